What follows belongs to an exercise in optimizing a design on an open flow for small area, a short achievable clock period and few clock cycles; a production flow would make more cautious choices. In this exercise RTL edits were held to simulation tests only and were not proved equivalent to the original. Runs are listed by start time; runs that overlapped did not see each other's results, and the first one shown may already differ from the original design. Some runs may be left out. An edit can pass the tests and still lose a function that they never use. Power is estimated from default activity; no workload was simulated.

`flow/config.mk`:
```
export PLATFORM = sky130hd
export DESIGN_NAME = mipsCpuBus
export DESIGN_NICKNAME = mipsCpuBus
export VERILOG_FILES = /design/flow/design.v
export SDC_FILE = /design/flow/constraint.sdc
export NUM_CORES = 4
export LEC_CHECK = 0
export CAP_MARGIN = 20
export CORE_MARGIN = 2
export CORE_UTILIZATION = 40
export SETUP_SLACK_MARGIN = 5
export SLEW_MARGIN = 20
```
`flow/constraint.sdc`:
```
create_clock -name core_clock -period 10.0 [get_ports {clk}]
set_input_delay 2.0000 -clock core_clock [delete_from_list [all_inputs] [get_ports {clk}]]
set_output_delay 2.0000 -clock core_clock [all_outputs]
set_load 0.01 [all_outputs]
```
`flow/design.v`:
```
`default_nettype none
package cpuPkg;
    typedef logic [31:0] cpuWord;
    typedef logic [4:0] regIndex;
    localparam logic [29:0] resetWord = 30'h2FF0_0000;    
endpackage
`default_nettype wire
`default_nettype none
module alu (
    input cpuPkg::cpuWord a,
    input cpuPkg::cpuWord b,
    input logic sub,
    input logic selSum,
    input logic selAnd,
    input logic selOr,
    input logic selXor,
    input logic selSlt,
    input logic selSltu,
    input logic selShift,
    input logic selB,
    input logic shiftRight,
    input logic shiftArith,
    input logic [4:0] shiftAmount,
    output cpuPkg::cpuWord sum,
    output cpuPkg::cpuWord result
);
    logic [32:0] wide;
    logic carry;
    logic lessSigned;
    cpuPkg::cpuWord shiftIn;
    cpuPkg::cpuWord shifted;
    cpuPkg::cpuWord shiftOut;
    assign wide = {1'b0, a} + {1'b0, sub ? ~b : b} + {32'b0, sub};
    assign sum = wide[31:0];
    assign carry = wide[32];
    assign lessSigned = (a[31] ^ b[31]) ? a[31] : sum[31];
    always_comb begin
        for (int i = 0; i < 32; i++) shiftIn[i] = shiftRight ? b[i] : b[31 - i];
    end
    assign shifted = $signed({shiftArith & b[31], shiftIn}) >>> shiftAmount;
    always_comb begin
        for (int i = 0; i < 32; i++) shiftOut[i] = shiftRight ? shifted[i] : shifted[31 - i];
    end
    assign result = ({32{selSum}} & sum)
                  | ({32{selAnd}} & (a & b))
                  | ({32{selOr}} & (a | b))
                  | ({32{selXor}} & (a ^ b))
                  | {31'b0, (selSlt & lessSigned) | (selSltu & !carry)}
                  | ({32{selShift}} & shiftOut)
                  | ({32{selB}} & b);
endmodule
`default_nettype wire
`default_nettype none
module registerFile (
    input logic clk,
    input logic writeEnable,
    input cpuPkg::regIndex writeIndex,
    input cpuPkg::cpuWord writeData,
    input cpuPkg::regIndex readA,
    input cpuPkg::regIndex readB,
    output cpuPkg::cpuWord dataA,
    output cpuPkg::cpuWord dataB,
    output cpuPkg::cpuWord registerV0
);
    cpuPkg::cpuWord regs [1:31];
    always_ff @(posedge clk) begin
        if (writeEnable && writeIndex != '0) begin
            regs[writeIndex] <= writeData;
        end
    end
    assign dataA = (readA == '0) ? '0 : regs[readA];
    assign dataB = (readB == '0) ? '0 : regs[readB];
    assign registerV0 = regs[2];
endmodule
`default_nettype wire
`default_nettype none
module mipsCpuBus (
    input logic clk,
    input logic reset,
    output logic active,
    output cpuPkg::cpuWord registerV0,
    output cpuPkg::cpuWord address,
    output logic read,
    output logic write,
    output cpuPkg::cpuWord writedata,
    input cpuPkg::cpuWord readdata,
    input logic waitrequest
);
    function automatic logic [31:0] byteSwap(input logic [31:0] value);
        byteSwap = {value[7:0], value[15:8], value[23:16], value[31:24]};
    endfunction
    logic halted;
    logic [29:0] pcF;           
    logic pcFZero;              
    logic [29:0] pcD;           
    logic arrive;               
    logic bufValid;             
    cpuPkg::cpuWord bufIns;
    logic redirPend;            
    logic [29:0] redirTgt;
    logic redirTgtZero;
    logic memPending;           
    logic memW;
    logic [29:0] memAddr;
    cpuPkg::cpuWord memData;
    cpuPkg::regIndex mRd;       
    logic dataCycle;            
    cpuPkg::regIndex dRd;
    logic xValid;
    logic xWr;                  
    cpuPkg::regIndex xRd, xRs, xRt;
    logic xBReg;                
    logic xIsLoad, xIsStore, xIsMem;
    logic xIsJr;
    logic xBeq, xBne, xBlez, xBgtz, xBltz, xBgez, xIsBr;
    logic xPred;                
    logic xDsF;                 
    logic [29:0] xTgt;
    cpuPkg::cpuWord xA, xB, xS;
    logic xSub, xSelSum, xSelAnd, xSelOr, xSelXor, xSelSlt, xSelSltu, xSelShift, xSelB;
    logic xShR, xShA, xVar;
    logic [4:0] xSa;
    logic dValid;
    logic fetchEn, fetchAcc;
    assign dValid = arrive || bufValid;
    assign fetchEn = !halted && !memPending && !pcFZero && !(dValid && dataCycle);
    assign fetchAcc = fetchEn && !waitrequest;
    assign address = {memPending ? memAddr : pcF, 2'b00};
    assign read = memPending ? !memW : fetchEn;
    assign write = memPending && memW;
    assign writedata = byteSwap(memData);
    assign active = !halted;
    cpuPkg::cpuWord ins;
    logic [5:0] op, fn;
    cpuPkg::regIndex rs, rt, rd;
    logic [4:0] sa;
    logic [15:0] imm;
    assign ins = bufValid ? bufIns : readdata;
    assign op = ins[31:26];
    assign rs = ins[25:21];
    assign rt = ins[20:16];
    assign rd = ins[15:11];
    assign sa = ins[10:6];
    assign fn = ins[5:0];
    assign imm = ins[15:0];
    logic opSpecial, opRegimm, opJ, opJal, opBeq, opBne, opBlez, opBgtz;
    logic opAddiu, opSlti, opSltiu, opAndi, opOri, opXori, opLui, opLw, opSw;
    logic fnShift, fnShiftV, fnJr, fnJalr, fnAddu, fnSubu, fnAnd, fnOr, fnXor, fnSlt, fnSltu;
    assign opSpecial = op == 6'h00;
    assign opRegimm = op == 6'h01;
    assign opJ = op == 6'h02;
    assign opJal = op == 6'h03;
    assign opBeq = op == 6'h04;
    assign opBne = op == 6'h05;
    assign opBlez = op == 6'h06;
    assign opBgtz = op == 6'h07;
    assign opAddiu = op == 6'h09;
    assign opSlti = op == 6'h0A;
    assign opSltiu = op == 6'h0B;
    assign opAndi = op == 6'h0C;
    assign opOri = op == 6'h0D;
    assign opXori = op == 6'h0E;
    assign opLui = op == 6'h0F;
    assign opLw = op == 6'h23;
    assign opSw = op == 6'h2B;
    assign fnShift = opSpecial && fn[5:3] == 3'b000;         
    assign fnShiftV = fnShift && fn[2];
    assign fnJr = opSpecial && fn == 6'h08;
    assign fnJalr = opSpecial && fn == 6'h09;
    assign fnAddu = opSpecial && fn == 6'h21;
    assign fnSubu = opSpecial && fn == 6'h23;
    assign fnAnd = opSpecial && fn == 6'h24;
    assign fnOr = opSpecial && fn == 6'h25;
    assign fnXor = opSpecial && fn == 6'h26;
    assign fnSlt = opSpecial && fn == 6'h2A;
    assign fnSltu = opSpecial && fn == 6'h2B;
    logic dLinkBr, dCondBr, dImmI, dRtype, dLink;
    assign dLinkBr = opRegimm && rt[4];
    assign dCondBr = opRegimm || opBeq || opBne || opBlez || opBgtz;
    assign dImmI = opAddiu || opSlti || opSltiu || opAndi || opOri || opXori || opLui;
    assign dRtype = fnShift || fnAddu || fnSubu || fnAnd || fnOr || fnXor || fnSlt || fnSltu;
    assign dLink = opJal || fnJalr || dLinkBr;
    cpuPkg::regIndex dDest;
    always_comb begin
        if (opJal || dLinkBr) dDest = 5'd31;
        else if (dRtype || fnJalr) dDest = rd;
        else if (dImmI) dDest = rt;
        else dDest = 5'd0;
    end
    logic dJr, jrHaz, dPred;
    assign dJr = fnJr || fnJalr;
    assign jrHaz = (xValid && xIsLoad && xRt == rs) || (memPending && mRd == rs);
    assign dPred = opJ || opJal || (dJr && !jrHaz)
                 || (dCondBr && (opBne ? rs != rt
                                       : (imm[15]
                                          || (opBeq && rs == rt)
                                          || ((opBlez || (opRegimm && rt[0])) && rs == 5'd0))));
    logic [29:0] pcD1, pcD2, dTgtBJ, dTgt;
    logic dTgtZero;
    assign pcD1 = pcD + 30'd1;
    assign pcD2 = pcD + 30'd2;
    assign dTgtBJ = (opJ || opJal) ? {pcD1[29:26], ins[25:0]} : pcD1 + {{14{imm[15]}}, imm};
    assign dTgt = dJr ? rsVal[31:2] : dTgtBJ;
    assign dTgtZero = dJr ? rs == 5'd0 : dTgtBJ == '0;
    cpuPkg::cpuWord rfA, rfB, rsVal, rtVal, xRes, xSum;
    assign rsVal = (xWr && xRd == rs) ? xRes : rfA;
    assign rtVal = (xWr && xRd == rt) ? xRes : rfB;
    cpuPkg::cpuWord immExt, bNext, sNext;
    always_comb begin
        if (opLui) immExt = {imm, 16'b0};
        else if (opAndi || opOri || opXori) immExt = {16'b0, imm};
        else immExt = {{16{imm[15]}}, imm};
    end
    always_comb begin
        if (dImmI || opLw || opSw) bNext = immExt;
        else if (dLink) bNext = {pcD2, 2'b00};
        else if (opBlez || opBgtz) bNext = '0;
        else bNext = rtVal;
    end
    assign sNext = opSw ? rtVal : {pcD2, 2'b00};
    logic hazard, xStall, xAdv, dAdv;
    logic ldNZ;
    assign ldNZ = memPending && mRd != 5'd0;
    assign hazard = ldNZ && (xRs == mRd || xRt == mRd || xRd == mRd);
    assign xStall = dataCycle || hazard;
    assign xAdv = xValid && !xStall && !(xIsMem && memPending && waitrequest);
    assign dAdv = dValid && !dataCycle && (!xValid || xAdv);
    logic [4:0] shAmt;
    assign shAmt = xVar ? xA[4:0] : xSa;
    alu arith (
        .a(xA),
        .b(xB),
        .sub(xSub),
        .selSum(xSelSum),
        .selAnd(xSelAnd),
        .selOr(xSelOr),
        .selXor(xSelXor),
        .selSlt(xSelSlt),
        .selSltu(xSelSltu),
        .selShift(xSelShift),
        .selB(xSelB),
        .shiftRight(xShR),
        .shiftArith(xShA),
        .shiftAmount(shAmt),
        .sum(xSum),
        .result(xRes)
    );
    logic eq, taken, xCtl, xCorr;
    logic [29:0] corrAddr;
    assign eq = xA == xB;
    assign taken = (xBeq && eq) || (xBne && !eq) || (xBlez && (xA[31] || eq))
                || (xBgtz && !xA[31] && !eq) || (xBltz && xA[31]) || (xBgez && !xA[31]);
    assign xCtl = xValid && !xStall;
    assign xCorr = xCtl && (xIsJr ? (!xPred || xA[31:2] == '0) : (xIsBr && taken != xPred));
    assign corrAddr = xIsJr ? xA[31:2] : (taken ? xTgt : xS[31:2]);
    cpuPkg::cpuWord loadData;
    assign loadData = byteSwap(readdata);
    registerFile registers (
        .clk(clk),
        .writeEnable(dataCycle || (xWr && !xStall)),
        .writeIndex(dataCycle ? dRd : xRd),
        .writeData(dataCycle ? loadData : xRes),
        .readA(rs),
        .readB(rt),
        .dataA(rfA),
        .dataB(rfB),
        .registerV0(registerV0)
    );
    logic [29:0] pcFNext;
    logic pcFZeroNext, redirPendNext, kill;
    always_comb begin
        pcFNext = pcF;
        pcFZeroNext = pcFZero;
        redirPendNext = redirPend;
        kill = 1'b0;
        if (xCorr) begin
            if (xDsF || fetchAcc) begin
                pcFNext = corrAddr;
                pcFZeroNext = corrAddr == '0;
                redirPendNext = 1'b0;
                kill = xDsF;
            end else begin
                redirPendNext = 1'b1;
            end
        end else if (fetchAcc) begin
            if (dAdv && dPred) begin
                pcFNext = dTgt;
                pcFZeroNext = dTgtZero;
            end else if (redirPend) begin
                pcFNext = redirTgt;
                pcFZeroNext = redirTgtZero;
                redirPendNext = 1'b0;
            end else begin
                pcFNext = pcF + 30'd1;
                pcFZeroNext = &pcF;
            end
        end else if (dAdv && dPred) begin
            redirPendNext = 1'b1;
        end
    end
    logic memPendingNext, dataCycleNext, haltNext;
    assign memPendingNext = (memPending && waitrequest) || (xAdv && xIsMem);
    assign dataCycleNext = memPending && !memW && !waitrequest;
    assign haltNext = pcFZeroNext && !redirPendNext && !(fetchAcc && !kill) && !(dValid && !dAdv)
                    && !dAdv && !(xValid && !xAdv) && !memPendingNext && !dataCycleNext;
    always_ff @(posedge clk) begin
        if (reset) begin
            pcF <= cpuPkg::resetWord;
            pcFZero <= 1'b0;
            redirPend <= 1'b0;
            arrive <= 1'b0;
            bufValid <= 1'b0;
            halted <= 1'b0;
            memPending <= 1'b0;
            dataCycle <= 1'b0;
            xValid <= 1'b0;
            xWr <= 1'b0;
        end else begin
            pcF <= pcFNext;
            pcFZero <= pcFZeroNext;
            redirPend <= redirPendNext;
            arrive <= fetchAcc && !kill;
            bufValid <= dValid && !dAdv;
            halted <= halted || haltNext;
            memPending <= memPendingNext;
            dataCycle <= dataCycleNext;
            if (dAdv) begin
                xValid <= 1'b1;
                xWr <= dDest != 5'd0;
            end else if (xAdv) begin
                xValid <= 1'b0;
                xWr <= 1'b0;
            end
        end
    end
    always_ff @(posedge clk) begin
        if (xCorr) begin
            redirTgt <= corrAddr;
            redirTgtZero <= corrAddr == '0;
        end else if (!redirPend) begin
            redirTgt <= dTgt;
            redirTgtZero <= dTgtZero;
        end
        if (fetchAcc) pcD <= pcF;
        if (arrive) bufIns <= readdata;
        dRd <= mRd;
        if (xAdv && xIsMem) begin
            memAddr <= xSum[31:2];
            memW <= xIsStore;
            memData <= xS;
            mRd <= xIsLoad ? xRt : 5'd0;
        end
    end
    always_ff @(posedge clk) begin
        if (dAdv) begin
            xRd <= dDest;
            xRs <= rs;
            xRt <= rt;
            xBReg <= !(dImmI || opLw || opSw || dLink || opBlez || opBgtz);
            xIsLoad <= opLw;
            xIsStore <= opSw;
            xIsMem <= opLw || opSw;
            xIsJr <= fnJr || fnJalr;
            xBeq <= opBeq;
            xBne <= opBne;
            xBlez <= opBlez;
            xBgtz <= opBgtz;
            xBltz <= opRegimm && !rt[0];
            xBgez <= opRegimm && rt[0];
            xIsBr <= dCondBr;
            xPred <= dPred;
            xDsF <= fetchAcc;
            xTgt <= dTgt;
            xA <= rsVal;
            xB <= bNext;
            xS <= sNext;
            xSub <= fnSubu || fnSlt || fnSltu || opSlti || opSltiu;
            xSelSum <= fnAddu || fnSubu || opAddiu;
            xSelAnd <= fnAnd || opAndi;
            xSelOr <= fnOr || opOri;
            xSelXor <= fnXor || opXori;
            xSelSlt <= fnSlt || opSlti;
            xSelSltu <= fnSltu || opSltiu;
            xSelShift <= fnShift;
            xSelB <= opLui || dLink;
            xShR <= fn[1];
            xShA <= fn[0];
            xVar <= fnShiftV;
            xSa <= sa;
        end else begin
            if (xValid) xDsF <= xDsF || fetchAcc;
            if (dataCycle && dRd != 5'd0) begin
                if (xRs == dRd) xA <= loadData;
                if (xRt == dRd && xBReg) xB <= loadData;
                if (xRt == dRd && xIsStore) xS <= loadData;
            end
        end
    end
endmodule
`default_nettype wire
```
`flow/run.sh`:
```
#!/bin/bash
# synth_recipe.tcl (not shown) runs the flow's synth.tcl, then flattens the netlist and writes it again
# the make line also repeats each setting of config.mk as NAME=value (left out here)
make -C /OpenROAD-flow-scripts/flow DESIGN_CONFIG=/design/flow/config.mk WORK_HOME=/design/flow/orfs CLKGATE_MAP_FILE= SYNTH_SCRIPT=/design/flow/synth_recipe.tcl finish
```
==> results of run 1 <==
[state kept, by name (all words and copies together) (netlist names), 30 cells and up]
register	count
bufIns	32
registers.regs	992
xTgt	30
xS	32
redirTgt	30
memData	32
pcF	30
pcD	30
xB	32
memAddr	30
xA	32
[per-stage QoR]
| step | hold slack (ns) | util (%) |
|---|---|---|
| 3_3_place_gp | 0.404 | 42.6 |
| 2_1_floorplan | 0.346 | - |
| 6_report | 0.440 | 46.9 |
| 5_1_grt | 0.453 | 46.9 |
| 3_5_place_dp | 0.430 | 42.7 |
| 4_1_cts | 0.440 | 46.3 |
[placed cells by master, fill, tap and decap left out, types with 30 or more instances in the layout]
| cell | count |
|---|---|
| nand2_1 | 2229 |
| edfxtp_1 | 1325 |
| nand3_1 | 899 |
| a311oi_1 | 326 |
| nor2_1 | 272 |
| buf_4 | 241 |
| a21oi_1 | 216 |
| o21ai_0 | 188 |
| clkbuf_16 | 162 |
| and3_1 | 151 |
| inv_1 | 141 |
| ha_1 | 119 |
| xor2_1 | 113 |
| mux2i_1 | 113 |
| clkdlybuf4s50_1 | 105 |
| o211ai_1 | 102 |
| a31oi_1 | 93 |
| xnor2_1 | 91 |
| mux2_2 | 71 |
| o21ai_1 | 55 |
| a211oi_1 | 50 |
| o22ai_1 | 50 |
| a21oi_2 | 47 |
| nor3_1 | 41 |
| a21o_1 | 39 |
| dfxtp_1 | 39 |
| clkbuf_1 | 35 |
| clkinv_1 | 35 |
| nor4_1 | 32 |
| nand4_1 | 30 |
[power by group]
group	internal (W)	total, W	leakage (nW)	switching, W
clock	0.00317	0.00565	2.38	0.00247
sequential	0.00707	0.00739	12.3	0.000316
combinational	0.00177	0.00610	17.6	0.00433
[worst max path at each step]
stage                  from      endpoint  slack (ns)  depth (start not counted)
5_1_grt                xSub  redirTgt[28]        4.86                         15
3_3_place_gp   readdata[22]       pcF[20]        2.50                         12
6_report       readdata[14]       pcFZero        4.89                         17
4_1_cts        readdata[18]        xS[19]        4.97                         12
3_5_place_dp   readdata[22]       pcF[20]        2.56                         12
2_1_floorplan   readdata[1]  redirTgtZero        4.94                         15
[layer usage]
| layer | up-vias | GRT usage (%) | routed length (µm) |
|---|---|---|---|
| li1 | 30100 | - | - |
| met1 | 35200 | 45.3 | 132000 |
| met2 | 5665 | 53.4 | 158000 |
| met3 | 1200 | 8.72 | 47300 |
| met4 | 10 | 22.8 | 29900 |
| met5 | - | 0 | 81 |
[cells by family after synthesis]
| kind of cell | Yosys count |
|---|---|
| multiplexers | 262 |
| flip-flops | 1369 |
| buffers and inverters | 802 |
| adder cells (fa/ha/maj) | 132 |
| AND/OR/NAND/NOR | 3844 |
| AO/OA/AOI/OAI | 1540 |
| XOR/XNOR | 215 |
| other | 1 |
[critical path: cells and delay by family]
kind	cells	cell delay, ns
mux	2	0.44
simple gates	5	0.61
xor+xnor	1	0.28
buf+inv	4	1.00
fa+ha+maj	1	0.41
compound gates	4	1.02
[what timing repair did]
action                     in CTS  in global routing
setup endpoints to repair     581                443
gates cloned                   18                  8
resized for setup             352                140
pin swaps                      25                 27
setup buffers                  64                 30
[final cells by class]
cell class / instances / area [µm²] / share of cell area, %
Sequential cell: 1369 / 40700 / 45.0
Multi-Input combinational cell: 6001 / 36100 / 39.9
Timing Repair Buffer: 456 / 4790 / 5.29
Clock buffer: 195 / 4100 / 4.53
Tap cell: 2526 / 3160 / 3.49
Clock inverter: 83 / 787 / 0.870
Inverter: 167 / 785 / 0.867
Timing Repair inverter: 6 / 57.6 / 0.0636
Antenna cell: 11 / 27.5 / 0.0304
==> run summary, run 1 <==
outcome no timing/DRC/antenna violations; clock skew 0.0307 ns; post-synth top area share approximately half; Compound-Gate Fraction of Synth Area between 10% and 20%; final hold viol count 0; gr usage total approximately 35%; R2R Path Start xShR; core box area about 190000 µm²; Post-Route WL 367000 µm; setup violators final 0; xor and xnor area share after synthesis about 2.4%; Mapped Cells slightly above 8000; critical path class in2reg; syn_area_per_cell roughly 9.5 µm²; most common cell in the synthesized netlist nand2_1; worst-path cell chain dlygate4sd2_1, mux2i_1, buf_4, inv_1, ha_4, nand2_2, nor2_2, nand3_1, a211oi_4, o21ai_1, o221ai_1, mux2i_1, nor2_1, xnor2_2, nor4_4, buf_4, o41a_1; Vias/cell roughly 6.7; Worst EP required 10.68 ns; Port Buffers 131; Die Ht 445 µm; fin crit share between 50% and 60%; Crit Path Max Fanout 6; Seq/Total Area, Yosys between 50% and 60%; largest family of logic cells by synthesized area simple AND/OR/NAND/NOR gates; CTS tree done; Synth Register Bits between 1000 and 1500; Critical Path AT 5.79 ns; Commonest cells post-synth 2240 x nand2_1, 1325 x edfxtp_1, 902 x nand3_1; Post-Route Setup TNS 0 ns; # DRC 0; Root Driver clkbuf_16; capture point of the worst reg-to-reg path pcF[18]; cell area after layout ~90000 µm²; Via Count between 70000 and 80000; Hold Path Class reg2reg; crit-path max cell delay approximately 0.4 ns; # clock sinks between 1000 and 1500; cell taking the most area after synthesis edfxtp_1; CP Capture Type flop; type of origin of the critical path primary input; first drt pass iteration count 7; Filler cells roughly 18000; EDFF count, synth 1325; PwrDens around 210 nW/µm²; setup ws final a little under 5 ns; share of flip-flops with an asynchronous set or reset 0%; GPL Wtd Cong 1.11; placed cell area around 82000 µm²; Die X-Extent 445 µm; synth unique cells 95; number of buffers created by CTS around 160; Area contributors post-synth edfxtp_1 51%, nand2_1 11%, nand3_1 5.8%, a311oi_1 3.9%, ha_1 2.1%; yosys warns 3; Worst slew margin about a quarter; f_max 0.196 GHz; IO Pins 134; Synth Flop Type edfxtp_1; initial antenna violation count 21; WL per Instance around 34 µm; mux cell area share after synthesis 3.98%; adder-cell share of the synthesized area under 10%; Hold Crit Start xS[1]; Final Max Tran Viols 0; share of cells above drive strength 1 12.4%; simple-gate share of the synthesized area between 20% and 30%; antenna viol nets, final 0; Netlist Area Pre-Place between 70000 and 80000 µm²; global-route wire length before repair 503000 µm; Tot Pwr between 0.015 and 0.02 W; Iter 0 DRT Violations roughly 12000; die footprint 198000 µm²; starting density of the core just over 40%; Hold Path Sink memData[1]; Final HPWL DP 224000 µm; Worst Max-Slew Pin Slew between 1 and 1.5 ns; Post-CTS Hold Fix Bufs 0; Max IR drop VDD 0.000190 V; total grt overflow 0; clock-pin slew on the worst setup and hold paths approximately 0.06 ns; Area Overhead vs Synth 16.2%; pin count of the biggest net entering global routing ~130; Final nets about 8300; reg2reg setup slack around 5 ns; CP max-delay cell ha_4; Clock Tree Buf Depth 3; static leakage about 32 nW; worst skew pair latency about 0.82 ns; fin cells between 10000 and 15000; max-cap violation count 0; Hold Path Cell Cnt 0; FF-to-FF path depth 13; vias in the first global route 65700; RSZ-0062 raised after global routing yes; Min Clock Period, post-route a little over 5 ns; FP Rows between 150 and 200; H-Tree Depth 4; DP Cell Count 10400; pre-CTS WS between 2 and 3 ns
Testbench counts, summed over its fixed seeds: cycles 66,471.
==> run 2, diff against run 1 <==
--- a/flow/config.mk
+++ b/flow/config.mk
@@ -6,4 +6,5 @@
 export NUM_CORES = 4
 export LEC_CHECK = 0
+export ABC_CLOCK_PERIOD_IN_PS = 4500
 export CAP_MARGIN = 20
 export CORE_MARGIN = 2
==> run 2 against run 1 <==
  * Critical path depth is the same
  * Synthesized cell count unchanged
  * Sequential power barely moved
  * Die area did not move
  * Non-clock buffer count unchanged
  * Clock power about the same
  * Count of clock-buffer cells in the layout did not move
  * Total power did not move
  * Global-route usage unchanged
  * Final cell count did not move
  * Sequential share of layout area unchanged
  * First-iteration DRC count stayed put
  * Critical path type unchanged
  * Highest routed layer unchanged
==> run summary, run 2 <==
worst skew pair latency 0.82 ns; Commonest cells post-synth 2240 x nand2_1, 1325 x edfxtp_1, 902 x nand3_1; static leakage ~32 nW; CTS tree done; final hold viol count 0; H-Tree Depth 4; Crit Path Max Fanout 6; synth unique cells 95; Post-CTS Hold Fix Bufs 0; Mapped Cells between 8000 and 9000; type of origin of the critical path primary input; Hold Path Class reg2reg; f_max 0.196 GHz; antenna viol nets, final 0; Synth Flop Type edfxtp_1; starting density of the core about two fifths; Final nets ~8300; WP buf/inv 4; Synth Register Bits roughly 1400; # DRC 0; post-synth top area share around half; Post-Route Setup TNS 0 ns; PwrDens around 210 nW/µm²; share of cells above drive strength 1 between 10% and 20%; commonest non-fill, non-tap cell in the layout nand2_1; Vias/cell 6.67; fin crit share approximately half; Root Driver clkbuf_16; Final HPWL DP between 200000 and 250000 µm; initial antenna violation count 21; yosys warns 3; IO Pins 134; Hold Path Cell Cnt 0; WL per Instance about 34 µm; Switching Fraction between 30% and 40%; outcome no timing/DRC/antenna violations; Sw Pwr slightly above 0.007 W; number of buffers created by CTS around 160; Area Overhead vs Synth 16.2%; sequential group share of total power between 30% and 40%; Tot Pwr around 0.019 W; max-cap violation count 0; total grt overflow 0; Worst EP required 10.68 ns; Die Ht roughly 450 µm; Die X-Extent about 450 µm; Min Clock Period, post-route 5.11 ns; syn_area_per_cell between 9 and 10 µm²; cell taking the most area after synthesis edfxtp_1; Logic pwr share between 30% and 40%; die footprint 198000 µm²; vias in the first global route 65700; max reg flops approximately 990; Layout Utilization between 40 and 50%; Via Count slightly above 70000; Int Pwr around 0.012 W; FP Rows 161; most common cell in the synthesized netlist nand2_1; clock network power share 29.5%; FF-to-FF path depth 13; RSZ-0062 raised after global routing yes; clock skew about 0.03 ns; DP Cell Count 10400; EDFF count, synth roughly 1300; GPL Wtd Cong ~1.1; Top delay family on crit path compound AO/OA/AOI/OAI gates; WP depth 17; Max IR drop VDD roughly 0.00019 V; first drt pass iteration count 7; Worst Max-Slew Pin Slew 1.11 ns; Seq/Total Area, Yosys a little over half; fin cells around 11000; Largest Register registers.regs; # clock sinks between 1000 and 1500; core box area around 190000 µm²; CP Capture Type flop; Clock Tree Buf Depth 3; Iter 0 DRT Violations 12100; Netlist Area Pre-Place a little under 80000 µm²; clock-pin slew on the worst setup and hold paths roughly 0.06 ns; Filler cells 17800; Post-Route WL between 300000 and 400000 µm; global-route wire length before repair roughly 500000 µm; Port Buffers 131; commonest cells after routing, fill and taps aside 2229 x nand2_1, 1325 x edfxtp_1, 899 x nand3_1; critical path class in2reg; Final Max Tran Viols 0; Critical Path AT just under 6 ns; crit-path max cell delay slightly above 0.4 ns; worst-path cell chain dlygate4sd2_1, mux2i_1, buf_4, inv_1, ha_4, nand2_2, nor2_2, nand3_1, a211oi_4, o21ai_1, o221ai_1, mux2i_1, nor2_1, xnor2_2, nor4_4, buf_4, o41a_1; Area contributors post-synth edfxtp_1 51%, nand2_1 11%, nand3_1 5.8%, a311oi_1 3.9%, ha_1 2.1%; gr usage total 35.4%; share of flip-flops with an asynchronous set or reset 0%; pin count of the biggest net entering global routing roughly 130; Worst slew margin between 20% and 30%; CP max-delay cell ha_4; setup violators final 0
## run 2: cell counts in the layout (fill, tap and decap cells not counted)
Identical to the previous run, type by type.
## run 2: worst reg2reg max path, delay by kind of cell, from the launching register on
family | cells | cell delay [ns]
muxes | 4 | 1.28
AOI/OAI and AO/OA | 7 | 2.46
buffers and inverters | 2 | 0.88
DFF | 1 | 0.34
## run 2: cells by family (layout without fill, tap and decap cells)
kind of cell    after synthesis  after routing  synth area share, %
fa+ha+maj                   132            132                 2.14
flops                      1369           1369                 52.2
other cells                   1             13              0.00481
buf+inv                     802            907                 4.10
mux                         262            264                 3.98
compound gates             1540           1544                 13.9
xor+xnor                    215            215                 2.42
simple gates               3844           3844                 21.3
## run 2: layout make-up
class / count / area (µm²) / area share (%)
multi-input cells: 6001 / 36100 / 39.9
inverters: 167 / 785 / 0.867
repair inverters: 6 / 57.6 / 0.0636
well taps: 2526 / 3160 / 3.49
clock buffers: 195 / 4100 / 4.53
repair buffers: 456 / 4790 / 5.29
diodes: 11 / 27.5 / 0.0304
flip-flops and latches: 1369 / 40700 / 45.0
clock inverters: 83 / 787 / 0.870
## run 2: final timing paths
check	from	end	slack, ns
setup / recovery	readdata[14]	pcFZero	4.89
hold / removal	xS[1]	memData[1]	0.44
setup reg to reg	xShR	pcF[18]	4.94
hold reg to reg	xS[1]	memData[1]	0.44
## run 2: per-stage QoR
stage	hold slack [ns]	setup WS, ns	cell area [µm²]
floorplan	0.346	4.94	78000
global placement	0.404	2.50	82300
detailed placement	0.430	2.56	82300
CTS	0.440	4.97	89400
global route	0.453	4.86	90500
finish	0.440	4.89	90500
## run 2: layer usage
metal  global-route usage [%]  share of wire, %
met1                     45.3                36
met2                     53.4                43
met3                     8.72                13
met4                     22.8               8.2
met5                        0             0.022
## run 2: power by group through the flow
stage | clock network [W] | logic, W | registers [W]
floorplan | 0 | 0.00308 | 0.00733
global placement | 0 | 0.00526 | 0.00751
detailed placement | 0 | 0.00529 | 0.00751
CTS | 0.00567 | 0.00567 | 0.00736
global route | 0.00587 | 0.00629 | 0.00738
finish | 0.00565 | 0.00610 | 0.00739
## run 2: repair_timing
| action | in CTS | in global routing |
|---|---|---|
| setup buffers | 64 | 30 |
| pin swaps | 25 | 27 |
| gates cloned | 18 | 8 |
| endpoints found under the setup margin | 581 | 443 |
| resized for setup | 352 | 140 |
==> run 3, diff against run 2 <==
--- a/flow/design.v
+++ b/flow/design.v
@@ -95,6 +95,4 @@
     logic [29:0] pcD;           
     logic arrive;               
-    logic bufValid;             
-    cpuPkg::cpuWord bufIns;
     logic redirPend;            
     logic [29:0] redirTgt;
@@ -121,8 +119,7 @@
     logic xShR, xShA, xVar;
     logic [4:0] xSa;
-    logic dValid;
+    logic drop;                 
     logic fetchEn, fetchAcc;
-    assign dValid = arrive || bufValid;
-    assign fetchEn = !halted && !memPending && !pcFZero && !(dValid && dataCycle);
+    assign fetchEn = !halted && !memPending && !pcFZero;
     assign fetchAcc = fetchEn && !waitrequest;
     assign address = {memPending ? memAddr : pcF, 2'b00};
@@ -136,5 +133,5 @@
     logic [4:0] sa;
     logic [15:0] imm;
-    assign ins = bufValid ? bufIns : readdata;
+    assign ins = readdata;
     assign op = ins[31:26];
     assign rs = ins[25:21];
@@ -225,5 +222,6 @@
     assign xStall = dataCycle || hazard;
     assign xAdv = xValid && !xStall && !(xIsMem && memPending && waitrequest);
-    assign dAdv = dValid && !dataCycle && (!xValid || xAdv);
+    assign dAdv = arrive && (!xValid || xAdv);
+    assign drop = arrive && xValid && !xAdv;
     logic [4:0] shAmt;
     assign shAmt = xVar ? xA[4:0] : xSa;
@@ -283,4 +281,8 @@
                 redirPendNext = 1'b1;
             end
+        end else if (drop) begin
+            pcFNext = pcD;
+            pcFZeroNext = 1'b0;
+            redirPendNext = 1'b1;
         end else if (fetchAcc) begin
             if (dAdv && dPred) begin
@@ -302,5 +304,5 @@
     assign memPendingNext = (memPending && waitrequest) || (xAdv && xIsMem);
     assign dataCycleNext = memPending && !memW && !waitrequest;
-    assign haltNext = pcFZeroNext && !redirPendNext && !(fetchAcc && !kill) && !(dValid && !dAdv)
+    assign haltNext = pcFZeroNext && !redirPendNext && !(fetchAcc && !kill) && !drop
                     && !dAdv && !(xValid && !xAdv) && !memPendingNext && !dataCycleNext;
     always_ff @(posedge clk) begin
@@ -310,5 +312,4 @@
             redirPend <= 1'b0;
             arrive <= 1'b0;
-            bufValid <= 1'b0;
             halted <= 1'b0;
             memPending <= 1'b0;
@@ -321,5 +322,4 @@
             redirPend <= redirPendNext;
             arrive <= fetchAcc && !kill;
-            bufValid <= dValid && !dAdv;
             halted <= halted || haltNext;
             memPending <= memPendingNext;
@@ -338,4 +338,7 @@
             redirTgt <= corrAddr;
             redirTgtZero <= corrAddr == '0;
+        end else if (drop) begin
+            redirTgt <= pcF;
+            redirTgtZero <= pcFZero;
         end else if (!redirPend) begin
             redirTgt <= dTgt;
@@ -343,5 +346,4 @@
         end
         if (fetchAcc) pcD <= pcF;
-        if (arrive) bufIns <= readdata;
         dRd <= mRd;
         if (xAdv && xIsMem) begin
@@ -389,5 +391,6 @@
             xSa <= sa;
         end else begin
-            if (xValid) xDsF <= xDsF || fetchAcc;
+            if (drop) xDsF <= 1'b0;
+            else if (xValid) xDsF <= xDsF || fetchAcc;
             if (dataCycle && dRd != 5'd0) begin
                 if (xRs == dRd) xA <= loadData;
==> flow/flow/run.sh (new file) <==
#!/bin/bash
# Standard ORFS layout, with timing repair aimed below the clock period:
# repair_timing keeps working until every path has 6.0 ns of setup slack.
set -euo pipefail
bash standard.sh SETUP_SLACK_MARGIN=6.0 > standard_flow.log 2>&1
==> flow/standard.sh (new file) <==
#!/bin/bash
# synth_recipe.tcl (not shown) runs the flow's synth.tcl, then flattens the netlist and writes it again
# the make line also repeats each setting of config.mk as NAME=value (left out here)
make -C /OpenROAD-flow-scripts/flow DESIGN_CONFIG=/design/flow/config.mk WORK_HOME=/design/flow/orfs CLKGATE_MAP_FILE= SYNTH_SCRIPT=/design/flow/synth_recipe.tcl "${@:-finish}"
--- a/flow/config.mk
+++ b/flow/config.mk
@@ -6,8 +6,6 @@
 export NUM_CORES = 4
 export LEC_CHECK = 0
-export ABC_CLOCK_PERIOD_IN_PS = 4500
 export CAP_MARGIN = 20
 export CORE_MARGIN = 2
-export CORE_UTILIZATION = 40
-export SETUP_SLACK_MARGIN = 5
+export CORE_UTILIZATION = 55
 export SLEW_MARGIN = 20
removed: flow/run.sh
==> run 3 against run 2 <==
  * Critical path type is now reg2reg
  * Still clean on timing, DRC and antenna
  * Sequential power shrank 12%
  * Total power down 20%
  * Global-route usage is 11 points higher
==> run summary, run 3 <==
outcome no timing/DRC/antenna violations; Seq/Total Area, Yosys 53.0%; Mapped Cells 5566; Post-Route Setup TNS 0 ns; EDFF count, synth roughly 1300; vias in the first global route around 56000; CP Capture Type flop; first drt pass iteration count 10; gr usage total 46.4%; Worst slew margin a little under a quarter; most common cell in the synthesized netlist edfxtp_1; share of cells above drive strength 1 a little under two fifths; critical path class reg2reg; yosys warns 3; Worst Max-Slew Pin Slew ~1.1 ns; Die Ht about 370 µm; Hold Path Class reg2reg; total grt overflow 0; Final nets approximately 6300; commonest cells after routing, fill and taps aside 1293 x edfxtp_1, 567 x mux4_2, 416 x buf_4; max reg flops approximately 1000; Synth Register Bits 1336; met2 wire len roughly 140000 µm; fin cells 8033; # DRC 0; IO Pins around 130; die footprint approximately 140000 µm²; H-Tree Depth 4; worst skew pair latency a little over 0.8 ns; max-cap violation count 0; Largest Register registers.regs; cell taking the most area after synthesis edfxtp_1; Min Clock Period, post-route ~4.8 ns; CTS tree done; clock-pin slew on the worst setup and hold paths roughly 0.060 ns; WL met1 between 100000 and 150000 µm; Vias/cell 7.63; met3 WL post-DR about 51000 µm; pre-CTS WS between 3 and 4 ns; pin count of the biggest net entering global routing 75; Clock Tree Buf Depth 3; GPL Wtd Cong roughly 1.0; WL per Instance ~42 µm; antenna viol nets, final 0; Post-Route WL 337000 µm; fin crit share 47.7%; setup violators final 0; Via Count roughly 61000; DP Cell Count 7172; Max IR drop VDD ~0.00018 V; Root Driver clkbuf_16; Port Buffers roughly 130; top routing layer used met5; syn_area_per_cell roughly 13 µm²; final hold viol count 0; Final HPWL DP 192000 µm; post-synth top area share 51.9%; Final Max Tran Viols 0; type of origin of the critical path flop; Synth Flop Type edfxtp_1; initial antenna violation count 16; FP Rows 135; Worst EP required about 11 ns; # clock sinks 1336; PwrDens between 150 and 200 nW/µm²; Commonest cells post-synth 1293 x edfxtp_1, 567 x mux4_2, 440 x nand2_1; RSZ-0062 raised after global routing yes; starting density of the core 55.3%; Crit Path Max Fanout 4; Netlist Area Pre-Place between 70000 and 80000 µm²; setup ws final roughly 5.2 ns; core box area 135000 µm²; global-route wire length before repair 447000 µm; commonest non-fill, non-tap cell in the layout edfxtp_1; number of buffers created by CTS 143; synth unique cells 94; static leakage 32.9 nW; share of flip-flops with an asynchronous set or reset 0%; Area Overhead vs Synth 27.3%; clock skew roughly 0.047 ns; Die X-Extent ~370 µm; f_max around 0.21 GHz; Iter 0 DRT Violations 11300; Critical Path AT roughly 5.4 ns; Area contributors post-synth edfxtp_1 52%, mux4_2 17%, mux2i_1 2.7%, nand2_1 2.2%, a21oi_1 2.2%; Layout Utilization between 70% and 80%
## run 3: final cells by class
cell class	instances	area, µm²
fill	8957	40000
sequential	1336	39700
multi-input combinational	3701	38300
timing repair buffer	827	9890
clock buffer	175	3750
tap	1781	2230
clock inverter	85	901
inverter	120	494
antenna	8	20.0
## run 3: where the power goes
group          total, W  internal (W)  switching [W]
Combinational   0.00350       0.00139        0.00211
Sequential      0.00652       0.00639       0.000129
Clock           0.00535       0.00299        0.00236
Total            0.0154        0.0108        0.00460
## run 3: final timing paths
kind	end	slack [ns]	cells past startpoint	from
worst max-delay path	redirTgtZero	5.23	20	pcD[4]
worst min register to register	memW	0.50	0	xIsStore
worst max register to register	redirTgtZero	5.23	20	pcD[4]
worst min-delay path	memW	0.50	0	xIsStore
## run 3: timing repair
item / in CTS / in global routing
pin swaps: 174 / 199
hold buffers: 0 / 0
gates resized for setup: 961 / 414
gates cloned: 77 / 43
setup buffers: 322 / 151
endpoints found under the setup margin: 1803 / 1077
hold endpoints to repair: 0 / 0
## run 3: layer usage
| layer | track usage (%) | vias up |
|---|---|---|
| li1 | - | 23500 |
| met1 | 58.7 | 30500 |
| met2 | 67.9 | 5853 |
| met3 | 14.5 | 1445 |
| met4 | 33.5 | 12 |
| met5 | 0 | - |
## run 3: kinds of logic after synthesis
group	share of synthesized area (%)
AND/OR/NAND/NOR	7.78
buffers and inverters	3.08
AO/OA/AOI/OAI	10.5
multiplexers	21.0
XOR/XNOR	2.41
flip-flops	53.0
adder cells (fa/ha/maj)	2.26
other	0.00501
## run 3: worst max-delay path: stages (launching register included)
cell and delay, ns:
edfxtp_1 0.54, nand2_2 0.13, nor3_4 0.21, and4_4 0.25
and3_4 0.19, and3_4 0.18, and3_4 0.19, and2_4 0.19
nand3_4 0.11, xnor2_4 0.18, ha_4 0.30, nand4_1 0.18
or3_1 0.37, o31a_1 0.36, a31oi_2 0.20, mux2i_2 0.30
xnor2_2 0.20, nand2_1 0.11, nor3_2 0.16, o22ai_1 0.08
o21bai_1 0.17
## run 3: stage by stage
step	hold slack [ns]	area (µm²)	total power (W)
after floorplan	0.346	76600	0.00807
after global placement	0.461	78600	0.00897
after detailed placement	0.451	78600	0.00898
after CTS	0.477	91400	0.0148
after global routing	0.477	95300	0.0156
final	0.496	95300	0.0154
Testbench counts for the RTL of run 3, summed over its fixed seeds: cycles 66,471.
==> run 4, diff against run 3 <==
--- a/flow/design.v
+++ b/flow/design.v
@@ -93,5 +93,5 @@
     logic [29:0] pcF;           
     logic pcFZero;              
-    logic [29:0] pcD;           
+    logic [29:0] pcD1;          
     logic arrive;               
     logic redirPend;            
@@ -111,5 +111,5 @@
     logic xIsLoad, xIsStore, xIsMem;
     logic xIsJr;
-    logic xBeq, xBne, xBlez, xBgtz, xBltz, xBgez, xIsBr;
+    logic xBeq, xBne, xBlez, xBgtz, xBltz, xBgez, xAlways, xIsBr;
     logic xPred;                
     logic xDsF;                 
@@ -193,11 +193,10 @@
                                           || (opBeq && rs == rt)
                                           || ((opBlez || (opRegimm && rt[0])) && rs == 5'd0))));
-    logic [29:0] pcD1, pcD2, dTgtBJ, dTgt;
+    logic [29:0] pcD2, dTgtBJ, dTgt;
     logic dTgtZero;
-    assign pcD1 = pcD + 30'd1;
-    assign pcD2 = pcD + 30'd2;
+    assign pcD2 = pcD1 + 30'd1;
     assign dTgtBJ = (opJ || opJal) ? {pcD1[29:26], ins[25:0]} : pcD1 + {{14{imm[15]}}, imm};
     assign dTgt = dJr ? rsVal[31:2] : dTgtBJ;
-    assign dTgtZero = dJr ? rs == 5'd0 : dTgtBJ == '0;
+    assign dTgtZero = dJr && rs == 5'd0;
     cpuPkg::cpuWord rfA, rfB, rsVal, rtVal, xRes, xSum;
     assign rsVal = (xWr && xRd == rs) ? xRes : rfA;
@@ -248,7 +247,8 @@
     assign eq = xA == xB;
     assign taken = (xBeq && eq) || (xBne && !eq) || (xBlez && (xA[31] || eq))
-                || (xBgtz && !xA[31] && !eq) || (xBltz && xA[31]) || (xBgez && !xA[31]);
+                || (xBgtz && !xA[31] && !eq) || (xBltz && xA[31]) || (xBgez && !xA[31]) || xAlways;
     assign xCtl = xValid && !xStall;
-    assign xCorr = xCtl && (xIsJr ? (!xPred || xA[31:2] == '0) : (xIsBr && taken != xPred));
+    assign xCorr = xCtl && (xIsJr ? (!xPred || xA[31:2] == '0)
+                                  : (xIsBr && (taken != xPred || (xPred && xTgt == '0))));
     assign corrAddr = xIsJr ? xA[31:2] : (taken ? xTgt : xS[31:2]);
     cpuPkg::cpuWord loadData;
@@ -282,5 +282,5 @@
             end
         end else if (drop) begin
-            pcFNext = pcD;
+            pcFNext = pcD1 - 30'd1;
             pcFZeroNext = 1'b0;
             redirPendNext = 1'b1;
@@ -345,5 +345,5 @@
             redirTgtZero <= dTgtZero;
         end
-        if (fetchAcc) pcD <= pcF;
+        if (fetchAcc) pcD1 <= pcF + 30'd1;
         dRd <= mRd;
         if (xAdv && xIsMem) begin
@@ -370,8 +370,9 @@
             xBltz <= opRegimm && !rt[0];
             xBgez <= opRegimm && rt[0];
-            xIsBr <= dCondBr;
+            xIsBr <= dCondBr || opJ || opJal;
+            xAlways <= opJ || opJal;
             xPred <= dPred;
             xDsF <= fetchAcc;
-            xTgt <= dTgt;
+            xTgt <= dTgtBJ;
             xA <= rsVal;
             xB <= bNext;
==> run 4 against run 3 <==
  * Now fails the layout checks on max-capacitance violations, max-slew violations
  * Global-route usage grew 2.1 points
  * Total power grew 0.22%
  * Worst setup slack gained 0.29 ns
  * Non-clock buffer count grew 36
  * Worst hold slack lost 0.050 ns
  * First-iteration DRC count shrank 1.6%
  * Sequential share of layout area shrank 0.72 points
  * Clock power grew 1%
  * Count of clock-buffer cells in the layout grew 7
  * Die area grew 0.66%
  * Critical endpoint is now pcF[6]
  * Largest cell class unchanged
==> run summary, run 4 <==
outcome failed layout checks; SO Viols max-capacitance violations, max-slew violations; GPL Wtd Cong approximately 1.1; PwrDens around 160 nW/µm²; Filler cells 8841; IO Pins 134; Netlist Area Pre-Place approximately 75000 µm²; worst skew pair latency 0.84 ns; # DRC 0; Max IR drop VDD roughly 0.00017 V; number of buffers created by CTS approximately 140; f_max between 0.2 and 0.25 GHz; critical path class in2reg; most common cell in the synthesized netlist edfxtp_1; multi-input logic area a little under 40000 µm²; share of cells above drive strength 1 a little under two fifths; Worst Max-Slew Pin Slew between 1.5 and 2 ns; antenna viol nets, final 0; Final nets approximately 6400; static leakage 33.4 nW; Mapped Cells 5597; share of flip-flops with an asynchronous set or reset 0%; WL per Instance approximately 43 µm; CP Capture Type flop; Via Count ~62000; Post-Route Setup TNS 0 ns; Worst slew margin -14.1%; Layout Utilization a little under three quarters; Area contributors post-synth edfxtp_1 52%, mux4_2 17%, mux2i_1 3.1%, ha_1 2.1%, nor2_1 2.0%; clock skew between 0.06 and 0.07 ns; H-Tree Depth 4; initial antenna violation count 20; Vias/cell slightly below 8; CTS tree done; Post-Route WL roughly 350000 µm; max-cap violation count 1; max reg flops slightly below 1000; commonest cells after routing, fill and taps aside 1294 x edfxtp_1, 571 x mux4_2, 406 x buf_4; fin crit share ~45%; Critical Path AT ~5.2 ns; starting density of the core between 50% and 60%; fin cells around 8000; Min Clock Period, post-route roughly 4.5 ns; EDFF count, synth 1294; Seq/Total Area, Yosys between 50% and 60%; commonest non-fill, non-tap cell in the layout edfxtp_1; syn_area_per_cell between 10 and 15 µm²; Tot Pwr roughly 0.015 W; Clock Tree Buf Depth 3; die footprint between 100000 and 150000 µm²; gr usage total between 40 and 50%; total grt overflow 0; # clock sinks about 1300; synth unique cells between 90 and 100; core box area around 140000 µm²; Port Buffers between 100 and 150; Hold Path Class reg2reg; setup violators final 0; Die Ht ~370 µm; vias in the first global route 57500; Largest Register registers.regs; Final HPWL DP 201000 µm; Root Driver clkbuf_16; Iter 0 DRT Violations 11100; Synth Register Bits around 1300; FP Rows 135; pin count of the biggest net entering global routing 70; pre-CTS WS about 3.2 ns; DP Cell Count just over 7000; Worst EP required 10.71 ns; Synth Flop Type edfxtp_1; RSZ-0062 raised after global routing yes; type of origin of the critical path primary input; yosys warns 3; Commonest cells post-synth 1294 x edfxtp_1, 571 x mux4_2, 401 x nor2_1; Crit Path Max Fanout 7; first drt pass iteration count 8; clock-pin slew on the worst setup and hold paths around 0.060 ns; setup ws final 5.51 ns; Die X-Extent roughly 370 µm; final hold viol count 0; post-synth top area share between 50% and 60%; Final Max Tran Viols between 60 and 70; global-route wire length before repair roughly 470000 µm; cell taking the most area after synthesis edfxtp_1; FF+latch area roughly 40000 µm²; Area Overhead vs Synth 28.8%
run 4: final timing paths:
kind,endpoint,depth (start not counted),startpoint,slack (ns)
max,pcF[6],14,readdata[31],5.51
min,memData[1],0,xS[1],0.45
min reg2reg,memData[1],0,xS[1],0.45
max reg2reg,registers.regs[4][0],18,xSub,5.62
run 4: cell type report:
type / instances / share of cell area (%)
repair inverters: 5 / 0.0490
diodes: 25 / 0.0644
multi-input cells: 3714 / 40.2
well taps: 1781 / 2.30
clock buffers: 182 / 3.87
repair buffers: 863 / 11.0
inverters: 138 / 0.601
clock inverters: 73 / 0.967
flip-flops and latches: 1337 / 40.9
run 4: logic make-up (layout without fill, tap and decap cells):
| kind of cell | Yosys count | after routing | synth area share [%] |
|---|---|---|---|
| mux | 883 | 912 | 21.3 |
| compound gates | 1202 | 1206 | 10.8 |
| flops | 1337 | 1337 | 52.7 |
| simple gates | 1260 | 1267 | 7.67 |
| fa+ha+maj | 130 | 130 | 2.17 |
| buf+inv | 587 | 1261 | 3.07 |
| xor+xnor | 197 | 197 | 2.29 |
| other cells | 1 | 27 | 0.00498 |
run 4: where the power goes:
part / internal [W] / switching [W] / leakage [nW]
clock network: 0.00301 / 0.00241 / 2.23
logic: 0.00139 / 0.00206 / 19.2
registers: 0.00638 / 0.000156 / 11.9
total: 0.0108 / 0.00462 / 33.4
run 4: routing by layer:
metal	track usage [%]	part of all wire [%]	vias up
met3	17.6	16	1546
met1	59.9	32	31000
met5	0	0.022	-
li1	-	-	23800
met2	69.3	42	6154
met4	38.2	10	10
run 4: metrics by stage:
stage               hold slack [ns]  cell area, µm²
global placement              0.405           79300
finish                        0.445           97100
global route                  0.437           97000
detailed placement            0.425           79300
floorplan                     0.346           77100
CTS                           0.439           92700
run 4: critical path: stages:
cell,delay [ns]
buf_8,0.10
buf_4,0.19
buf_4,0.16
or2_2,0.37
nor2_1,0.82
a41oi_4,0.31
buf_6,0.23
nand2b_4,0.21
buf_4,0.17
buf_6,0.11
o31ai_4,0.17
a221oi_2,0.08
nor3_1,0.19
nor2_1,0.06
run 4: repair_timing:
| item | in CTS | in global routing |
|---|---|---|
| hold buffers | 0 | 0 |
| gates resized for setup | 967 | 464 |
| setup endpoints to repair | 1497 | 1397 |
| setup buffers | 301 | 183 |
| hold endpoints to repair | 0 | 0 |
| pin swaps | 181 | 203 |
| cloned | 80 | 41 |
Testbench counts for the RTL of run 4, summed over its fixed seeds: cycles 66,471.
==> run 5, diff against run 4 <==
==> flow/run.sh (new file) <==
#!/bin/bash
# synth_recipe.tcl (not shown) runs the flow's synth.tcl, then flattens the netlist and writes it again
# the make line also repeats each setting of config.mk as NAME=value (left out here)
make -C /OpenROAD-flow-scripts/flow DESIGN_CONFIG=/design/flow/config.mk WORK_HOME=/design/flow/orfs CLKGATE_MAP_FILE= SYNTH_SCRIPT=/design/flow/synth_recipe.tcl finish
--- a/flow/config.mk
+++ b/flow/config.mk
@@ -9,3 +9,6 @@
 export CORE_MARGIN = 2
 export CORE_UTILIZATION = 55
+export CTS_BUF_LIST = sky130_fd_sc_hd__clkbuf_8
+export CTS_CLUSTER_SIZE = 30
+export SETUP_SLACK_MARGIN = 5
 export SLEW_MARGIN = 20
removed: flow/flow/run.sh
removed: flow/standard.sh
==> run 5 against run 4 <==
  * Final cell count shrank 4.7%
  * Flip-flop and latch count is the same
  * First-iteration DRC count shrank 14%
  * Final area shrank 13%
  * Combinational power shrank 29%
  * Now clean on timing, DRC and antenna
  * Sequential power is essentially flat
  * Critical path depth shrank 6
  * Sequential share of layout area grew 6.0 points
  * Routed wire length shrank 13%
==> run summary, run 5 <==
outcome no timing/DRC/antenna violations; Worst Setup SP readdata[18]; Final Max Tran Viols 0; Crit Path Max Fanout 34; Worst EP required approximately 11 ns; Layout Utilization between 60% and 70%; Mapped Cells about 5600; RSZ-0062 raised after global routing yes; die footprint 140000 µm²; # DRC 0; setup violators final 0; max-cap violation count 0; f_max 0.197 GHz; # clock sinks roughly 1300; clock skew 0.0782 ns; Post-CTS Hold Fix Bufs 0; Worst slew margin around 17%; Clock Tree Buf Depth 3; share of cells above drive strength 1 between 20% and 30%; Final nets 5927; Min Clock Period, post-route 5.08 ns; Area contributors post-synth edfxtp_1 52%, mux4_2 17%, mux2i_1 3.1%, ha_1 2.1%, nor2_1 2.0%; CTS tree done; vias in the first global route 53600; crit-path most repeated cell buf_4; Commonest cells post-synth 1294 x edfxtp_1, 571 x mux4_2, 401 x nor2_1; total grt overflow 0; Die Ht between 300 and 400 µm; commonest non-fill, non-tap cell in the layout edfxtp_1; yosys warns 3; worst-path cell chain buf_6, buf_4, buf_4, mux4_2, mux2i_1, o2bb2ai_1, a221oi_1, nor3_1; R2R Path Start xVar; FP Rows around 140; DP Cell Count a little over 7000; Worst Max-Slew Pin Slew approximately 1.3 ns; crit-path max cell delay just under 0.7 ns; Iter 0 DRT Violations roughly 9500; Critical Path AT roughly 5.8 ns; Max IR drop VDD 0.000160 V; Final HPWL DP ~200000 µm; static leakage 28.6 nW; Via Count between 50000 and 60000; Vias/cell between 7 and 8; pin count of the biggest net entering global routing between 100 and 150; Post-Route WL 305000 µm; H-Tree Depth 4; Tot Pwr between 0.01 and 0.015 W; share of flip-flops with an asynchronous set or reset 0%; Netlist Area Pre-Place roughly 75000 µm²; antenna viol nets, final 0; WL per Instance between 30 and 40 µm; syn_area_per_cell 13.5 µm²; Largest Register registers.regs; Hold Path Class reg2reg; Area Overhead vs Synth 12.2%; Hold Crit Start memW; Post-Route Setup TNS 0 ns; Port Buffers 131; max reg flops 992; synth unique cells roughly 90; GPL Wtd Cong approximately 1.1; Synth Register Bits around 1300; post-synth top area share between 50% and 60%; starting density of the core 55.5%; type of origin of the critical path primary input; Seq/Total Area, Yosys 52.7%; CP Capture Type flop; EDFF count, synth about 1300; critical path class in2reg; initial antenna violation count 19; Root Driver clkbuf_8; PwrDens around 160 nW/µm²; cell taking the most area after synthesis edfxtp_1; clock-pin slew on the worst setup and hold paths around 0.060 ns; core box area 136000 µm²; placed cell area between 70000 and 80000 µm²; fin cells 7735; number of buffers created by CTS 218; Synth Flop Type edfxtp_1; worst skew pair latency approximately 1.0 ns; IO Pins ~130; global-route wire length before repair 420000 µm; fin crit share 50.8%; gr usage total a little over two fifths; most common cell in the synthesized netlist edfxtp_1; CP max-delay cell mux2i_1; cell area after layout about 85000 µm²; commonest cells after routing, fill and taps aside 1294 x edfxtp_1, 571 x mux4_2, 373 x nand2_1; final hold viol count 0; first drt pass iteration count 9; Die X-Extent about 370 µm
run 5: cell counts after synthesis:
No cell type changed its count.
run 5: per-stage QoR:
step	hold slack (ns)	setup slack, ns
5_1_grt	0.496	4.83
6_report	0.483	4.92
3_5_place_dp	0.462	3.24
2_1_floorplan	0.346	4.97
4_1_cts	0.476	4.79
3_3_place_gp	0.461	3.31
run 5: layout make-up:
type,instances,area (µm²)
fillers,10400,51200
flip-flops and latches,1337,39700
multi-input cells,3678,34200
repair buffers,388,3530
clock buffers,220,3030
well taps,1781,2230
clock inverters,179,1280
inverters,138,557
diodes,12,30.0
repair inverters,2,13.8
run 5: critical path: cells and delay by family:
family,cells,cell delay [ns]
compound gates,2,0.62
simple gates,1,0.09
buf+inv,3,1.71
mux,2,1.14
run 5: routing by layer:
layer	global-route usage [%]	routed length (µm)	vias up
li1	-	-	22800
met3	12.3	39300	996
met1	56.8	108000	28900
met4	28.0	24100	10
met5	0	64	-
met2	63.3	134000	4456
run 5: path summary, 6_finish.rpt:
| path | slack [ns] | depth (start not counted) | endpoint |
|---|---|---|---|
| min reg2reg | 0.48 | 1 | dataCycle |
| max reg2reg | 4.99 | 12 | xB[1] |
| max | 4.92 | 8 | xB[19] |
| min | 0.48 | 1 | dataCycle |
run 5: logic make-up (layout without fill, tap and decap cells):
kind of cell    Yosys count  after routing  synth area share [%]
xor+xnor                197            197                  2.29
flops                  1337           1337                  52.7
mux                     883            883                  21.3
fa+ha+maj               130            130                  2.17
other cells               1             14               0.00498
compound gates         1202           1203                  10.8
simple gates           1260           1263                  7.67
buf+inv                 587            927                  3.07
run 5: power by group:
group,internal (W),switching [W],total (W),leakage (nW)
logic,0.000821,0.00162,0.00244,14.2
registers,0.00638,0.000142,0.00652,11.9
clock network,0.00243,0.00239,0.00482,2.44
run 5: timing repair:
item	CTS	global route
setup endpoints to repair	469	557
endpoints found under the hold margin	0	0
resized for setup	60	71
pin swaps	2	8
setup buffers	15	49
gates cloned	2	6
==> run 6, diff against run 5 <==
==> flow/flow/run.sh (new file) <==
#!/bin/bash
# Standard ORFS layout, with timing repair aimed below the clock period
# (every path should keep 5.7 ns of setup slack) and without gate cloning,
# which left unrepaired high-fanout select nets.
set -euo pipefail
bash standard.sh SETUP_SLACK_MARGIN=5.7 SKIP_GATE_CLONING=1 > standard_flow.log 2>&1
==> flow/standard.sh (new file) <==
#!/bin/bash
# synth_recipe.tcl (not shown) runs the flow's synth.tcl, then flattens the netlist and writes it again
# the make line also repeats each setting of config.mk as NAME=value (left out here)
make -C /OpenROAD-flow-scripts/flow DESIGN_CONFIG=/design/flow/config.mk WORK_HOME=/design/flow/orfs CLKGATE_MAP_FILE= SYNTH_SCRIPT=/design/flow/synth_recipe.tcl "${@:-finish}"
--- a/flow/config.mk
+++ b/flow/config.mk
@@ -11,4 +11,3 @@
 export CTS_BUF_LIST = sky130_fd_sc_hd__clkbuf_8
 export CTS_CLUSTER_SIZE = 30
-export SETUP_SLACK_MARGIN = 5
 export SLEW_MARGIN = 20
removed: flow/run.sh
==> run 6 against run 5 <==
  * Still clean on timing, DRC and antenna
  * First-iteration DRC count grew 4.3%
  * Routed wire length grew 4.2%
  * Critical path depth shrank 5
  * Clock skew shrank 0.038 ns
  * Clock power shrank 5.2%
  * Critical path type is now reg2out
==> run summary, run 6 <==
Synth Flop Type edfxtp_1; Hold Path Sink memData[10]; type of origin of the critical path flop; max reg flops around 1000; Final nets between 6000 and 7000; first drt pass iteration count 9; Min Clock Period, post-route 4.50 ns; RSZ-0062 raised after global routing yes; Sw Pwr between 0.004 and 0.005 W; outcome no timing/DRC/antenna violations; CP Capture Type primary output; CTS tree done; Commonest cells post-synth 1294 x edfxtp_1, 571 x mux4_2, 401 x nor2_1; Logic pwr share 20.2%; setup violators final 0; pin count of the biggest net entering global routing 77; Area Overhead vs Synth 17.7%; antenna viol nets, final 0; synth unique cells 91; busiest grt layer met2; Hold Path Cell Cnt 0; initial antenna violation count 16; Hold Path Class reg2reg; clock-pin slew on the worst setup and hold paths approximately 0.06 ns; critical path class reg2out; Seq/Total Area, Yosys between 50% and 60%; Post-Route WL roughly 320000 µm; PwrDens 157 nW/µm²; Worst Max-Slew Pin Slew around 1.2 ns; Vias/cell 7.44; Clock Tree Buf Depth 3; fin crit share 45.0%; Netlist Area Pre-Place roughly 75000 µm²; total grt overflow 0; static leakage around 30 nW; core box area ~140000 µm²; Crit Path Max Fanout roughly 40; share of flip-flops with an asynchronous set or reset 0%; # clock sinks about 1300; FF-to-FF path depth 12; Mapped Cells around 5600; Final Max Tran Viols 0; Post-Route Setup TNS 0 ns; gr usage total around 45%; f_max 0.222 GHz; met2 usage between 60% and 70%; Port Buffers 131; global-route wire length before repair 432000 µm; cell taking the most area after synthesis edfxtp_1; starting density of the core a little under three fifths; Synth Register Bits 1337; Root Driver clkbuf_8; R2R Path Start xVar; routing usage on met1 between 50% and 60%; setup ws final roughly 5.5 ns; sequential group share of total power between 40% and 50%; share of cells above drive strength 1 between 20% and 30%; Die Ht 374 µm; most common cell in the synthesized netlist edfxtp_1; Hold Crit Start xS[10]; yosys warns 3; worst skew pair latency about 1.0 ns; Largest Register registers.regs; WL per Instance 40.3 µm; Worst EP required roughly 8.0 ns; Final HPWL DP just under 200000 µm; commonest non-fill, non-tap cell in the layout edfxtp_1; Iter 0 DRT Violations slightly below 10000; commonest cells after routing, fill and taps aside 1294 x edfxtp_1, 571 x mux4_2, 364 x nand2_1; EDFF count, synth around 1300; number of buffers created by CTS 216; syn_area_per_cell about 13 µm²; vias in the first global route 54900; Int Pwr just under 0.01 W; clock network power share 32.9%; Max IR drop VDD 0.000149 V; # DRC 0; die footprint approximately 140000 µm²; GPL Wtd Cong 1.07; H-Tree Depth 4; FP Rows between 100 and 150; pre-CTS WS around 3.2 ns; reg2reg setup slack around 5.7 ns; capture point of the worst reg-to-reg path xS[20]; clock skew between 0.04 and 0.05 ns; post-synth top area share 51.6%; IO Pins roughly 130; Worst slew margin 18.9%; M3 GR Usage a little over an eighth; Via Count around 59000; Critical Path AT ~2.5 ns; Filler cells just over 10000; Switching Fraction a little under a third; Die X-Extent between 300 and 400 µm; max-cap violation count 0; Area contributors post-synth edfxtp_1 52%, mux4_2 17%, mux2i_1 3.1%, ha_1 2.1%, nor2_1 2.0%; final hold viol count 0
run 6: cell count changes in the layout (fill, tap and decap cells not counted), sizes merged, moves of 2 or more:
cell / change
buf: +162
bufinv: -7
clkbuf: +4
clkdlybuf4s15: +4
clkdlybuf4s50: -6
clkinv: +12
diode: +4
dlygate4sd2: -4
inv: -14
nand2b: -2
run 6: power by group through the flow:
stage	clock (W)	combinational (W)	sequential, W
after floorplan	0	0.00139	0.00655
after global placement	0	0.00222	0.00666
after detailed placement	0	0.00222	0.00666
after CTS	0.00458	0.00250	0.00651
after global routing	0.00481	0.00285	0.00652
final	0.00457	0.00280	0.00653
run 6: area by class of cell:
| cell class | count | area [µm²] | area share, % |
|---|---|---|---|
| Antenna cell | 16 | 40.0 | 0.0451 |
| Clock buffer | 221 | 3040 | 3.43 |
| Clock inverter | 171 | 1010 | 1.13 |
| Multi-Input combinational cell | 3674 | 36000 | 40.6 |
| Timing Repair Buffer | 548 | 6020 | 6.79 |
| Sequential cell | 1337 | 39700 | 44.8 |
| Tap cell | 1781 | 2230 | 2.51 |
| Inverter | 138 | 586 | 0.660 |
run 6: cells by family (layout without fill, tap and decap cells):
group | count (synthesis) | count (layout) | synth area share (%)
other cells | 1 | 18 | 0.00498
xor+xnor | 197 | 197 | 2.29
mux | 883 | 883 | 21.3
simple gates | 1260 | 1260 | 7.67
flops | 1337 | 1337 | 52.7
fa+ha+maj | 130 | 130 | 2.17
buf+inv | 587 | 1078 | 3.07
compound gates | 1202 | 1202 | 10.8
run 6: critical path: stages (launching register included):
cell             delay, ns
dfxtp_2               0.35
buf_12                0.25
mux2_2                0.38
clkdlybuf4s50_1       0.52
run 6: worst max-delay path by stage:
stage / start / endpoint / cells after the start / slack (ns)
5_1_grt: memPending / address[3] / 3 / 5.46
3_3_place_gp: readdata[26] / pcF[25] / 12 / 3.26
4_1_cts: memPending / address[3] / 3 / 5.47
6_report: memPending / address[3] / 3 / 5.50
2_1_floorplan: readdata[30] / halted / 13 / 4.99
3_5_place_dp: readdata[26] / pcF[25] / 12 / 3.18
run 6: repair_timing:
item,CTS,global route
setup endpoints to repair,1278,975
gates resized for setup,394,238
hold buffers,0,0
setup buffers,157,87
pin swaps,55,65
run 6: layer usage:
layer  vias up  part of all wire, %
met2      4975                   43
met4         8                  8.8
met3      1188                   14
met5         -                0.017
li1      23100                    -
met1     29400                   34
run 6: metrics by stage:
step / instance area [µm²] / utilization, % / cells / total power (W) / hold slack [ns]
after floorplan: 76300 / - / 5598 / 0.00794 / 0.346
after global placement: 79200 / 58.3 / 7228 / 0.00888 / 0.440
after detailed placement: 79200 / 58.3 / 7229 / 0.00889 / 0.443
after CTS: 86400 / 63.6 / 7778 / 0.0136 / 0.457
after global routing: 88700 / 65.3 / 7873 / 0.0142 / 0.475
final: 88700 / 65.3 / 7886 / 0.0139 / 0.459
==> run 7, diff against run 6 <==
==> flow/flow/run.sh (replaced) <==
#!/bin/bash
# Standard ORFS layout with three changes to how it is made:
#  - timing repair aims for 5.7 ns of setup slack on every path (below the clock period),
#  - no gate cloning in repair (it left unrepaired high-fanout select nets),
#  - ports are buffered with buf_4 rather than the default delay-cell buffer.
set -euo pipefail
bash standard.sh SETUP_SLACK_MARGIN=5.7 SKIP_GATE_CLONING=1 \
    "BUFFER_PORTS_ARGS=-buffer_cell sky130_fd_sc_hd__buf_4" > standard_flow.log 2>&1
--- a/flow/config.mk
+++ b/flow/config.mk
@@ -9,5 +9,3 @@
 export CORE_MARGIN = 2
 export CORE_UTILIZATION = 55
-export CTS_BUF_LIST = sky130_fd_sc_hd__clkbuf_8
-export CTS_CLUSTER_SIZE = 30
 export SLEW_MARGIN = 20
==> run 7 against run 6 <==
  * Still clean on timing, DRC and antenna
  * Combinational power about the same
  * Final area up 1.4%
  * Largest cell class unchanged
  * Routed wire length about the same
  * Total power up 7.7%
  * Via count down 0.51%
  * Worst hold slack worse by 0.040 ns
  * Sequential power about the same
  * Largest power group unchanged
  * Fmax down 1.6%
==> run summary, run 7 <==
outcome no timing/DRC/antenna violations; GPL Wtd Cong about 1.1; WL per Instance about 41 µm; total grt overflow 0; most common cell in the synthesized netlist edfxtp_1; share of cells above drive strength 1 31.2%; Final nets just over 6000; Min Clock Period, post-route roughly 4.6 ns; syn_area_per_cell about 13 µm²; Synth Flop Type edfxtp_1; Post-Route Setup TNS 0 ns; FF-to-FF path depth 16; R2R Path Start xSub; Seq/Total Area, Yosys 52.7%; initial antenna violation count 8; Worst slew margin 14.0%; cell taking the most area after synthesis edfxtp_1; global-route wire length before repair roughly 430000 µm; CTS tree done; synth unique cells 91; Commonest cells post-synth 1294 x edfxtp_1, 571 x mux4_2, 401 x nor2_1; Hold Path Cell Cnt 0; Vias/cell 7.51; die footprint 140000 µm²; IO Pins 134; worst skew pair latency 0.81 ns; Hold Crit Start xS[0]; reg2reg setup slack roughly 5.4 ns; Iter 0 DRT Violations ~10000; Post-Route WL between 300000 and 400000 µm; H-Tree Depth 4; max-cap violation count 0; # DRC 0; FP Rows 135; commonest non-fill, non-tap cell in the layout edfxtp_1; type of origin of the critical path flop; critical path class reg2reg; pin count of the biggest net entering global routing 79; Largest Register registers.regs; Layout Utilization 66.2%; number of buffers created by CTS 146; starting density of the core a little under three fifths; Critical Path AT 5.06 ns; max reg flops roughly 990; vias in the first global route 54000; commonest cells after routing, fill and taps aside 1294 x edfxtp_1, 571 x mux4_2, 406 x buf_4; RSZ-0062 raised after global routing yes; Area contributors post-synth edfxtp_1 52%, mux4_2 17%, mux2i_1 3.1%, ha_1 2.1%, nor2_1 2.0%; Synth Register Bits between 1000 and 1500; f_max 0.219 GHz; clock skew approximately 0.037 ns; PwrDens between 150 and 200 nW/µm²; Mapped Cells roughly 5600; Hold Path Sink memData[0]; Post-CTS Hold Fix Bufs 0; gr usage total ~44%; fin crit share a little under half; static leakage a little over 30 nW; setup violators final 0; Area Overhead vs Synth 19.3%; Clock Tree Buf Depth 3; # clock sinks between 1000 and 1500; post-synth top area share about half; share of flip-flops with an asynchronous set or reset 0%; Final HPWL DP ~200000 µm; capture point of the worst reg-to-reg path xB[0]; CP Capture Type flop; Worst EP required approximately 10 ns; Die Ht 374 µm; yosys warns 3; Port Buffers roughly 130; Die X-Extent roughly 370 µm; Worst Max-Slew Pin Slew between 1 and 1.5 ns; Final Max Tran Viols 0; antenna viol nets, final 0; final hold viol count 0; first drt pass iteration count 9; Via Count roughly 58000; Max IR drop VDD about 0.00017 V; Hold Path Class reg2reg; core box area approximately 140000 µm²; clock-pin slew on the worst setup and hold paths approximately 0.08 ns; Filler cells around 9800; EDFF count, synth around 1300; Netlist Area Pre-Place 75400 µm²; Crit Path Max Fanout 16; Root Driver clkbuf_16
## run 7: changes by cell type in the layout (fill, tap and decap cells not counted), moves of 18 or more
cell / delta
clkbuf_16: +148
clkbuf_1: +27
buf_4: +127
inv_1: -53
clkinv_1: -31
clkinv_2: -18
clkbuf_8: -222
clkdlybuf4s50_1: -104
## run 7: logic make-up after synthesis
| logic type | synth area share [%] |
|---|---|
| adders and majority gates | 2.17 |
| AOI/OAI and AO/OA | 10.8 |
| DFF | 52.7 |
| xor gates and xnor gates | 2.29 |
| other | 0.00498 |
| and+or+nand+nor | 7.67 |
| buffers and inverters | 3.07 |
| muxes | 21.3 |
## run 7: what timing repair did
| item | CTS | global route |
|---|---|---|
| setup buffers | 150 | 135 |
| endpoints found under the setup margin | 1128 | 1097 |
| gates resized for setup | 351 | 274 |
| pin swaps | 55 | 111 |
| hold endpoints to repair | 0 | 0 |
## run 7: per-stage QoR
| step | hold slack [ns] | cell area, µm² | total power [W] | setup slack [ns] | std cells |
|---|---|---|---|---|---|
| floorplan | 0.346 | 76300 | 0.00794 | 4.99 | 5598 |
| global placement | 0.407 | 78800 | 0.00887 | 3.67 | 7217 |
| detailed placement | 0.405 | 78800 | 0.00888 | 3.71 | 7217 |
| CTS | 0.419 | 87100 | 0.0146 | 5.54 | 7630 |
| global route | 0.447 | 89900 | 0.0152 | 5.43 | 7766 |
| finish | 0.419 | 89900 | 0.0150 | 5.43 | 7771 |
## run 7: final cells by class
cell class,instances,area (µm²),share of cell area [%]
antenna,6,15.0,0.0167
clock buffer,175,3800,4.23
clock inverter,88,1140,1.27
inverter,138,574,0.639
multi-input combinational,3674,36200,40.3
sequential,1337,39700,44.2
tap,1781,2230,2.48
timing repair buffer,572,6210,6.91
## run 7: how the worst max path moves through the flow
stage                     slack [ns]  depth (start not counted)           end    startpoint
after floorplan                 4.99                         13        halted  readdata[30]
after global placement          3.67                         10  redirTgt[12]  readdata[21]
after detailed placement        3.71                         10   redirTgt[9]  readdata[21]
after CTS                       5.54                         12        xS[10]          xVar
after global routing            5.43                         16         xB[0]          xSub
final                           5.43                         16         xB[0]          xSub
## run 7: layer usage
layer	track usage, %	share of wire, %	vias up
li1	-	-	23000
met1	58.1	34	29500
met3	11.9	13	1123
met4	29.0	8.3	4
met5	0	0.022	-
met2	65.2	44	4834
## run 7: critical path: stages, from the launching register on
cell and delay, ns:
edfxtp_1 0.42, buf_12 0.17, buf_16 0.17, xor2_1 0.17
ha_1 0.37, a21o_1 0.21, a211o_1 0.26, o32ai_2 0.34
a21oi_4 0.08, buf_4 0.17, a31oi_4 0.24, o21ai_2 0.09
a311oi_2 0.43, a311oi_4 0.10, buf_12 0.17, o22a_1 0.25
o211ai_1 0.62
## run 7: where the power goes
| part | internal, W | switching (W) |
|---|---|---|
| Combinational | 0.00102 | 0.00179 |
| Clock | 0.00328 | 0.00236 |
| Sequential | 0.00638 | 0.000143 |
| Total | 0.0107 | 0.00429 |
==> run 8, diff against run 7 <==
==> flow/flow/run.sh (replaced) <==
#!/bin/bash
# Standard ORFS layout with three changes to how it is made:
#  - timing repair aims for 6.1 ns of setup slack on every path (below the clock period),
#  - no gate cloning in repair (it left unrepaired high-fanout select nets),
#  - ports are buffered with buf_4 rather than the default delay-cell buffer.
set -euo pipefail
bash standard.sh SETUP_SLACK_MARGIN=6.1 SKIP_GATE_CLONING=1 \
    "BUFFER_PORTS_ARGS=-buffer_cell sky130_fd_sc_hd__buf_4" > standard_flow.log 2>&1
--- a/flow/config.mk
+++ b/flow/config.mk
@@ -8,4 +8,4 @@
 export CAP_MARGIN = 20
 export CORE_MARGIN = 2
-export CORE_UTILIZATION = 55
+export CORE_UTILIZATION = 60
 export SLEW_MARGIN = 20
==> run 8 against run 7 <==
  * Still clean
  * Non-clock buffer count is 282 higher
  * Final cell count is 2.0% higher
  * Fmax fell by 0.95%
  * Clock power is 3% lower
  * Critical path depth fell by 3
  * First-iteration DRC count rose by 33%
  * Count of clock-buffer cells in the layout is 7 higher
  * Largest cell class unchanged
  * Highest routed layer unchanged
==> run summary, run 8 <==
CTS tree done; pin count of the biggest net entering global routing 70; fin crit share 46.2%; Hold Crit Start xS[1]; Hold Path Cell Cnt 0; type of origin of the critical path primary input; syn_area_per_cell around 13 µm²; Area contributors post-synth edfxtp_1 52%, mux4_2 17%, mux2i_1 3.1%, ha_1 2.1%, nor2_1 2.0%; worst skew pair latency between 0.8 and 0.9 ns; EDFF count, synth 1294; share of cells above drive strength 1 between 30 and 40%; FP Rows 130; Hold Path Sink memData[1]; Worst slew margin between 10% and 20%; Final nets 6311; Iter 0 DRT Violations approximately 13000; global-route wire length before repair between 400000 and 500000 µm; Max IR drop VDD 0.000237 V; clock-pin slew on the worst setup and hold paths approximately 0.07 ns; Synth Register Bits between 1000 and 1500; Port Buffers 131; Seq/Total Area, Yosys 52.7%; capture point of the worst reg-to-reg path pcF[24]; Root Driver clkbuf_16; initial antenna violation count 23; Netlist Area Pre-Place roughly 75000 µm²; max-cap violation count 0; Clock Tree Buf Depth 3; setup violators final 0; total grt overflow 0; Hold Path Class reg2reg; die footprint around 130000 µm²; Largest Register registers.regs; cell taking the most area after synthesis edfxtp_1; IO Pins roughly 130; WL per Instance between 40 and 50 µm; critical path class in2reg; Worst EP required 10.79 ns; GPL Wtd Cong 1.04; Post-Route WL between 300000 and 400000 µm; Via Count about 64000; share of flip-flops with an asynchronous set or reset 0%; max reg flops 992; number of buffers created by CTS 142; commonest non-fill, non-tap cell in the layout edfxtp_1; PwrDens roughly 160 nW/µm²; gr usage total between 50% and 60%; static leakage about 33 nW; FF-to-FF path depth 12; synth unique cells between 90 and 100; H-Tree Depth 4; post-synth top area share 51.6%; final hold viol count 0; Final Max Tran Viols 0; Commonest cells post-synth 1294 x edfxtp_1, 571 x mux4_2, 401 x nor2_1; reg2reg setup slack about 5.5 ns; f_max between 0.2 and 0.25 GHz; antenna viol nets, final 0; RSZ-0062 raised after global routing yes; most common cell in the synthesized netlist edfxtp_1; outcome no timing/DRC/antenna violations; CP Capture Type flop; Worst Max-Slew Pin Slew approximately 1.2 ns; first drt pass iteration count 12; Die X-Extent around 360 µm; Synth Flop Type edfxtp_1; Final HPWL DP between 150000 and 200000 µm; starting density of the core about three fifths; clock skew 0.0737 ns; Mapped Cells 5597; yosys warns 3; Crit Path Max Fanout 14; Critical Path AT 5.40 ns; Layout Utilization 76.4%; core box area approximately 130000 µm²; Vias/cell about 8; Min Clock Period, post-route 4.62 ns; commonest cells after routing, fill and taps aside 1294 x edfxtp_1, 571 x mux4_2, 443 x buf_4; Area Overhead vs Synth 26.8%; Tot Pwr 0.0153 W; # DRC 0; # clock sinks ~1300; Post-Route Setup TNS 0 ns; Die Ht approximately 360 µm; R2R Path Start pcD1[0]; vias in the first global route about 60000
-- run 8: cell count changes in the layout (fill, tap and decap cells not counted), sizes merged --
cell,previous run,this run
inv,137,139
clkbuf,176,184
clkinvlp,10,5
buf,571,852
clkinv,58,55
diode,6,16
bufinv,21,11
-- run 8: through the flow --
step / area (µm²) / instances / setup slack, ns / hold slack, ns
after floorplan: 77300 / 5598 / 4.99 / 0.346
after global placement: 78700 / 7075 / 3.61 / 0.411
after detailed placement: 78700 / 7075 / 3.61 / 0.405
after CTS: 91200 / 7694 / 5.53 / 0.418
after global routing: 95500 / 7910 / 5.40 / 0.446
final: 95600 / 7923 / 5.38 / 0.419
-- run 8: worst max-delay path by stage --
stage                 startpoint      end
global placement    readdata[22]  pcF[20]
global route        readdata[22]  pcF[15]
CTS                 readdata[30]   halted
detailed placement  readdata[22]   halted
floorplan           readdata[30]   halted
finish              readdata[27]   halted
-- run 8: final cells by class --
type	instances	area, µm²
clock inverter	72	825
inverter	138	596
multi-input combinational	3674	37900
timing repair buffer	854	10600
tap	1650	2060
sequential	1337	39700
antenna	16	40.0
fill	7299	29500
clock buffer	182	3810
-- run 8: power by group --
group / total (W) / switching [W] / leakage, nW / internal, W
Clock: 0.00545 / 0.00244 / 2.25 / 0.00301
Combinational: 0.00337 / 0.00204 / 18.8 / 0.00133
Sequential: 0.00652 / 0.000145 / 11.9 / 0.00638
-- run 8: routing by layer --
| metal | up-vias | part of all wire (%) | global-route usage, % |
|---|---|---|---|
| met5 | - | 0.055 | 0 |
| met1 | 30800 | 30 | 63.9 |
| li1 | 23600 | - | - |
| met2 | 7243 | 41 | 74.6 |
| met3 | 2073 | 17 | 20.1 |
| met4 | 10 | 11 | 42.0 |
-- run 8: cell families after synthesis --
family	after synthesis	share of synthesized area [%]
AOI/OAI and AO/OA	1202	10.8
other	1	0.00498
adders and majority gates	130	2.17
and+or+nand+nor	1260	7.67
DFF	1337	52.7
buffers and inverters	587	3.07
xor gates and xnor gates	197	2.29
muxes	883	21.3
-- run 8: what timing repair did --
action,CTS,global route
hold buffers,0,0
setup buffers,365,210
gates resized for setup,754,409
endpoints found under the setup margin,1486,1575
pin swaps,160,143
-- run 8: worst max-delay path, stage by stage --
cell and delay [ns]:
buf_6 0.14, or4_4 0.49, or4_4 0.51, or4_4 0.56
clkinv_16 0.10, a31o_4 0.24, a41oi_4 0.12, nand2b_4 0.27
buf_12 0.17, mux2i_2 0.18, a21oi_1 0.10, a211o_1 0.30
o32ai_2 0.19
==> run 9, diff against run 8 <==
--- a/flow/design.v
+++ b/flow/design.v
@@ -118,5 +118,5 @@
     logic xSub, xSelSum, xSelAnd, xSelOr, xSelXor, xSelSlt, xSelSltu, xSelShift, xSelB;
     logic xShR, xShA, xVar;
-    logic [4:0] xSa;
+    logic [4:0] xSa;            
     logic drop;                 
     logic fetchEn, fetchAcc;
@@ -223,6 +223,4 @@
     assign dAdv = arrive && (!xValid || xAdv);
     assign drop = arrive && xValid && !xAdv;
-    logic [4:0] shAmt;
-    assign shAmt = xVar ? xA[4:0] : xSa;
     alu arith (
         .a(xA),
@@ -239,5 +237,5 @@
         .shiftRight(xShR),
         .shiftArith(xShA),
-        .shiftAmount(shAmt),
+        .shiftAmount(xSa),
         .sum(xSum),
         .result(xRes)
@@ -304,6 +302,5 @@
     assign memPendingNext = (memPending && waitrequest) || (xAdv && xIsMem);
     assign dataCycleNext = memPending && !memW && !waitrequest;
-    assign haltNext = pcFZeroNext && !redirPendNext && !(fetchAcc && !kill) && !drop
-                    && !dAdv && !(xValid && !xAdv) && !memPendingNext && !dataCycleNext;
+    assign haltNext = pcFZero && !redirPend && !arrive && !xValid && !memPending && !dataCycle;
     always_ff @(posedge clk) begin
         if (reset) begin
@@ -390,5 +387,5 @@
             xShA <= fn[0];
             xVar <= fnShiftV;
-            xSa <= sa;
+            xSa <= fnShiftV ? rsVal[4:0] : sa;
         end else begin
             if (drop) xDsF <= 1'b0;
@@ -396,4 +393,5 @@
             if (dataCycle && dRd != 5'd0) begin
                 if (xRs == dRd) xA <= loadData;
+                if (xRs == dRd && xVar) xSa <= loadData[4:0];
                 if (xRt == dRd && xBReg) xB <= loadData;
                 if (xRt == dRd && xIsStore) xS <= loadData;
==> flow/flow/run.sh (replaced) <==
#!/bin/bash
# Standard ORFS layout, with timing repair aimed below the clock period
# (every path should keep 5.7 ns of setup slack) and without gate cloning,
# which left unrepaired high-fanout select nets.
set -euo pipefail
bash standard.sh SETUP_SLACK_MARGIN=5.7 SKIP_GATE_CLONING=1 > standard_flow.log 2>&1
--- a/flow/config.mk
+++ b/flow/config.mk
@@ -8,4 +8,6 @@
 export CAP_MARGIN = 20
 export CORE_MARGIN = 2
-export CORE_UTILIZATION = 60
+export CORE_UTILIZATION = 55
+export CTS_BUF_LIST = sky130_fd_sc_hd__clkbuf_8
+export CTS_CLUSTER_SIZE = 30
 export SLEW_MARGIN = 20
==> run 9 against run 8 <==
  * Global-route usage decreased by 8.8 points
  * Sequential power increased by 2%
  * Combinational power decreased by 7.1%
  * Worst setup slack improved by 0.21 ns
  * Die area increased by 10%
  * Via count decreased by 9.2%
  * Clock skew decreased by 0.013 ns
  * Synthesized cell count decreased by 0.86%
  * Non-clock buffer count decreased by 381
  * Total power decreased by 5.5%
  * Critical path depth decreased by 1
  * Critical path type unchanged
  * Largest cell class unchanged
  * Highest routed layer unchanged
==> run summary, run 9 <==
crit-path max cell delay 0.40 ns; static leakage 29.8 nW; number of buffers created by CTS 220; Post-Route WL between 300000 and 400000 µm; H-Tree Depth 4; critical path class in2reg; EDFF count, synth approximately 1300; cell taking the most area after synthesis edfxtp_1; Min Clock Period, post-route 4.41 ns; post-synth top area share around half; Worst Setup SP readdata[18]; initial antenna violation count 18; Via Count around 58000; WL per Instance 40.5 µm; FP Rows about 140; total grt overflow 0; Crit Path Max Fanout 24; Hold Path Class reg2reg; max reg flops roughly 1000; syn_area_per_cell around 14 µm²; RSZ-0062 raised after global routing yes; Root Driver clkbuf_8; Area contributors post-synth edfxtp_1 51%, mux4_2 18%, mux2i_1 3.0%, ha_1 2.1%, a21oi_1 1.9%; Vias/cell approximately 7.4; Largest Register registers.regs; WL met1 between 100000 and 150000 µm; Worst Max-Slew Pin Slew 1.19 ns; Final HPWL DP between 150000 and 200000 µm; IO Pins around 130; DP Cell Count between 7000 and 8000; antenna viol nets, final 0; starting density of the core 55.4%; Port Buffers about 130; Synth Register Bits between 1000 and 1500; outcome no timing/DRC/antenna violations; Die X-Extent ~380 µm; core box area between 100000 and 150000 µm²; met3 WL post-DR around 42000 µm; Post-Route Setup TNS 0 ns; Netlist Area Pre-Place around 76000 µm²; Die Ht 376 µm; Max IR drop VDD ~0.00015 V; Synth Flop Type edfxtp_1; pin count of the biggest net entering global routing between 70 and 80; fin cells 7767; worst skew pair latency just over 1 ns; # clock sinks roughly 1300; setup violators final 0; crit-path most repeated cell o21ai_1; met2 wire len about 140000 µm; first drt pass iteration count 8; Clock Tree Buf Depth 3; die footprint between 100000 and 150000 µm²; Final Max Tran Viols 0; clock-pin slew on the worst setup and hold paths 0.07 ns; Worst slew margin roughly a fifth; Seq/Total Area, Yosys ~52%; share of flip-flops with an asynchronous set or reset 0%; type of origin of the critical path primary input; most common cell in the synthesized netlist edfxtp_1; fin crit share roughly 44%; FF-to-FF path depth 14; Critical Path AT 5.12 ns; Area Overhead vs Synth 15.4%; yosys warns 3; final hold viol count 0; cell area after layout 87900 µm²; commonest non-fill, non-tap cell in the layout edfxtp_1; Final nets slightly below 6000; Iter 0 DRT Violations approximately 9900; crit path to xS[15]; global-route wire length before repair about 430000 µm; share of cells above drive strength 1 between 20% and 30%; reg2reg setup slack ~5.6 ns; max-cap violation count 0; Mapped Cells 5549; clock skew about 0.061 ns; vias in the first global route ~54000; # DRC 0; Worst EP required around 11 ns; GPL Wtd Cong between 1 and 1.5; worst-path cell chain buf_6, buf_16, xor2_1, nor4_1, and3_1, buf_8, a21oi_1, buf_4, o2111ai_1, o21ai_1, o21ai_1, o21ai_0; placed cell area around 79000 µm²; top routing layer used met5; CP max-delay cell nor4_1; synth unique cells 103; R2R Path Start xB[13]; CP Capture Type flop; capture point of the worst reg-to-reg path redirTgtZero; commonest cells after routing, fill and taps aside 1294 x edfxtp_1, 618 x mux4_2, 344 x nor2_1; Commonest cells post-synth 1294 x edfxtp_1, 618 x mux4_2, 384 x nor2_1; CTS tree done; PwrDens roughly 170 nW/µm²; f_max around 0.23 GHz; gr usage total between 40% and 50%
## run 9: cell count changes in the layout (fill, tap and decap cells not counted), sizes merged, moves of 26 or more
| cell | change |
|---|---|
| buf | -504 |
| clkdlybuf4s50 | +73 |
| inv | +56 |
| mux4 | +50 |
| a21oi | +26 |
| a31o | -27 |
| nand3 | -31 |
| nand2 | -43 |
| clkinv | +46 |
| a21o | +26 |
| o21ai | -36 |
| clkbuf | +55 |
## run 9: repair_timing
item | 4_1_cts | 5_1_grt
gates resized for setup | 369 | 204
setup endpoints to repair | 1469 | 928
pin swaps | 42 | 47
hold buffers | 0 | 0
setup buffers | 103 | 70
hold endpoints to repair | 0 | 0
cloned | 0 | 0
## run 9: logic make-up after synthesis
group | share of synthesized area (%)
AND/OR/NAND/NOR | 7.25
XOR/XNOR | 2.38
flip-flops | 52.1
buffers and inverters | 3.33
other | 0.00492
multiplexers | 22.3
adder cells (fa/ha/maj) | 2.19
AO/OA/AOI/OAI | 10.4
## run 9: area by class of cell
cell class	instances	area, µm²
clock buffers	223	3070
diodes	16	40.0
fillers	10300	49600
flip-flops and latches	1337	39700
inverters	132	518
well taps	1794	2240
multi-input cells	3615	35900
clock inverters	177	1090
repair buffers	473	5290
## run 9: metrics by stage
step | utilization, % | hold WS [ns] | total power [W] | setup WS [ns]
global route | 63.9 | 0.442 | 0.0148 | 5.60
detailed placement | 57.8 | 0.422 | 0.00944 | 3.08
CTS | 62.7 | 0.440 | 0.0142 | 5.58
global placement | 57.8 | 0.413 | 0.00943 | 3.22
floorplan | - | 0.346 | 0.00834 | 5.45
finish | 63.9 | 0.444 | 0.0145 | 5.59
## run 9: metal layers
layer,vias up,GRT usage [%]
li1,22800,-
met1,29200,57.7
met2,4729,63.8
met3,1042,11.8
met4,10,28.4
met5,-,0
## run 9: worst max-delay path, delay by kind of cell
| kind | cells | cell delay [ns] |
|---|---|---|
| AND/OR/NAND/NOR | 2 | 0.72 |
| XOR/XNOR | 1 | 0.10 |
| buffers and inverters | 4 | 1.13 |
| AO/OA/AOI/OAI | 5 | 1.12 |
## run 9: worst min-delay path by stage
stage,from,cells past startpoint,to
final,xS[0],0,memData[0]
after global routing,xS[0],0,memData[0]
after CTS,xS[0],0,memData[0]
after detailed placement,xS[0],0,memData[0]
after global placement,xS[0],0,memData[0]
after floorplan,mRd[0],0,dRd[0]
## run 9: where the power goes
group          total, W  internal, W  switching [W]  leakage, nW
clock           0.00469      0.00231        0.00238         2.37
combinational   0.00313      0.00111        0.00202         15.5
sequential      0.00668      0.00648       0.000196         12.0
Testbench counts for the RTL of run 9, summed over its fixed seeds: cycles 66,519.
==> run 10, diff against run 9 <==
--- a/flow/config.mk
+++ b/flow/config.mk
@@ -12,2 +12,3 @@
 export CTS_CLUSTER_SIZE = 30
 export SLEW_MARGIN = 20
+export TNS_END_PERCENT = 10
==> run 10 against run 9 <==
  * Clock skew decreased by 0.013 ns
  * Synthesized cell count unchanged
  * Still clean on timing, DRC and antenna
  * Worst hold slack improved by 0.015 ns
  * Critical path depth increased by 1
  * Flip-flop and latch count unchanged
  * Highest routed layer unchanged
  * Non-clock buffer count decreased by 45
  * Combinational power decreased by 4%
  * Critical endpoint is now xB[5]
  * Die area unchanged
  * Worst setup slack got worse by 0.28 ns
==> run summary, run 10 <==
outcome no timing/DRC/antenna violations; Worst Max-Slew Pin Slew between 1 and 1.5 ns; Commonest cells post-synth 1294 x edfxtp_1, 618 x mux4_2, 384 x nor2_1; clock-pin slew on the worst setup and hold paths roughly 0.07 ns; Synth Flop Type edfxtp_1; setup violators final 0; worst skew pair latency about 1.0 ns; pre-CTS WS 3.18 ns; DP Cell Count between 7000 and 8000; Area Overhead vs Synth 14.0%; RSZ-0062 raised after global routing yes; Final Max Tran Viols 0; total grt overflow 0; FF-to-FF path depth 13; FF+latch area 39700 µm²; commonest cells after routing, fill and taps aside 1294 x edfxtp_1, 619 x mux4_2, 345 x nor2_1; most common cell in the synthesized netlist edfxtp_1; f_max 0.214 GHz; setup ws final about 5.3 ns; yosys warns 3; Via Count around 57000; Netlist Area Pre-Place between 70000 and 80000 µm²; type of origin of the critical path flop; Final HPWL DP 197000 µm; H-Tree Depth 4; die footprint roughly 140000 µm²; R2R Path Start xSub; antenna viol nets, final 0; Post-CTS Hold Fix Bufs 0; global-route wire length before repair approximately 420000 µm; Mapped Cells ~5500; Crit Path Max Fanout 8; share of cells above drive strength 1 ~27%; EDFF count, synth between 1000 and 1500; multi-input logic area 35500 µm²; Post-Route WL just over 300000 µm; Port Buffers between 100 and 150; GPL Wtd Cong roughly 1.1; Synth Register Bits about 1300; Iter 0 DRT Violations 9283; Die Ht 376 µm; max reg flops roughly 990; Area contributors post-synth edfxtp_1 51%, mux4_2 18%, mux2i_1 3.0%, ha_1 2.1%, a21oi_1 1.9%; Min Clock Period, post-route roughly 4.7 ns; starting density of the core ~55%; IO Pins 134; PwrDens about 170 nW/µm²; post-synth top area share between 50 and 60%; final hold viol count 0; core box area around 140000 µm²; Worst slew margin 14.0%; cell taking the most area after synthesis edfxtp_1; Hold Path Sink memData[0]; Max IR drop VDD around 0.00014 V; reg2reg setup slack about 5.3 ns; Final nets just under 6000; Hold Path Cell Cnt 0; fin cells approximately 7700; number of buffers created by CTS approximately 220; Hold Path Class reg2reg; syn_area_per_cell between 10 and 15 µm²; capture point of the worst reg-to-reg path xB[5]; Clock Tree Buf Depth 3; initial antenna violation count 20; Root Driver clkbuf_8; critical path class reg2reg; pin count of the biggest net entering global routing 107; Vias/cell approximately 7.4; clock skew 0.0482 ns; Hold Crit Start xS[0]; Filler cells 10400; WL per Instance 39.8 µm; share of flip-flops with an asynchronous set or reset 0%; max-cap violation count 0; Critical Path AT 5.39 ns; gr usage total between 40% and 50%; Die X-Extent about 380 µm; # DRC 0; FP Rows 136; vias in the first global route approximately 54000; Largest Register registers.regs; synth unique cells between 100 and 150; Post-Route Setup TNS 0 ns; CP Capture Type flop; Seq/Total Area, Yosys 52.1%; static leakage just under 30 nW; CTS tree done; fin crit share 46.8%; commonest non-fill, non-tap cell in the layout edfxtp_1; # clock sinks between 1000 and 1500; Worst EP required 10.71 ns; first drt pass iteration count 8
## run 10: final cells by class
type	count	area share, %
sequential	1337	45.8
multi-input combinational	3615	40.9
timing repair buffer	428	5.21
clock buffer	223	3.54
tap	1794	2.59
clock inverter	174	1.37
inverter	132	0.605
antenna	6	0.0173
## run 10: timing repair
action	4_1_cts	5_1_grt
setup buffers	79	33
endpoints found under the setup margin	1537	1115
pin swaps	33	22
gates resized for setup	269	166
## run 10: metal layers
layer | vias to the layer above | track usage [%] | wire (µm)
li1 | 22700 | - | -
met1 | 28900 | 56.4 | 109000
met2 | 4555 | 63.1 | 135000
met3 | 1026 | 11.6 | 38300
met4 | 12 | 28.8 | 24800
met5 | - | 0 | 73
## run 10: worst max-delay path, stage by stage, from the launching register on
cell and delay, ns:
edfxtp_1 0.42, buf_12 0.17, buf_12 0.14, xor2_1 0.16, ha_1 0.39, a21o_1 0.21, a31oi_1 0.42, o21ai_0 0.20
xor2_1 0.61, a221o_1 0.63, a22oi_1 0.23, o22ai_1 0.20, nor2_1 0.06, nor3_1 0.56
## run 10: worst max-delay path by stage
stage / start / cells past startpoint / end / slack, ns
after detailed placement: waitrequest / 8 / xA[17] / 3.18
after floorplan: readdata[16] / 8 / registers.regs[10][8] / 5.32
after global placement: waitrequest / 8 / xA[8] / 3.34
after global routing: readdata[22] / 12 / redirTgt[2] / 5.32
final: xSub / 13 / xB[5] / 5.32
after CTS: memPending / 3 / address[4] / 5.27
## run 10: stage by stage
step | hold slack, ns | utilization (%) | area, µm² | power (W)
floorplan | 0.346 | - | 76400 | 0.00831
global placement | 0.420 | 57.8 | 79500 | 0.00941
detailed placement | 0.436 | 57.8 | 79500 | 0.00942
CTS | 0.455 | 62.3 | 85700 | 0.0143
global route | 0.467 | 63.1 | 86800 | 0.0148
finish | 0.459 | 63.1 | 86800 | 0.0145
## run 10: logic make-up after synthesis
group / Yosys count / share of synthesized area, %
AO/OA/AOI/OAI: 1172 / 10.4
other: 1 / 0.00492
AND/OR/NAND/NOR: 1190 / 7.25
multiplexers: 912 / 22.3
buffers and inverters: 598 / 3.33
XOR/XNOR: 207 / 2.38
flip-flops: 1337 / 52.1
adder cells (fa/ha/maj): 132 / 2.19
## run 10: where the power goes
part	internal, W	switching (W)	total (W)
registers	0.00648	0.000185	0.00667
logic	0.00106	0.00196	0.00302
clock network	0.00239	0.00239	0.00478
total	0.00994	0.00453	0.0145
==> run 11, diff against run 10 <==
--- a/flow/config.mk
+++ b/flow/config.mk
@@ -8,7 +8,6 @@
 export CAP_MARGIN = 20
 export CORE_MARGIN = 2
-export CORE_UTILIZATION = 55
+export CORE_UTILIZATION = 65
 export CTS_BUF_LIST = sky130_fd_sc_hd__clkbuf_8
 export CTS_CLUSTER_SIZE = 30
 export SLEW_MARGIN = 20
-export TNS_END_PERCENT = 10
==> run 11 against run 10 <==
  * Still clean on timing, DRC and antenna
  * First-iteration DRC count rose by 36%
  * Routed wire length is 6.5% higher
  * Final cell count fell by 3.3%
  * Total power fell by 1.9%
  * Non-clock buffer count is 43 higher
  * Final area down 0.17%
  * Sequential share of layout area is 0.083 points higher
  * Combinational power rose by 4%
  * Fmax increased by 4.2%
  * Worst hold slack worse by 0.022 ns
==> run summary, run 11 <==
Worst slew margin 22.3%; critical path class reg2reg; WL per Instance 43.8 µm; Vias/cell 8.29; cell taking the most area after synthesis edfxtp_1; synth unique cells ~100; Final Max Tran Viols 0; global-route wire length before repair 436000 µm; Seq/Total Area, Yosys between 50% and 60%; die footprint between 100000 and 150000 µm²; Critical Path AT approximately 5 ns; commonest cells after routing, fill and taps aside 1294 x edfxtp_1, 618 x mux4_2, 344 x nor2_1; IO Pins ~130; clock-pin slew on the worst setup and hold paths approximately 0.070 ns; GPL Wtd Cong 1.07; # clock sinks ~1300; Filler cells ~7000; share of cells above drive strength 1 a little over a quarter; vias in the first global route between 50000 and 60000; CTS tree done; first drt pass iteration count 9; Die Ht 346 µm; Mapped Cells 5549; final hold viol count 0; worst skew pair latency roughly 1.0 ns; Netlist Area Pre-Place 76200 µm²; Iter 0 DRT Violations 12600; cell area after layout about 87000 µm²; antenna viol nets, final 0; Crit Path Max Fanout 25; Hold Path Class reg2reg; setup violators final 0; yosys warns 3; clock skew around 0.066 ns; max-cap violation count 0; most common cell in the synthesized netlist edfxtp_1; Worst EP required around 11 ns; Via Count between 60000 and 70000; Area Overhead vs Synth 13.8%; Max IR drop VDD 0.000151 V; Clock Tree Buf Depth 3; Synth Flop Type edfxtp_1; Post-Route WL ~330000 µm; RSZ-0062 raised after global routing yes; # DRC 0; placed cell area 79200 µm²; f_max ~0.22 GHz; Root Driver clkbuf_8; Min Clock Period, post-route ~4.5 ns; pin count of the biggest net entering global routing 125; Post-Route Setup TNS 0 ns; post-synth top area share between 50 and 60%; EDFF count, synth between 1000 and 1500; max reg flops between 900 and 1000; share of flip-flops with an asynchronous set or reset 0%; gr usage total a little over half; Worst Max-Slew Pin Slew roughly 1.2 ns; FP Rows around 130; syn_area_per_cell 13.7 µm²; Final nets ~6000; Area contributors post-synth edfxtp_1 51%, mux4_2 18%, mux2i_1 3.0%, ha_1 2.1%, a21oi_1 1.9%; number of buffers created by CTS 207; starting density of the core roughly 66%; type of origin of the critical path flop; total grt overflow 0; H-Tree Depth 4; Die X-Extent ~350 µm; static leakage slightly below 30 nW; Synth Register Bits ~1300; Final HPWL DP ~200000 µm; CP Capture Type flop; Port Buffers about 130; initial antenna violation count 17; PwrDens 164 nW/µm²; core box area roughly 120000 µm²; Largest Register registers.regs; commonest non-fill, non-tap cell in the layout edfxtp_1; fin crit share between 40% and 50%; Commonest cells post-synth 1294 x edfxtp_1, 618 x mux4_2, 384 x nor2_1; outcome no timing/DRC/antenna violations
-- run 11: cell counts after synthesis --
No cell type changed its count.
-- run 11: cell families after synthesis --
| kind of cell | synth area share, % |
|---|---|
| AO/OA/AOI/OAI | 10.4 |
| XOR/XNOR | 2.38 |
| adder cells (fa/ha/maj) | 2.19 |
| buffers and inverters | 3.33 |
| flip-flops | 52.1 |
| multiplexers | 22.3 |
| other | 0.00492 |
| AND/OR/NAND/NOR | 7.25 |
-- run 11: where the power goes --
group / leakage (nW) / internal (W) / switching (W) / total, W
logic: 15.4 / 0.00110 / 0.00203 / 0.00313
clock network: 2.09 / 0.00199 / 0.00240 / 0.00439
registers: 12.0 / 0.00648 / 0.000195 / 0.00668
total: 29.5 / 0.00957 / 0.00462 / 0.0142
-- run 11: critical path: stages, from the launching register on --
cell and delay (ns):
edfxtp_1 0.53, xnor2_1 0.19, nand3_1 0.35, nor2_1 0.11, o31ai_2 0.63, a21oi_1 0.36, nor2_1 0.35, nand3_1 0.40
nor2_4 0.65, buf_6 0.50
-- run 11: what timing repair did --
action / 4_1_cts / 5_1_grt
gates resized for setup: 325 / 205
pin swaps: 43 / 49
hold buffers: 0 / 0
setup endpoints to repair: 1603 / 982
setup buffers: 79 / 90
-- run 11: final cells by class --
type	count	area, µm²	area share, %
Sequential cell	1337	39700	45.8
Multi-Input combinational cell	3615	35700	41.2
Timing Repair Buffer	471	5140	5.94
Tap cell	1524	1910	2.20
Antenna cell	8	20.0	0.0231
Clock buffer	209	2880	3.32
Clock inverter	157	787	0.908
Inverter	132	514	0.593
-- run 11: worst paths after layout --
kind                              from                      to  slack [ns]  depth (start not counted)
worst max-delay path            mRd[0]  registers.regs[18][29]        5.51                          9
worst min-delay path             xS[0]              memData[0]        0.44                          0
worst max register to register  mRd[0]  registers.regs[18][29]        5.51                          9
worst min register to register   xS[0]              memData[0]        0.44                          0
-- run 11: per-layer routing --
layer | vias to the layer above | wire length (µm) | track usage [%]
li1 | 22800 | - | -
met1 | 29400 | 96100 | 63.4
met3 | 2156 | 55600 | 19.2
met5 | - | 54 | 0.0400
met4 | 8 | 36900 | 41.0
met2 | 7504 | 138000 | 75.3
-- run 11: per-stage QoR --
stage                     total power, W  utilization (%)  hold WS (ns)  cells  setup slack [ns]
after floorplan                  0.00834                -         0.346   5550              5.45
after global placement           0.00935             68.1         0.421   6909              2.95
after detailed placement         0.00939             68.2         0.423   6909              2.77
after CTS                         0.0137             73.0         0.435   7354              5.63
after global routing              0.0144             74.6         0.458   7447              5.61
final                             0.0142             74.6         0.437   7453              5.51
==> run 12, diff against run 11 <==
--- a/flow/design.v
+++ b/flow/design.v
@@ -216,7 +216,4 @@
     assign sNext = opSw ? rtVal : {pcD2, 2'b00};
     logic hazard, xStall, xAdv, dAdv;
-    logic ldNZ;
-    assign ldNZ = memPending && mRd != 5'd0;
-    assign hazard = ldNZ && (xRs == mRd || xRt == mRd || xRd == mRd);
     assign xStall = dataCycle || hazard;
     assign xAdv = xValid && !xStall && !(xIsMem && memPending && waitrequest);
@@ -250,4 +247,6 @@
                                   : (xIsBr && (taken != xPred || (xPred && xTgt == '0))));
     assign corrAddr = xIsJr ? xA[31:2] : (taken ? xTgt : xS[31:2]);
+    logic corrZero;
+    assign corrZero = xIsJr ? xA[31:2] == '0 : (taken ? xTgt == '0 : xS[31:2] == '0);
     cpuPkg::cpuWord loadData;
     assign loadData = byteSwap(readdata);
@@ -273,5 +272,5 @@
             if (xDsF || fetchAcc) begin
                 pcFNext = corrAddr;
-                pcFZeroNext = corrAddr == '0;
+                pcFZeroNext = corrZero;
                 redirPendNext = 1'b0;
                 kill = xDsF;
@@ -303,4 +302,12 @@
     assign dataCycleNext = memPending && !memW && !waitrequest;
     assign haltNext = pcFZero && !redirPend && !arrive && !xValid && !memPending && !dataCycle;
+    cpuPkg::regIndex mRdNext, xRsNext, xRtNext, xRdNext;
+    logic hazardNext;
+    assign mRdNext = (xAdv && xIsMem) ? (xIsLoad ? xRt : 5'd0) : mRd;
+    assign xRsNext = dAdv ? rs : xRs;
+    assign xRtNext = dAdv ? rt : xRt;
+    assign xRdNext = dAdv ? dDest : xRd;
+    assign hazardNext = memPendingNext && mRdNext != 5'd0
+                      && (xRsNext == mRdNext || xRtNext == mRdNext || xRdNext == mRdNext);
     always_ff @(posedge clk) begin
         if (reset) begin
@@ -311,4 +318,5 @@
             halted <= 1'b0;
             memPending <= 1'b0;
+            hazard <= 1'b0;
             dataCycle <= 1'b0;
             xValid <= 1'b0;
@@ -321,4 +329,5 @@
             halted <= halted || haltNext;
             memPending <= memPendingNext;
+            hazard <= hazardNext;
             dataCycle <= dataCycleNext;
             if (dAdv) begin
@@ -334,5 +343,5 @@
         if (xCorr) begin
             redirTgt <= corrAddr;
-            redirTgtZero <= corrAddr == '0;
+            redirTgtZero <= corrZero;
         end else if (drop) begin
             redirTgt <= pcF;
--- a/flow/config.mk
+++ b/flow/config.mk
@@ -8,5 +8,5 @@
 export CAP_MARGIN = 20
 export CORE_MARGIN = 2
-export CORE_UTILIZATION = 65
+export CORE_UTILIZATION = 55
 export CTS_BUF_LIST = sky130_fd_sc_hd__clkbuf_8
 export CTS_CLUSTER_SIZE = 30
==> run 12 against run 11 <==
  * Still clean on timing, DRC and antenna
  * Non-clock buffer count fell by 39
  * Critical path depth did not move
  * Worst hold slack got worse by 0.046 ns
  * Sequential share of layout area fell by 0.88 points
  * Final area rose by 1.5%
  * Clock power rose by 5.0%
==> run summary, run 12 <==
share of flip-flops with an asynchronous set or reset 0%; R2R Path Start xSa[2]; DP Cell Count between 7000 and 8000; CP max-delay cell a211oi_1; cell taking the most area after synthesis edfxtp_1; initial antenna violation count 21; pin count of the biggest net entering global routing 76; Critical Path AT 5.07 ns; Hold Crit Start mRd[3]; worst-path cell chain buf_12, buf_16, buf_12, a21oi_1, a211oi_1, a211oi_2, a21oi_1, o21bai_1, mux2_2; Worst Max-Slew Pin Slew around 1.3 ns; Port Buffers around 130; worst skew pair latency 0.99 ns; Mapped Cells approximately 5800; clock network power share between 30% and 40%; Vias/cell ~7.5; f_max around 0.23 GHz; EDFF count, synth approximately 1300; FF+latch area approximately 40000 µm²; Root Driver clkbuf_8; Iter 0 DRT Violations 9874; Final HPWL DP ~210000 µm; commonest non-fill, non-tap cell in the layout edfxtp_1; fin cells 8032; IO Pins 134; Synth Register Bits between 1000 and 1500; Max IR drop VDD 0.000162 V; Min Clock Period, post-route approximately 4.4 ns; Via Count about 60000; pre-CTS WS ~3.6 ns; multi-input logic area 36600 µm²; crit-path max cell delay 0.73 ns; Die Ht 378 µm; max-cap violation count 0; # clock sinks roughly 1300; number of buffers created by CTS roughly 220; core box area 139000 µm²; Die X-Extent 378 µm; share of cells above drive strength 1 around a quarter; Tot Pwr roughly 0.015 W; Clock Tree Buf Depth 3; Area contributors post-synth edfxtp_1 50%, mux4_2 17%, mux2i_1 2.9%, a21oi_1 2.2%, ha_1 2.1%; synth unique cells 95; FP Rows between 100 and 150; gr usage total around 45%; Worst slew margin 13.6%; static leakage approximately 30 nW; capture point of the worst reg-to-reg path registers.regs[28][2]; final hold viol count 0; total grt overflow 0; Final Max Tran Viols 0; clock-pin slew on the worst setup and hold paths around 0.070 ns; Filler cells between 10000 and 15000; Hold Path Cell Cnt 0; Largest Register registers.regs; Area Overhead vs Synth 14.4%; Commonest cells post-synth 1274 x edfxtp_1, 582 x mux4_2, 387 x nor2_1; Logic pwr share 22.8%; antenna viol nets, final 0; max reg flops between 900 and 1000; post-synth top area share between 40% and 50%; vias in the first global route 56600; first drt pass iteration count 9; setup violators final 0; Hold Path Class reg2reg; PwrDens approximately 170 nW/µm²; outcome no timing/DRC/antenna violations; fin crit share 44.4%; sequential group share of total power 45.9%; Post-CTS Hold Fix Bufs 0; final hold slack 0.391 ns; Netlist Area Pre-Place ~77000 µm²; reg2reg setup slack 5.56 ns; GPL Wtd Cong about 1.1; # DRC 0; setup ws final 5.56 ns; clock skew between 0.05 and 0.06 ns; most common cell in the synthesized netlist edfxtp_1; yosys warns 3; CP Capture Type flop; global-route wire length before repair 442000 µm; Synth Flop Type edfxtp_1; H-Tree Depth 4; CTS tree done; Int Pwr roughly 0.010 W; Worst EP required approximately 11 ns; Final nets around 6000; Crit Path Max Fanout 38; FF-to-FF path depth 9; critical path class reg2reg; Seq/Total Area, Yosys 51.4%; Hold Path Sink dRd[3]; RSZ-0062 raised after global routing yes; WL per Instance just over 40 µm; type of origin of the critical path flop; Switching Fraction around a third; syn_area_per_cell 13.3 µm²; starting density of the core between 50% and 60%; Post-Route Setup TNS 0 ns; Sw Pwr 0.00479 W; commonest cells after routing, fill and taps aside 1274 x edfxtp_1, 582 x mux4_2, 358 x nand2_1; Post-Route WL 324000 µm; die footprint between 100000 and 150000 µm²
==> run 12: cells by family after synthesis <==
logic type      count (synthesis)  synth area share [%]
flops                        1338                  51.4
buf+inv                       613                  3.31
fa+ha+maj                     131                  2.15
compound gates               1275                  11.1
simple gates                 1319                  8.12
other cells                     1               0.00488
xor+xnor                      206                  2.35
mux                           913                  21.5
==> run 12: layer usage <==
layer	GRT usage (%)	share of wire, %	wire length [µm]	up-vias
li1	-	-	-	23700
met1	57.3	34	111000	30300
met2	67.7	45	144000	4980
met3	12.4	13	41800	1142
met4	29.1	8.3	26800	14
met5	0	0.027	88	-
==> run 12: stage by stage <==
stage,area [µm²],utilization [%]
floorplan,77800,-
global placement,80700,58.0
detailed placement,80700,58.0
CTS,86700,62.3
global route,88000,63.2
finish,88000,63.2
==> run 12: worst max-delay path by stage <==
| stage | startpoint | depth (start not counted) | to | slack (ns) |
|---|---|---|---|---|
| after floorplan | readdata[0] | 12 | redirTgt[26] | 5.59 |
| after detailed placement | readdata[21] | 10 | pcF[6] | 3.58 |
| final | xSa[2] | 9 | registers.regs[28][2] | 5.56 |
| after CTS | memPending | 4 | address[8] | 5.46 |
| after global placement | readdata[21] | 10 | pcF[6] | 3.57 |
| after global routing | readdata[23] | 12 | pcF[4] | 5.58 |
==> run 12: area by class of cell <==
cell class	count	share of cell area, %
sequential	1338	45.0
multi-input combinational	3846	41.6
timing repair buffer	432	5.37
clock buffer	219	3.43
tap	1876	2.67
clock inverter	179	1.27
inverter	134	0.630
antenna	8	0.0228
==> run 12: what timing repair did <==
item / in CTS / in global routing
setup buffers: 64 / 35
cloned: 0 / 0
gates resized for setup: 268 / 206
endpoints found under the setup margin: 1256 / 809
pin swaps: 14 / 21
==> run 12: critical path, delay by kind of cell (launching register included) <==
family / cells / cell delay (ns)
multiplexers: 1 / 0.64
flip-flops: 1 / 0.50
AO/OA/AOI/OAI: 5 / 2.17
buffers and inverters: 3 / 0.72
==> run 12: power groups by stage <==
stage                     clock network, W  logic (W)  registers, W
after CTS                          0.00463    0.00314       0.00676
after global placement                   0    0.00293       0.00690
after detailed placement                 0    0.00295       0.00690
final                              0.00461    0.00337       0.00678
after floorplan                          0    0.00187       0.00675
after global routing               0.00487    0.00347       0.00678
Testbench counts for the RTL of run 12, summed over its fixed seeds: cycles 66,519.

-- static timing again, ports no longer ideal --
Ports are ideal in the flow. The routed layouts listed here were re-timed in OpenROAD. Step 1 (the two cells are an assumption about what drives the block):
set clk [get_ports {clk}]
set_driving_cell -lib_cell sky130_fd_sc_hd__clkbuf_16 $clk
set_driving_cell -lib_cell sky130_fd_sc_hd__buf_2 [delete_from_list [all_inputs] $clk]
Step 2 adds t to the input delays and takes it off the output delays; t is the mean of the earliest and latest rising clock arrival at the registers after step 1. Input paths then give back, and output paths get back, about the clock's delay inside the block. a / b / c = ideal ports / drivers / drivers and shift; a / b = the first two.
run	shift t [ns]	slack for setup (ns)	worst setup path after step 2	worst data-port slew with drivers (ns)	pins driven straight from the clock port
run 1	0.892	4.892 / 4.920 / 4.028	input to register	0.17	1
run 2	0.892	4.892 / 4.920 / 4.028	input to register	0.17	1
run 3	0.883	5.227 / 5.227 / 4.452	input to register	0.53	1
run 4	0.888	5.515 / 5.331 / 4.443	input to register	0.49	1
run 5	1.067	4.915 / 4.958 / 3.891	input to register	0.12	1
run 6	1.065	5.501 / 5.424 / 4.537	input to register	0.12	1
run 7	0.883	5.426 / 5.426 / 4.600	input to register	0.13	1
run 8	0.922	5.382 / 5.347 / 4.425	input to register	0.18	1
run 9	1.060	5.593 / 5.603 / 4.560	input to register	0.16	1
run 10	1.064	5.317 / 5.307 / 4.280	input to register	0.14	1
run 11	1.053	5.506 / 5.506 / 4.522	input to register	0.12	1
run 12	1.034	5.560 / 5.560 / 4.570	input to register	0.12	1
For run 4, which loses most, drivers alone change the setup slack by -0.184 ns; drivers and shift together by -1.072 ns.
